From an optimization exercise on the open Yosys and OpenROAD flow, aimed at a short achievable clock period and few clock cycles; shortcuts taken in it are not production practice. The RTL was checked by simulation tests, not by an equivalence proof against the original design. Runs are listed by start time; runs that overlapped did not see each other's results, and the first one shown may already differ from the original design. The series may have gaps, and a smaller design here may also do less where the tests do not look. Power figures rest on the tool's default switching activity, not on a simulated workload.

===== design/flow/run.sh =====
#!/bin/bash
# synth_recipe.tcl (not shown) runs the flow's synth.tcl, then flattens the netlist and writes it again
# the make line also repeats each setting of config.mk as NAME=value (left out here)
make -C /OpenROAD-flow-scripts/flow DESIGN_CONFIG=/design/flow/config.mk WORK_HOME=/design/flow/orfs CLKGATE_MAP_FILE= SYNTH_SCRIPT=/design/flow/synth_recipe.tcl finish

===== design/flow/config.mk =====
export PLATFORM = sky130hd
export DESIGN_NAME = rv_core
export DESIGN_NICKNAME = rv_core
export VERILOG_FILES = /design/flow/design.v
export SDC_FILE = /design/flow/constraint.sdc
export NUM_CORES = 4
export LEC_CHECK = 0
export CAP_MARGIN = 20
export CORE_MARGIN = 2
export CORE_UTILIZATION = 40
export SLEW_MARGIN = 20

===== design/flow/constraint.sdc =====
create_clock -name core_clock -period 6.0 [get_ports {clk}]
set_input_delay 1.2000 -clock core_clock [delete_from_list [all_inputs] [get_ports {clk}]]
set_output_delay 1.2000 -clock core_clock [all_outputs]
set_load 0.01 [all_outputs]

===== design/flow/design.v =====
`default_nettype none
package rv_pkg;
    localparam int xlen       = 32;   
    localparam int reg_addr_w = 5;    
    localparam logic [6:0] opc_itype = 7'b0010011;   
    localparam logic [6:0] opc_rtype = 7'b0110011;   
    localparam logic [6:0] opc_stype = 7'b0100011;   
    typedef logic [xlen-1:0]       word_t;
    typedef logic [reg_addr_w-1:0] reg_idx_t;
    localparam int sel_add  = 0;
    localparam int sel_sub  = 1;
    localparam int sel_sll  = 2;
    localparam int sel_slt  = 3;
    localparam int sel_sltu = 4;
    localparam int sel_xor  = 5;
    localparam int sel_sr   = 6;    
    localparam int sel_or   = 7;
    localparam int sel_and  = 8;
    localparam int sel_w    = 9;
endpackage
`default_nettype wire
`default_nettype none
module fetch_pc (
    input  logic          clk,
    input  logic          rst_n,
    output rv_pkg::word_t imem_addr,
    input  rv_pkg::word_t imem_insn,
    output rv_pkg::word_t insn,       
    output logic          valid       
);
    logic [29:0] pc;   
    assign imem_addr = {pc, 2'b00};
    always_ff @(posedge clk or negedge rst_n) begin
        if (!rst_n) begin
            pc    <= '0;
            valid <= 1'b0;
        end else begin
            pc    <= pc + 30'd1;
            valid <= 1'b1;
        end
    end
    always_ff @(posedge clk) begin
        insn <= imem_insn;
    end
endmodule
`default_nettype wire
`default_nettype none
module hazard_ctrl (
    input  rv_pkg::reg_idx_t rs,        
    input  logic             id_wr,     
    input  rv_pkg::reg_idx_t id_rd,
    input  logic             ex_wr,     
    input  rv_pkg::reg_idx_t ex_rd,
    output logic             fwd_ex,    
    output logic             fwd_wb,    
    output logic [31:0]      rf_sel     
);
    always_comb begin
        fwd_ex = id_wr && (id_rd == rs);
        fwd_wb = ex_wr && (ex_rd == rs);
        for (int i = 0; i < 32; i++) begin
            rf_sel[i] = (i != 0) && (rs == 5'(i)) && !fwd_wb;
        end
    end
endmodule
`default_nettype wire
`default_nettype none
module decode_unit (
    input  rv_pkg::word_t    insn,
    input  logic             valid,
    output logic             is_imm,    
    output rv_pkg::word_t    imm,
    output logic [rv_pkg::sel_w-1:0] sel,   
    output logic             reg_wr,    
    output logic             store,
    output rv_pkg::reg_idx_t rd
);
    logic [6:0] opcode;
    logic [2:0] funct3;
    logic       bit30;
    logic       is_i, is_r, is_s;
    assign opcode = insn[6:0];
    assign funct3 = insn[14:12];
    assign bit30  = insn[30];
    assign rd     = insn[11:7];
    assign is_i = valid && (opcode == rv_pkg::opc_itype);
    assign is_r = valid && (opcode == rv_pkg::opc_rtype);
    assign is_s = valid && (opcode == rv_pkg::opc_stype);
    assign is_imm = !is_r;
    assign imm    = is_s ? {{20{insn[31]}}, insn[31:25], insn[11:7]}
                         : {{20{insn[31]}}, insn[31:20]};
    assign reg_wr = (is_i || is_r) && (rd != 5'd0);
    assign store  = is_s;
    always_comb begin
        sel = '0;
        if (is_s) begin
            sel[rv_pkg::sel_add] = 1'b1;   
        end else begin
            case (funct3)
                3'b000: begin
                    if (is_r && bit30) sel[rv_pkg::sel_sub] = 1'b1;
                    else               sel[rv_pkg::sel_add] = 1'b1;
                end
                3'b001:  sel[rv_pkg::sel_sll]  = 1'b1;
                3'b010:  sel[rv_pkg::sel_slt]  = 1'b1;
                3'b011:  sel[rv_pkg::sel_sltu] = 1'b1;
                3'b100:  sel[rv_pkg::sel_xor]  = 1'b1;
                3'b101:  sel[rv_pkg::sel_sr]   = 1'b1;
                3'b110:  sel[rv_pkg::sel_or]   = 1'b1;
                default: sel[rv_pkg::sel_and]  = 1'b1;
            endcase
        end
    end
endmodule
`default_nettype wire
`default_nettype none
module reg_file (
    input  logic          clk,
    input  logic [31:0]   sel1,     
    input  logic [31:0]   sel2,
    input  logic          byp1,     
    input  logic          byp2,
    output rv_pkg::word_t rdata1,
    output rv_pkg::word_t rdata2,
    input  logic          we,
    input  rv_pkg::reg_idx_t waddr,
    input  rv_pkg::word_t wdata
);
    rv_pkg::word_t regs [1:31];
    always_ff @(posedge clk) begin
        for (int i = 1; i < 32; i++) begin
            if (we && waddr == 5'(i)) begin
                regs[i] <= wdata;
            end
        end
    end
    always_comb begin
        rdata1 = byp1 ? wdata : '0;
        rdata2 = byp2 ? wdata : '0;
        for (int i = 1; i < 32; i++) begin
            rdata1 = rdata1 | (regs[i] & {32{sel1[i]}});
            rdata2 = rdata2 | (regs[i] & {32{sel2[i]}});
        end
    end
endmodule
`default_nettype wire
`default_nettype none
module alu (
    input  logic [rv_pkg::sel_w-1:0] sel,
    input  logic            arith,   
    input  rv_pkg::word_t   a,
    input  rv_pkg::word_t   b,
    output rv_pkg::word_t   sum,     
    output rv_pkg::word_t   result
);
    rv_pkg::word_t diff, sl, sr, lx, lo, la;
    logic [4:0]    sh;
    logic          lt_s, lt_u;
    assign sh   = b[4:0];
    assign sum  = a + b;
    assign diff = a - b;
    assign lt_u = a < b;
    assign lt_s = $signed(a) < $signed(b);
    assign sl   = a << sh;
    assign sr   = 32'($signed({arith & a[31], a}) >>> sh);
    assign lx   = a ^ b;
    assign lo   = a | b;
    assign la   = a & b;
    assign result = ({32{sel[rv_pkg::sel_add]}} & sum)
                  | ({32{sel[rv_pkg::sel_sub]}} & diff)
                  | ({32{sel[rv_pkg::sel_sll]}} & sl)
                  | ({32{sel[rv_pkg::sel_sr]}}  & sr)
                  | ({32{sel[rv_pkg::sel_xor]}} & lx)
                  | ({32{sel[rv_pkg::sel_or]}}  & lo)
                  | ({32{sel[rv_pkg::sel_and]}} & la)
                  | {31'd0, (sel[rv_pkg::sel_slt] & lt_s) | (sel[rv_pkg::sel_sltu] & lt_u)};
endmodule
`default_nettype wire
`default_nettype none
module stage_reg #(
    parameter int width = 1
) (
    input  logic             clk,
    input  logic [width-1:0] d,
    output logic [width-1:0] q
);
    always_ff @(posedge clk) begin
        q <= d;
    end
endmodule
`default_nettype wire
`default_nettype none
module rv_core (
    input  logic          clk,
    input  logic          rst_n,
    output rv_pkg::word_t imem_addr,
    input  rv_pkg::word_t imem_insn,
    output rv_pkg::word_t dmem_addr,
    output rv_pkg::word_t dmem_wdata,
    output logic          dmem_wen
);
    rv_pkg::word_t insn;
    logic          id_valid;
    fetch_pc u_fetch (
        .clk, .rst_n, .imem_addr, .imem_insn,
        .insn, .valid (id_valid)
    );
    logic                     id_imm_sel;
    rv_pkg::word_t            id_imm;
    logic [rv_pkg::sel_w-1:0] id_sel;
    logic                     id_wr;
    logic                     id_store;
    rv_pkg::reg_idx_t         id_rd;
    decode_unit u_decode (
        .insn, .valid (id_valid),
        .is_imm (id_imm_sel), .imm (id_imm), .sel (id_sel),
        .reg_wr (id_wr), .store (id_store), .rd (id_rd)
    );
    logic             ex_wr, ex_store;
    rv_pkg::reg_idx_t ex_rd;
    logic             wb_we;
    rv_pkg::reg_idx_t wb_rd;
    rv_pkg::word_t    wb_data;
    logic        f_fwd1, f_fwd2, f_byp1, f_byp2;
    logic [31:0] f_sel1, f_sel2;
    hazard_ctrl u_hz1 (
        .rs (imem_insn[19:15]), .id_wr, .id_rd, .ex_wr, .ex_rd,
        .fwd_ex (f_fwd1), .fwd_wb (f_byp1), .rf_sel (f_sel1)
    );
    hazard_ctrl u_hz2 (
        .rs (imem_insn[24:20]), .id_wr, .id_rd, .ex_wr, .ex_rd,
        .fwd_ex (f_fwd2), .fwd_wb (f_byp2), .rf_sel (f_sel2)
    );
    logic        d_fwd1, d_fwd2, d_byp1, d_byp2;
    logic [31:0] d_sel1, d_sel2;
    stage_reg #(.width(68)) u_if_id (
        .clk,
        .d ({f_fwd1, f_fwd2, f_byp1, f_byp2, f_sel1, f_sel2}),
        .q ({d_fwd1, d_fwd2, d_byp1, d_byp2, d_sel1, d_sel2})
    );
    rv_pkg::word_t rf1, rf2;
    reg_file u_regs (
        .clk,
        .sel1 (d_sel1), .sel2 (d_sel2), .byp1 (d_byp1), .byp2 (d_byp2),
        .rdata1 (rf1), .rdata2 (rf2),
        .we (wb_we), .waddr (wb_rd), .wdata (wb_data)
    );
    rv_pkg::word_t alu_sum, alu_result;
    rv_pkg::word_t src1, src2;
    rv_pkg::word_t ex_a, ex_b, ex_sd;
    logic [rv_pkg::sel_w-1:0] ex_sel;
    logic          ex_arith;
    assign src1 = d_fwd1 ? alu_result : rf1;
    assign src2 = d_fwd2 ? alu_result : rf2;
    stage_reg #(.width(96 + rv_pkg::sel_w + 1)) u_id_ex (
        .clk,
        .d ({src1, id_imm_sel ? id_imm : src2, src2, id_sel, insn[30]}),
        .q ({ex_a, ex_b, ex_sd, ex_sel, ex_arith})
    );
    always_ff @(posedge clk or negedge rst_n) begin
        if (!rst_n) begin
            ex_wr    <= 1'b0;
            ex_store <= 1'b0;
        end else begin
            ex_wr    <= id_wr;
            ex_store <= id_store;
        end
    end
    always_ff @(posedge clk) begin
        ex_rd <= id_rd;
    end
    alu u_alu (
        .sel (ex_sel), .arith (ex_arith), .a (ex_a), .b (ex_b),
        .sum (alu_sum), .result (alu_result)
    );
    always_ff @(posedge clk or negedge rst_n) begin
        if (!rst_n) begin
            wb_we    <= 1'b0;
            dmem_wen <= 1'b0;
        end else begin
            wb_we    <= ex_wr;
            dmem_wen <= ex_store;
        end
    end
    always_ff @(posedge clk) begin
        wb_rd      <= ex_rd;
        wb_data    <= alu_result;
        dmem_addr  <= alu_sum;
        dmem_wdata <= ex_sd;
    end
endmodule
`default_nettype wire

==> flow_summary.json, run 1 <==
{
  "status": "no timing/DRC/antenna violations",
  "cts_hold_buf": 0,
  "clockBufferDepth": 3,
  "grt.total_usage": 0.370,
  "wl_per_cell_um": 43.0,
  "fp.dieH_um": 388,
  "max_freq_ghz": 0.215,
  "ys_top_cells_by_count": "edfxtp_1, a221oi_1, a22o_1",
  "cts_resized": 0,
  "avgViaCountPerCell": 7.57,
  "antenna_found_initial": 16,
  "totalWireLength_um": 288000,
  "p_leak_nw": 23.2,
  "initial_core_util": 0.404,
  "hold_depth": 0,
  "crit_fanout": 49,
  "hp-start": "u_id_ex.q[37]",
  "endpoint_kind": "flip-flop",
  "layout-area-overhead-vs-synth_pct": 14.9,
  "worstMarginPinSlew_ns": 1.36,
  "cap_violations": 0,
  "drv_slew": 0,
  "yosysUniqueCellTypes": 92,
  "synth_warnings": 8,
  "clk-insertion-delay-late_ns": 0.81,
  "first_iter_violations": 11600,
  "hold_viol_final": 0,
  "yosys.cell_count.top_type": "edfxtp_1",
  "setup_viol_count_final": 0,
  "dr_wl_met2_um": 118000,
  "grt_pass1_vias": 47100,
  "hold_path_class": "flip-flop to flip-flop",
  "grt_start_max_net_pins": 61,
  "die_area_mm2": 0.151,
  "ys_seq_area_frac": 0.623,
  "grt_pass1_wl_um": 387000,
  "crit_type": "flip-flop to flip-flop",
  "clkSlewWorstSetupHoldPaths_ns": 0.07,
  "ys_seq_elements": 1332,
  "post-route-period-util": 0.775,
  "remaining_drc_errors": 0,
  "dp.cells": 6423,
  "drive_above_1_share": 0.129,
  "fin_nets": 4788,
  "powerDensity_mw_per_mm2": 339,
  "r2r_start": "u_id_ex.q[43]",
  "cts_tree": "done",
  "io_buffers": 128,
  "critPathLaunchType": "flip-flop",
  "period_needed_ns": 4.65,
  "ios": 131,
  "wl_met1_um": 95000,
  "h-tree-depth": 4,
  "synth_ff_type": "edfxtp_1",
  "timing.rr.end": "u_id_ex.q[27]",
  "ir_drop_mv": 0.321,
  "cts_buffers": 143,
  "arrival_ns": 5.29,
  "rows": 140,
  "num_vias": 50700,
  "yosys-top-cells-area": "edfxtp_1, dfxtp_1, a221oi_1, a22o_1, a22oi_1",
  "drtAntennaViolNets": 0,
  "fin_cells": 6700,
  "cp.required_ns": 6.64,
  "synth_edf_count": 992,
  "worst_hold_path.endpoint": "dmem_wdata[27]",
  "rr_worst_depth": 11,
  "dr.max_layer_used": "met5",
  "drt_pass1_iterations": 11,
  "syn_area_mm2": 0.0590,
  "async_reset_ff_frac": 0.0263,
  "finalSetupTns_ns": 0,
  "synthDominantCellAreaShare": 0.505,
  "yosysTopAreaCell": "edfxtp_1",
  "root_buffer": "clkbuf_16",
  "die_w_um": 388,
  "syn_avg_cell_area_um2": 13.0,
  "cts_sinks": 1332,
  "routed-wl-met3_um": 48600,
  "slew_headroom": 0.0834,
  "syn_inst": 4537,
  "place_congestion": 1.01,
  "rsz0062_at_grt": "no",
  "fin_worst_skew_ns": 0.0383,
  "postCtsSetupRepairBufs": 0,
  "r2r_slack_ns": 1.35,
  "dp_hpwl_um": 171000,
  "overflow": 0,
  "core-area_mm2": 0.146
}
[worst max path at each step]
stage / from / endpoint / slack (ns) / cells past startpoint
after global placement: u_id_ex.q[86] / u_id_ex.q[36] / 1.56 / 11
after floorplan: u_id_ex.q[44] / u_id_ex.q[70] / 1.66 / 16
after detailed placement: u_id_ex.q[43] / u_id_ex.q[27] / 1.52 / 11
final: u_id_ex.q[43] / u_id_ex.q[27] / 1.35 / 11
after CTS: u_id_ex.q[43] / u_id_ex.q[27] / 1.50 / 11
after global routing: u_id_ex.q[43] / u_id_ex.q[27] / 1.09 / 11
[flip-flops by register name, summed over array words and instances (netlist names), 5 cells and up]
signal        cells
u_fetch.pc       30
dmem_addr        32
u_fetch.insn     27
u_if_id.q        66
u_regs.regs     992
u_id_ex.q       106
ex_rd             5
wb_data          32
dmem_wdata       32
wb_rd             5
[metrics by stage]
step           hold slack (ns)  setup WS, ns  power, mW  utilization  cell area (um2)
3_3_place_gp             0.311          1.56       14.1        0.431            63000
6_report                 0.309          1.35       23.0        0.464            67800
5_1_grt                  0.326          1.09       23.5        0.464            67800
3_5_place_dp             0.312          1.52       14.1        0.432            63100
4_1_cts                  0.303          1.50       22.8        0.463            67700
2_1_floorplan            0.310          1.66       12.6            -            59000
[cell families (layout without fill, tap and decap cells)]
group	count (synthesis)	after routing	synth area share
buffers and inverters	460	693	0.0303
flip-flops	1332	1332	0.623
multiplexers	122	122	0.0331
other	2	15	0.000127
AND/OR/NAND/NOR	852	852	0.0710
adder cells (fa/ha/maj)	100	100	0.0215
AO/OA/AOI/OAI	1575	1575	0.207
XOR/XNOR	94	94	0.0140
[report_power, final]
part	internal [mW]	total [mW]	switching, mW	leakage, nW
clock network	5.00	8.86	3.86	2.24
registers	10.5	11.1	0.609	12.1
logic	1.06	3.01	1.95	8.89
total	16.6	23.0	6.42	23.2
[cell usage in the layout (no fill, tap or decap), types with 42 or more instances in the layout]
master           count
o21ai_0            101
a21oi_1            232
nand2_1            164
dfxtp_1            228
inv_1              131
dfxtp_2             68
clkbuf_16          148
a222oi_1            64
nor2_1             196
a22o_1             323
nand4_1            136
nor3_1              73
clkdlybuf4s50_1    127
buf_4              159
ha_1                98
a22oi_1            263
clkbuf_1            42
nand3_1            120
a221oi_1           335
mux4_2              55
xnor2_1             68
edfxtp_1           992
[cell type report]
| cell class | count | area [um2] |
|---|---|---|
| diodes | 12 | 30.0 |
| clock buffers | 197 | 3960 |
| clock inverters | 65 | 652 |
| fillers | 13000 | 78300 |
| inverters | 135 | 507 |
| multi-input cells | 2746 | 20700 |
| flip-flops and latches | 1332 | 36900 |
| well taps | 1917 | 2400 |
| repair buffers | 296 | 2650 |
[critical path, stage by stage (launching register included)]
cell and delay, ns:
dfxtp_4 0.75, inv_1 0.25, ha_1 0.41, nor2_1 0.09, o311ai_0 0.61, a2111oi_2 0.20
o31ai_2 0.56, nand2_1 0.21, a21oi_1 0.35, xor2_1 0.12, a221oi_1 0.70, a21boi_0 0.23
[routing by layer]
layer | global-route usage | up-vias
met2 | 0.528 | 5682
met4 | 0.255 | 20
met5 | 0.0140 | -
met1 | 0.443 | 24600
li1 | - | 18800
met3 | 0.169 | 1659
Testbench counts, summed over its fixed seeds: cycles 3,080.
==> run 2: changes to the inputs <==
--- a/design/flow/design.v
+++ b/design/flow/design.v
@@ -60,5 +60,5 @@
         fwd_wb = ex_wr && (ex_rd == rs);
         for (int i = 0; i < 32; i++) begin
-            rf_sel[i] = (i != 0) && (rs == 5'(i)) && !fwd_wb;
+            rf_sel[i] = (i != 0) && (rs == 5'(i));
         end
     end
@@ -136,43 +136,112 @@
     end
     always_comb begin
-        rdata1 = byp1 ? wdata : '0;
-        rdata2 = byp2 ? wdata : '0;
+        rdata1 = '0;
+        rdata2 = '0;
         for (int i = 1; i < 32; i++) begin
             rdata1 = rdata1 | (regs[i] & {32{sel1[i]}});
             rdata2 = rdata2 | (regs[i] & {32{sel2[i]}});
         end
+        if (byp1) rdata1 = wdata;
+        if (byp2) rdata2 = wdata;
     end
 endmodule
 `default_nettype wire
 `default_nettype none
+module prefix_carry (
+    input  logic [31:0] g,
+    input  logic [31:0] p,
+    input  logic        cin,
+    output logic [32:0] c
+);
+    logic [31:0] gl [0:5];
+    logic [31:0] pl [0:5];
+    always_comb begin
+        gl[0] = g;
+        pl[0] = p;
+        gl[0][0] = g[0] | (p[0] & cin);   
+        for (int l = 0; l < 5; l++) begin
+            for (int i = 0; i < 32; i++) begin
+                if (i >= (1 << l)) begin
+                    gl[l+1][i] = gl[l][i] | (pl[l][i] & gl[l][i - (1 << l)]);
+                    pl[l+1][i] = pl[l][i] & pl[l][i - (1 << l)];
+                end else begin
+                    gl[l+1][i] = gl[l][i];
+                    pl[l+1][i] = pl[l][i];
+                end
+            end
+        end
+        c[0] = cin;
+        for (int i = 0; i < 32; i++) begin
+            c[i+1] = gl[5][i];
+        end
+    end
+endmodule
+module shift_left (
+    input  rv_pkg::word_t a,
+    input  logic [3:0]    sh1,
+    input  logic [3:0]    sh4,
+    input  logic          sh16,
+    output rv_pkg::word_t y
+);
+    rv_pkg::word_t l0, l1;
+    always_comb begin
+        for (int k = 0; k < 32; k++) begin
+            l0[k] = 1'b0;
+            for (int j = 0; j < 4; j++) begin
+                if (k >= j) l0[k] = l0[k] | (sh1[j] & a[k - j]);
+            end
+        end
+        for (int k = 0; k < 32; k++) begin
+            l1[k] = 1'b0;
+            for (int j = 0; j < 4; j++) begin
+                if (k >= 4 * j) l1[k] = l1[k] | (sh4[j] & l0[k - 4 * j]);
+            end
+        end
+        y = sh16 ? {l1[15:0], 16'd0} : l1;
+    end
+endmodule
 module alu (
     input  logic [rv_pkg::sel_w-1:0] sel,
-    input  logic            arith,   
-    input  rv_pkg::word_t   a,
-    input  rv_pkg::word_t   b,
+    input  logic            cin,     
+    input  rv_pkg::word_t   t,
+    input  rv_pkg::word_t   g,
+    input  rv_pkg::word_t   sa_l,    
+    input  logic [3:0]      shl1,
+    input  logic [3:0]      shl4,
+    input  logic            shl16,
+    input  rv_pkg::word_t   sa_r,    
+    input  logic            fill,    
+    input  logic [3:0]      shr1,
+    input  logic [3:0]      shr4,
+    input  logic            shr16,
     output rv_pkg::word_t   sum,     
     output rv_pkg::word_t   result
 );
-    rv_pkg::word_t diff, sl, sr, lx, lo, la;
-    logic [4:0]    sh;
-    logic          lt_s, lt_u;
-    assign sh   = b[4:0];
-    assign sum  = a + b;
-    assign diff = a - b;
-    assign lt_u = a < b;
-    assign lt_s = $signed(a) < $signed(b);
-    assign sl   = a << sh;
-    assign sr   = 32'($signed({arith & a[31], a}) >>> sh);
-    assign lx   = a ^ b;
-    assign lo   = a | b;
-    assign la   = a & b;
+    rv_pkg::word_t x, sl, srr, sr, lg;
+    logic [32:0]   c;
+    logic          lt;
+    assign x = t & ~g;   
+    prefix_carry u_add (.g (g), .p (t), .cin (cin), .c (c));
+    assign sum = x ^ c[31:0];
+    assign lt = (sel[rv_pkg::sel_sltu] & !c[32])
+              | (sel[rv_pkg::sel_slt]  & (c[32] ^ x[31]));
+    shift_left u_sl (.a (sa_l), .sh1 (shl1), .sh4 (shl4), .sh16 (shl16), .y (sl));
+    shift_left u_sr (.a (sa_r), .sh1 (shr1), .sh4 (shr4), .sh16 (shr16), .y (srr));
+    rv_pkg::word_t fmask, fm_r;
+    shift_left u_fm (.a ('1), .sh1 (shr1), .sh4 (shr4), .sh16 (shr16), .y (fm_r));
+    always_comb begin
+        for (int k = 0; k < 32; k++) begin
+            sr[k]    = srr[31 - k];
+            fmask[k] = !fm_r[31 - k];
+        end
+    end
+    assign lg = ({32{sel[rv_pkg::sel_xor]}} & x)
+              | ({32{sel[rv_pkg::sel_or]}}  & t)
+              | ({32{sel[rv_pkg::sel_and]}} & g);
     assign result = ({32{sel[rv_pkg::sel_add]}} & sum)
-                  | ({32{sel[rv_pkg::sel_sub]}} & diff)
                   | ({32{sel[rv_pkg::sel_sll]}} & sl)
-                  | ({32{sel[rv_pkg::sel_sr]}}  & sr)
-                  | ({32{sel[rv_pkg::sel_xor]}} & lx)
-                  | ({32{sel[rv_pkg::sel_or]}}  & lo)
-                  | ({32{sel[rv_pkg::sel_and]}} & la)
-                  | {31'd0, (sel[rv_pkg::sel_slt] & lt_s) | (sel[rv_pkg::sel_sltu] & lt_u)};
+                  | ({32{sel[rv_pkg::sel_sr]}}  & (sr | ({32{fill}} & fmask)))
+                  | lg
+                  | {31'd0, lt};
 endmodule
 `default_nettype wire
@@ -247,14 +316,56 @@
     );
     rv_pkg::word_t alu_sum, alu_result;
-    rv_pkg::word_t src1, src2;
-    rv_pkg::word_t ex_a, ex_b, ex_sd;
-    logic [rv_pkg::sel_w-1:0] ex_sel;
-    logic          ex_arith;
-    assign src1 = d_fwd1 ? alu_result : rf1;
-    assign src2 = d_fwd2 ? alu_result : rf2;
-    stage_reg #(.width(96 + rv_pkg::sel_w + 1)) u_id_ex (
+    rv_pkg::word_t ex_t, ex_g, ex_sa_l, ex_sa_r, ex_sd;
+    logic [3:0]    ex_shl1, ex_shl4, ex_shr1, ex_shr4;
+    logic          ex_shl16, ex_shr16, ex_fill, ex_cin;
+    logic [rv_pkg::sel_w-1:0] ex_sel, id_exsel;
+    logic          id_sll, id_sr, id_sub, fw1, fw2;
+    assign id_sub = id_sel[rv_pkg::sel_sub] | id_sel[rv_pkg::sel_slt] | id_sel[rv_pkg::sel_sltu];
+    always_comb begin
+        id_exsel = id_sel;
+        id_exsel[rv_pkg::sel_add] = id_sel[rv_pkg::sel_add] | id_sel[rv_pkg::sel_sub];
+        id_exsel[rv_pkg::sel_sub] = 1'b0;
+    end
+    assign id_sll = id_sel[rv_pkg::sel_sll];
+    assign id_sr  = id_sel[rv_pkg::sel_sr];
+    assign fw1 = d_fwd1;
+    assign fw2 = d_fwd2 & !id_imm_sel;
+    rv_pkg::word_t e2, a1, a0, b1, b0;        
+    rv_pkg::word_t t1, t0, g1, g0;
+    rv_pkg::word_t t_d, g_d, sal_d, sar_d;
+    logic [3:0]    oh1, oh4;
+    logic          b4;
+    assign e2 = id_imm_sel ? id_imm : rf2;
+    always_comb begin
+        for (int k = 0; k < 32; k++) begin
+            a1[k] = fw1 ? 1'b1 : rf1[k];
+            a0[k] = fw1 ? 1'b0 : rf1[k];
+            b1[k] = fw2 ? !id_sub : (e2[k] ^ id_sub);
+            b0[k] = fw2 ?  id_sub : (e2[k] ^ id_sub);
+            t1[k] = a1[k] | b1[k];
+            t0[k] = a0[k] | b0[k];
+            g1[k] = a1[k] & b1[k];
+            g0[k] = a0[k] & b0[k];
+            t_d[k]   = alu_result[k] ? t1[k] : t0[k];
+            g_d[k]   = alu_result[k] ? g1[k] : g0[k];
+            sal_d[k] = id_sll & (alu_result[k] ? a1[k] : a0[k]);
+            sar_d[k] = id_sr  & (alu_result[31 - k] ? a1[31 - k] : a0[31 - k]);
+        end
+        for (int j = 0; j < 4; j++) begin
+            oh1[j] = fw2 ? (alu_result[1:0] == 2'(j)) : (e2[1:0] == 2'(j));
+            oh4[j] = fw2 ? (alu_result[3:2] == 2'(j)) : (e2[3:2] == 2'(j));
+        end
+        b4 = fw2 ? alu_result[4] : e2[4];
+    end
+    stage_reg #(.width(160 + 20 + 1 + rv_pkg::sel_w)) u_id_ex (
         .clk,
-        .d ({src1, id_imm_sel ? id_imm : src2, src2, id_sel, insn[30]}),
-        .q ({ex_a, ex_b, ex_sd, ex_sel, ex_arith})
+        .d ({t_d, g_d, sal_d, sar_d,
+             oh1 & {4{id_sll}}, oh4 & {4{id_sll}}, b4 & id_sll,
+             oh1 & {4{id_sr}},  oh4 & {4{id_sr}},  b4 & id_sr,
+             id_sr & insn[30] & (alu_result[31] ? a1[31] : a0[31]),
+             d_fwd2 ? alu_result : rf2, id_sub, id_exsel}),
+        .q ({ex_t, ex_g, ex_sa_l, ex_sa_r,
+             ex_shl1, ex_shl4, ex_shl16, ex_shr1, ex_shr4, ex_shr16, ex_fill,
+             ex_sd, ex_cin, ex_sel})
     );
     always_ff @(posedge clk or negedge rst_n) begin
@@ -271,5 +382,7 @@
     end
     alu u_alu (
-        .sel (ex_sel), .arith (ex_arith), .a (ex_a), .b (ex_b),
+        .sel (ex_sel), .cin (ex_cin), .t (ex_t), .g (ex_g),
+        .sa_l (ex_sa_l), .shl1 (ex_shl1), .shl4 (ex_shl4), .shl16 (ex_shl16),
+        .sa_r (ex_sa_r), .fill (ex_fill), .shr1 (ex_shr1), .shr4 (ex_shr4), .shr16 (ex_shr16),
         .sum (alu_sum), .result (alu_result)
     );
--- a/design/flow/config.mk
+++ b/design/flow/config.mk
@@ -6,6 +6,10 @@
 export NUM_CORES = 4
 export LEC_CHECK = 0
+export ABC_AREA = 1
 export CAP_MARGIN = 20
 export CORE_MARGIN = 2
 export CORE_UTILIZATION = 40
+export CTS_CLUSTER_DIAMETER = 60
+export CTS_CLUSTER_SIZE = 20
+export SETUP_SLACK_MARGIN = 4
 export SLEW_MARGIN = 20
==> flow_summary.json, run 2 <==
{
  "synth_ff_type": "edfxtp_1",
  "grt.total_usage": 0.406,
  "wl_per_cell_um": 33.5,
  "post-route-period-util": 0.429,
  "grt_pass1_wl_um": 474000,
  "largest_reg_flops": 992,
  "fin_worst_skew_ns": 0.0762,
  "cp.required_ns": 4.80,
  "yosys-top-cells-area": "edfxtp_1, nand2_1, dfxtp_1, nor2_1, inv_1",
  "yosysUniqueCellTypes": 63,
  "fillers": 14400,
  "worstPathBufferInverterCount": 1,
  "ys_seq_area_frac": 0.584,
  "worstMarginPinSlew_ns": 1.19,
  "syn_inst": 7628,
  "async_reset_ff_frac": 0.0248,
  "max_stage_delay_ns": 0.42,
  "ir_drop_mv": 0.269,
  "synth_warnings": 15,
  "rows": 148,
  "ys_seq_elements": 1414,
  "syn_area_mm2": 0.0657,
  "avgViaCountPerCell": 6.24,
  "crit_type": "flip-flop to output pin",
  "fin_util": 0.536,
  "cap_violations": 0,
  "clockBufferDepth": 3,
  "io_buffers": 128,
  "fp.dieH_um": 409,
  "fin_nets": 8311,
  "period_needed_ns": 2.58,
  "grt_start_max_net_pins": 54,
  "hold_path_class": "flip-flop to flip-flop",
  "die_area_mm2": 0.168,
  "clkSlewWorstSetupHoldPaths_ns": 0.08,
  "critPathLaunchType": "flip-flop",
  "antenna_found_initial": 18,
  "initial_core_util": 0.403,
  "hold_viol_final": 0,
  "r2r_start": "u_id_ex.q[48]",
  "seqCellArea_mm2": 0.0389,
  "syn_avg_cell_area_um2": 8.62,
  "share_comb_of_total_power": 0.170,
  "first_iter_violations": 12300,
  "drv_slew": 0,
  "cts_tree": "done",
  "power.total_mw": 24.6,
  "hp-start": "u_id_ex.q[38]",
  "yosys.cell_count.top_type": "nand2_1",
  "clk-insertion-delay-late_ns": 0.82,
  "synthDominantCellAreaShare": 0.453,
  "top_register": "u_regs.regs",
  "crit_fanout": 4,
  "overflow": 0,
  "place_congestion": 1.07,
  "layout_common_cells": "nand2_1, edfxtp_1, nor2_1, inv_1, buf_4",
  "grt_pass1_vias": 60400,
  "internal_power_mw": 16.8,
  "setup_viol_count_final": 0,
  "cp_top_family": "flip-flops",
  "totalWireLength_um": 353000,
  "cts_buffers": 113,
  "crit_slowest_cell": "dfrtp_1",
  "crit_start": "u_fetch.pc[11]",
  "switching_share": 0.318,
  "ys_top_cells_by_count": "nand2_1, edfxtp_1, nor2_1",
  "drtAntennaViolNets": 0,
  "path_cells": "buf_2",
  "remaining_drc_errors": 0,
  "cts_sinks": 1414,
  "seqPwrFrac": 0.492,
  "layout-area-overhead-vs-synth_pct": 32.9,
  "root_buffer": "clkbuf_16",
  "synth_edf_count": 992,
  "p_leak_nw": 35.2,
  "drive_above_1_share": 0.280,
  "top_regs": "u_regs.regs x992, u_id_ex.q x188, u_if_id.q x66",
  "rsz0062_at_grt": "yes",
  "finalInstanceArea_mm2": 0.0874,
  "cts_hold_buf": 0,
  "status": "no timing/DRC/antenna violations",
  "drt_pass1_iterations": 10,
  "arrival_ns": 1.38,
  "p_sw_mw": 7.82,
  "multi_input_area_mm2": 0.0294,
  "num_vias": 65900,
  "layout_commonest_cell": "nand2_1",
  "slew_headroom": 0.206,
  "max_freq_ghz": 0.388,
  "dp_hpwl_um": 205000,
  "core-area_mm2": 0.163,
  "dpl_cell_area_mm2": 0.0697,
  "clkPwrFrac": 0.338,
  "yosysTopAreaCell": "edfxtp_1",
  "die_w_um": 409,
  "powerDensity_mw_per_mm2": 282,
  "finalSetupTns_ns": 0,
  "h-tree-depth": 3,
  "endpoint_kind": "output pin",
  "ios": 131
}
-- run 2: cell count changes in the layout (fill, tap and decap cells not counted), sizes merged, moves of 136 or more --
cell,delta
a22o,-276
nor2,+494
a221oi,-223
buf,+639
inv,+386
a22oi,-258
nand4,+136
nand2,+3025
nand3,+194
-- run 2: power by group through the flow --
stage               registers [mW]  logic [mW]  clock network, mW
finish                        12.1        4.19               8.33
CTS                           12.0        3.63               8.29
global route                  12.1        4.38               8.65
detailed placement            12.2        2.90                  0
global placement              12.3        2.88                  0
floorplan                     11.9        1.48                  0
-- run 2: per-layer routing --
| layer | vias up | wire length, um | track usage |
|---|---|---|---|
| met5 | - | 263 | 0.00259 |
| met4 | 22 | 36800 | 0.326 |
| met3 | 1850 | 57900 | 0.164 |
| met2 | 6249 | 141000 | 0.570 |
| met1 | 31000 | 118000 | 0.488 |
| li1 | 26800 | - | - |
-- run 2: area by class of cell --
class                   instances  area share
inverters                     499      0.0242
flip-flops and latches       1414       0.445
well taps                    2175      0.0311
clock buffers                 124      0.0336
repair inverters               13     0.00205
diodes                         12    0.000344
repair buffers                851       0.114
clock inverters                87      0.0129
multi-input cells            5384       0.337
-- run 2: cell families after synthesis --
kind of cell	after synthesis	share of synthesized area
simple gates	4630	0.290
flops	1414	0.584
buf+inv	834	0.0516
compound gates	694	0.0669
xor+xnor	53	0.00706
other cells	2	0.000114
fa+ha+maj	1	0.000190
-- run 2: metrics by stage --
stage | instances | hold slack, ns | setup WS (ns)
after floorplan | 7629 | 0.310 | 3.52
after global placement | 9744 | 0.311 | 2.49
after detailed placement | 9746 | 0.312 | 2.49
after CTS | 10400 | 0.330 | 3.40
after global routing | 10600 | 0.333 | 3.39
final | 10600 | 0.328 | 3.42
-- run 2: worst paths after layout --
| path | endpoint | slack, ns | cells after the start |
|---|---|---|---|
| max | imem_addr[13] | 3.42 | 1 |
| min | dmem_wdata[28] | 0.33 | 0 |
| max reg2reg | u_id_ex.q[166] | 3.62 | 16 |
| min reg2reg | dmem_wdata[28] | 0.33 | 0 |
| max in group asynchronous | u_fetch.pc[26] | 4.83 | 1 |
| min in group asynchronous | u_fetch.valid | 0.53 | 1 |
-- run 2: repair_timing --
action	in CTS	in global routing
setup endpoints to repair	1184	759
cloned	47	0
pin swaps	415	383
gates resized for setup	1921	691
setup buffers	431	112
Testbench counts for the RTL of run 2, summed over its fixed seeds: cycles 3,080.
==> run 3: changes to the inputs <==
--- a/design/flow/design.v
+++ b/design/flow/design.v
@@ -25,22 +25,20 @@
     input  logic          rst_n,
     output rv_pkg::word_t imem_addr,
-    input  rv_pkg::word_t imem_insn,
-    output rv_pkg::word_t insn,       
     output logic          valid       
 );
-    logic [29:0] pc;   
+    logic [29:0] pc;        
+    logic [29:0] pc_next;   
     assign imem_addr = {pc, 2'b00};
     always_ff @(posedge clk or negedge rst_n) begin
         if (!rst_n) begin
-            pc    <= '0;
-            valid <= 1'b0;
+            pc      <= 30'd0;
+            pc_next <= 30'd1;
+            valid   <= 1'b0;
         end else begin
-            pc    <= pc + 30'd1;
-            valid <= 1'b1;
+            pc      <= pc_next;
+            pc_next <= pc_next + 30'd1;
+            valid   <= 1'b1;
         end
     end
-    always_ff @(posedge clk) begin
-        insn <= imem_insn;
-    end
 endmodule
 `default_nettype wire
@@ -179,4 +177,5 @@
 module shift_left (
     input  rv_pkg::word_t a,
+    input  logic          fill,
     input  logic [3:0]    sh1,
     input  logic [3:0]    sh4,
@@ -189,5 +188,5 @@
             l0[k] = 1'b0;
             for (int j = 0; j < 4; j++) begin
-                if (k >= j) l0[k] = l0[k] | (sh1[j] & a[k - j]);
+                l0[k] = l0[k] | (sh1[j] & ((k >= j) ? a[k - j] : fill));
             end
         end
@@ -195,8 +194,8 @@
             l1[k] = 1'b0;
             for (int j = 0; j < 4; j++) begin
-                if (k >= 4 * j) l1[k] = l1[k] | (sh4[j] & l0[k - 4 * j]);
+                l1[k] = l1[k] | (sh4[j] & ((k >= 4 * j) ? l0[k - 4 * j] : fill));
             end
         end
-        y = sh16 ? {l1[15:0], 16'd0} : l1;
+        y = sh16 ? {l1[15:0], {16{fill}}} : l1;
     end
 endmodule
@@ -216,32 +215,41 @@
     input  logic            shr16,
     output rv_pkg::word_t   sum,     
+    output rv_pkg::word_t   late,    
+    output rv_pkg::word_t   res1,    
+    output rv_pkg::word_t   res0,    
     output rv_pkg::word_t   result
 );
-    rv_pkg::word_t x, sl, srr, sr, lg;
+    rv_pkg::word_t x, sl, srr, rest;
     logic [32:0]   c;
-    logic          lt;
-    assign x = t & ~g;   
+    logic          add, lt1, lt0;
+    assign add = sel[rv_pkg::sel_add];
+    assign x   = t & ~g;   
     prefix_carry u_add (.g (g), .p (t), .cin (cin), .c (c));
     assign sum = x ^ c[31:0];
-    assign lt = (sel[rv_pkg::sel_sltu] & !c[32])
-              | (sel[rv_pkg::sel_slt]  & (c[32] ^ x[31]));
-    shift_left u_sl (.a (sa_l), .sh1 (shl1), .sh4 (shl4), .sh16 (shl16), .y (sl));
-    shift_left u_sr (.a (sa_r), .sh1 (shr1), .sh4 (shr4), .sh16 (shr16), .y (srr));
-    rv_pkg::word_t fmask, fm_r;
-    shift_left u_fm (.a ('1), .sh1 (shr1), .sh4 (shr4), .sh16 (shr16), .y (fm_r));
+    shift_left u_sl (.a (sa_l), .fill (1'b0), .sh1 (shl1), .sh4 (shl4), .sh16 (shl16), .y (sl));
+    shift_left u_sr (.a (sa_r), .fill (fill), .sh1 (shr1), .sh4 (shr4), .sh16 (shr16), .y (srr));
+    always_comb begin
+        for (int k = 0; k < 32; k++) begin
+            rest[k] = sl[k] | srr[31 - k]
+                    | (sel[rv_pkg::sel_xor] & x[k])
+                    | (sel[rv_pkg::sel_or]  & t[k])
+                    | (sel[rv_pkg::sel_and] & g[k]);
+        end
+    end
+    assign lt1 = sel[rv_pkg::sel_slt] & !x[31];
+    assign lt0 = sel[rv_pkg::sel_sltu] | (sel[rv_pkg::sel_slt] & x[31]);
     always_comb begin
+        late[0] = c[32];
+        res1[0] = (add & (x[0] ^ cin)) | rest[0] | lt1;
+        res0[0] = (add & (x[0] ^ cin)) | rest[0] | lt0;
+        for (int k = 1; k < 32; k++) begin
+            late[k] = c[k];
+            res1[k] = (add & !x[k]) | rest[k];
+            res0[k] = (add &  x[k]) | rest[k];
+        end
         for (int k = 0; k < 32; k++) begin
-            sr[k]    = srr[31 - k];
-            fmask[k] = !fm_r[31 - k];
+            result[k] = late[k] ? res1[k] : res0[k];
         end
     end
-    assign lg = ({32{sel[rv_pkg::sel_xor]}} & x)
-              | ({32{sel[rv_pkg::sel_or]}}  & t)
-              | ({32{sel[rv_pkg::sel_and]}} & g);
-    assign result = ({32{sel[rv_pkg::sel_add]}} & sum)
-                  | ({32{sel[rv_pkg::sel_sll]}} & sl)
-                  | ({32{sel[rv_pkg::sel_sr]}}  & (sr | ({32{fill}} & fmask)))
-                  | lg
-                  | {31'd0, lt};
 endmodule
 `default_nettype wire
@@ -269,21 +277,36 @@
     output logic          dmem_wen
 );
-    rv_pkg::word_t insn;
     logic          id_valid;
     fetch_pc u_fetch (
-        .clk, .rst_n, .imem_addr, .imem_insn,
-        .insn, .valid (id_valid)
+        .clk, .rst_n, .imem_addr, .valid (id_valid)
     );
-    logic                     id_imm_sel;
+    logic                     f_imm_sel, f_wr, f_store, f_sub, f_sra, f_fw2;
+    rv_pkg::word_t            f_imm;
+    logic [rv_pkg::sel_w-1:0] f_sel, f_exsel;
+    rv_pkg::reg_idx_t         f_rd;
+    decode_unit u_decode (
+        .insn (imem_insn), .valid (1'b1),
+        .is_imm (f_imm_sel), .imm (f_imm), .sel (f_sel),
+        .reg_wr (f_wr), .store (f_store), .rd (f_rd)
+    );
+    assign f_sub = f_sel[rv_pkg::sel_sub] | f_sel[rv_pkg::sel_slt] | f_sel[rv_pkg::sel_sltu];
+    assign f_sra = f_sel[rv_pkg::sel_sr] & imem_insn[30];
+    always_comb begin
+        f_exsel = f_sel;
+        f_exsel[rv_pkg::sel_add] = f_sel[rv_pkg::sel_add] | f_sel[rv_pkg::sel_sub];
+        f_exsel[rv_pkg::sel_sub] = 1'b0;
+    end
+    logic                     id_imm_sel, id_wr_any, id_store_any, id_sub, id_sra;
     rv_pkg::word_t            id_imm;
-    logic [rv_pkg::sel_w-1:0] id_sel;
-    logic                     id_wr;
-    logic                     id_store;
+    logic [rv_pkg::sel_w-1:0] id_sel, id_exsel;
     rv_pkg::reg_idx_t         id_rd;
-    decode_unit u_decode (
-        .insn, .valid (id_valid),
-        .is_imm (id_imm_sel), .imm (id_imm), .sel (id_sel),
-        .reg_wr (id_wr), .store (id_store), .rd (id_rd)
+    logic                     id_wr, id_store;
+    stage_reg #(.width(32 + 2 * rv_pkg::sel_w + 5 + 5)) u_if_id_dec (
+        .clk,
+        .d ({f_imm, f_sel, f_exsel, f_rd, f_imm_sel, f_wr, f_store, f_sub, f_sra}),
+        .q ({id_imm, id_sel, id_exsel, id_rd, id_imm_sel, id_wr_any, id_store_any, id_sub, id_sra})
     );
+    assign id_wr    = id_wr_any & id_valid;
+    assign id_store = id_store_any & id_valid;
     logic             ex_wr, ex_store;
     rv_pkg::reg_idx_t ex_rd;
@@ -302,9 +325,11 @@
     );
     logic        d_fwd1, d_fwd2, d_byp1, d_byp2;
+    logic        d_fw1a, d_fw1b_n, d_fw2a, d_fw2b_n;
     logic [31:0] d_sel1, d_sel2;
-    stage_reg #(.width(68)) u_if_id (
+    assign f_fw2 = f_fwd2 & !f_imm_sel;
+    stage_reg #(.width(72)) u_if_id (
         .clk,
-        .d ({f_fwd1, f_fwd2, f_byp1, f_byp2, f_sel1, f_sel2}),
-        .q ({d_fwd1, d_fwd2, d_byp1, d_byp2, d_sel1, d_sel2})
+        .d ({f_fwd1, f_fwd2, f_byp1, f_byp2, f_sel1, f_sel2, f_fwd1, !f_fwd1, f_fw2, !f_fw2}),
+        .q ({d_fwd1, d_fwd2, d_byp1, d_byp2, d_sel1, d_sel2, d_fw1a, d_fw1b_n, d_fw2a, d_fw2b_n})
     );
     rv_pkg::word_t rf1, rf2;
@@ -315,20 +340,15 @@
         .we (wb_we), .waddr (wb_rd), .wdata (wb_data)
     );
-    rv_pkg::word_t alu_sum, alu_result;
+    rv_pkg::word_t alu_sum, alu_result, alu_late, alu_res1, alu_res0;
     rv_pkg::word_t ex_t, ex_g, ex_sa_l, ex_sa_r, ex_sd;
     logic [3:0]    ex_shl1, ex_shl4, ex_shr1, ex_shr4;
     logic          ex_shl16, ex_shr16, ex_fill, ex_cin;
-    logic [rv_pkg::sel_w-1:0] ex_sel, id_exsel;
-    logic          id_sll, id_sr, id_sub, fw1, fw2;
-    assign id_sub = id_sel[rv_pkg::sel_sub] | id_sel[rv_pkg::sel_slt] | id_sel[rv_pkg::sel_sltu];
-    always_comb begin
-        id_exsel = id_sel;
-        id_exsel[rv_pkg::sel_add] = id_sel[rv_pkg::sel_add] | id_sel[rv_pkg::sel_sub];
-        id_exsel[rv_pkg::sel_sub] = 1'b0;
-    end
+    logic [rv_pkg::sel_w-1:0] ex_sel;
+    logic          id_sll, id_sr;
+    logic [31:0]   fw1, fw2;
     assign id_sll = id_sel[rv_pkg::sel_sll];
     assign id_sr  = id_sel[rv_pkg::sel_sr];
-    assign fw1 = d_fwd1;
-    assign fw2 = d_fwd2 & !id_imm_sel;
+    assign fw1 = {{16{!d_fw1b_n}}, {16{d_fw1a}}};
+    assign fw2 = {{16{!d_fw2b_n}}, {16{d_fw2a}}};
     rv_pkg::word_t e2, a1, a0, b1, b0;        
     rv_pkg::word_t t1, t0, g1, g0;
@@ -339,22 +359,24 @@
     always_comb begin
         for (int k = 0; k < 32; k++) begin
-            a1[k] = fw1 ? 1'b1 : rf1[k];
-            a0[k] = fw1 ? 1'b0 : rf1[k];
-            b1[k] = fw2 ? !id_sub : (e2[k] ^ id_sub);
-            b0[k] = fw2 ?  id_sub : (e2[k] ^ id_sub);
+            a1[k] = fw1[k] ? 1'b1 : rf1[k];
+            a0[k] = fw1[k] ? 1'b0 : rf1[k];
+            b1[k] = fw2[k] ? !id_sub : (e2[k] ^ id_sub);
+            b0[k] = fw2[k] ?  id_sub : (e2[k] ^ id_sub);
             t1[k] = a1[k] | b1[k];
             t0[k] = a0[k] | b0[k];
             g1[k] = a1[k] & b1[k];
             g0[k] = a0[k] & b0[k];
-            t_d[k]   = alu_result[k] ? t1[k] : t0[k];
-            g_d[k]   = alu_result[k] ? g1[k] : g0[k];
-            sal_d[k] = id_sll & (alu_result[k] ? a1[k] : a0[k]);
-            sar_d[k] = id_sr  & (alu_result[31 - k] ? a1[31 - k] : a0[31 - k]);
+            t_d[k]   = alu_late[k] ? (alu_res1[k] ? t1[k] : t0[k]) : (alu_res0[k] ? t1[k] : t0[k]);
+            g_d[k]   = alu_late[k] ? (alu_res1[k] ? g1[k] : g0[k]) : (alu_res0[k] ? g1[k] : g0[k]);
+            sal_d[k] = id_sll & (alu_late[k] ? (alu_res1[k] ? a1[k] : a0[k])
+                                             : (alu_res0[k] ? a1[k] : a0[k]));
+            sar_d[k] = id_sr & (alu_late[31 - k] ? (alu_res1[31 - k] ? a1[31 - k] : a0[31 - k])
+                                                 : (alu_res0[31 - k] ? a1[31 - k] : a0[31 - k]));
         end
         for (int j = 0; j < 4; j++) begin
-            oh1[j] = fw2 ? (alu_result[1:0] == 2'(j)) : (e2[1:0] == 2'(j));
-            oh4[j] = fw2 ? (alu_result[3:2] == 2'(j)) : (e2[3:2] == 2'(j));
+            oh1[j] = fw2[0] ? (alu_result[1:0] == 2'(j)) : (e2[1:0] == 2'(j));
+            oh4[j] = fw2[0] ? (alu_result[3:2] == 2'(j)) : (e2[3:2] == 2'(j));
         end
-        b4 = fw2 ? alu_result[4] : e2[4];
+        b4 = fw2[0] ? alu_result[4] : e2[4];
     end
     stage_reg #(.width(160 + 20 + 1 + rv_pkg::sel_w)) u_id_ex (
@@ -363,5 +385,5 @@
              oh1 & {4{id_sll}}, oh4 & {4{id_sll}}, b4 & id_sll,
              oh1 & {4{id_sr}},  oh4 & {4{id_sr}},  b4 & id_sr,
-             id_sr & insn[30] & (alu_result[31] ? a1[31] : a0[31]),
+             id_sra & (alu_result[31] ? a1[31] : a0[31]),
              d_fwd2 ? alu_result : rf2, id_sub, id_exsel}),
         .q ({ex_t, ex_g, ex_sa_l, ex_sa_r,
@@ -385,5 +407,6 @@
         .sa_l (ex_sa_l), .shl1 (ex_shl1), .shl4 (ex_shl4), .shl16 (ex_shl16),
         .sa_r (ex_sa_r), .fill (ex_fill), .shr1 (ex_shr1), .shr4 (ex_shr4), .shr16 (ex_shr16),
-        .sum (alu_sum), .result (alu_result)
+        .sum (alu_sum), .late (alu_late), .res1 (alu_res1), .res0 (alu_res0),
+        .result (alu_result)
     );
     always_ff @(posedge clk or negedge rst_n) begin
--- a/design/flow/config.mk
+++ b/design/flow/config.mk
@@ -10,6 +10,6 @@
 export CORE_MARGIN = 2
 export CORE_UTILIZATION = 40
-export CTS_CLUSTER_DIAMETER = 60
-export CTS_CLUSTER_SIZE = 20
+export CTS_CLUSTER_DIAMETER = 80
+export CTS_CLUSTER_SIZE = 24
 export SETUP_SLACK_MARGIN = 4
 export SLEW_MARGIN = 20
==> flow_summary.json, run 3 <==
{
  "drive_above_1_share": 0.248,
  "grt_pass1_vias": 58500,
  "yosysTopAreaCell": "edfxtp_1",
  "critPathLaunchType": "flip-flop",
  "async_reset_ff_frac": 0.0449,
  "cts_tree": "done",
  "dr_wl_met2_um": 138000,
  "die_w_um": 411,
  "grt.total_usage": 0.384,
  "remaining_drc_errors": 0,
  "drv_slew": 0,
  "totalWireLength_um": 334000,
  "clk-insertion-delay-late_ns": 0.76,
  "p_leak_nw": 33.7,
  "antenna_found_initial": 10,
  "hold_path_class": "flip-flop to flip-flop",
  "clkSlewWorstSetupHoldPaths_ns": 0.10,
  "overflow": 0,
  "dr.max_layer_used": "met5",
  "fin_nets": 8156,
  "yosys.cell_count.top_type": "nand2_1",
  "wl_met1_um": 112000,
  "initial_core_util": 0.402,
  "path_cells": "buf_8 -> inv_1 -> o21ai_0 -> a221oi_2 -> nand4_1 -> nand2_2 -> nor2_4 -> nor2_1 -> nand2_1 -> nand2_1 -> inv_1",
  "ys_seq_area_frac": 0.592,
  "rows": 149,
  "synth_edf_count": 992,
  "ir_drop_mv": 0.295,
  "ys_top_cells_by_count": "nand2_1, edfxtp_1, nor2_1",
  "num_vias": 63600,
  "switching_share": 0.314,
  "routed-wl-met3_um": 51800,
  "syn_avg_cell_area_um2": 8.74,
  "slew_headroom": 0.191,
  "synthDominantCellAreaShare": 0.449,
  "max_stage_delay_ns": 0.64,
  "dp_hpwl_um": 195000,
  "grt_start_max_net_pins": 47,
  "internal_power_mw": 15.9,
  "synth_warnings": 16,
  "layout_commonest_cell": "nand2_1",
  "core-area_mm2": 0.165,
  "p_sw_mw": 7.28,
  "layout_common_cells": "nand2_1, edfxtp_1, nor2_1, inv_1, buf_4",
  "h-tree-depth": 3,
  "period_needed_ns": 2.58,
  "layout-area-overhead-vs-synth_pct": 26.8,
  "max_freq_ghz": 0.387,
  "synth_ff_type": "edfxtp_1",
  "fillers": 14900,
  "place_congestion": 1.01,
  "cts_sinks": 1448,
  "rsz0062_at_grt": "yes",
  "finalSetupTns_ns": 0,
  "post-route-period-util": 0.430,
  "top_regs": "u_regs.regs x992, u_id_ex.q x186, u_if_id.q x69",
  "clockBufferDepth": 3,
  "fin_util": 0.510,
  "largest_reg_flops": 992,
  "io_buffers": 128,
  "powerDensity_mw_per_mm2": 276,
  "setup_viol_count_final": 0,
  "ios": 131,
  "status": "no timing/DRC/antenna violations",
  "crit_type": "flip-flop to flip-flop",
  "worstMarginPinSlew_ns": 1.21,
  "root_buffer": "clkbuf_16",
  "cp.required_ns": 6.65,
  "crit_fanout": 16,
  "crit_slowest_cell": "nand4_1",
  "share_comb_of_total_power": 0.183,
  "drtAntennaViolNets": 0,
  "cap_violations": 0,
  "hold_viol_final": 0,
  "syn_inst": 7582,
  "r2r_slack_ns": 3.42,
  "ys_seq_elements": 1448,
  "yosys-top-cells-area": "edfxtp_1, nand2_1, dfxtp_1, nor2_1, inv_1",
  "top_register": "u_regs.regs",
  "endpoint_kind": "flip-flop",
  "cts_hold_buf": 0,
  "die_area_mm2": 0.169,
  "fp.dieH_um": 411,
  "syn_area_mm2": 0.0663,
  "avgViaCountPerCell": 6.13,
  "drt_pass1_iterations": 6,
  "wl_per_cell_um": 32.2,
  "grt_pass1_wl_um": 452000,
  "seqPwrFrac": 0.532,
  "first_iter_violations": 11600,
  "fin_worst_skew_ns": 0.0648,
  "arrival_ns": 3.24,
  "cts_buffers": 83,
  "power.total_mw": 23.2,
  "yosysUniqueCellTypes": 66,
  "clkPwrFrac": 0.285
}
## run 3: cell count changes in the layout (fill, tap and decap cells not counted), moves of 22 or more
cell	delta
nand3_1	-24
inv_1	+24
nand2_2	-22
nand2_1	+55
clkbuf_16	-30
nand2_4	-56
nand3_4	-26
buf_6	+22
dfrtp_1	+34
buf_4	-59
## run 3: repair_timing
action,in CTS,in global routing
gates cloned,17,0
pin swaps,429,305
resized for setup,1801,466
endpoints found under the hold margin,0,0
setup buffers,415,62
setup endpoints to repair,1157,868
## run 3: cell families (layout without fill, tap and decap cells)
family                     count (synthesis)  in the layout  synth area share
adders and majority gates                  1              1          0.000189
AOI/OAI and AO/OA                        683            683            0.0662
DFF                                     1448           1448             0.592
and+or+nand+nor                         4565           4568             0.284
buffers and inverters                    834           1431            0.0510
other                                      2             12          0.000113
xor gates and xnor gates                  49             49           0.00670
## run 3: stage by stage
| step | hold WS [ns] | cell area, um2 | setup WS, ns | std cells |
|---|---|---|---|---|
| CTS | 0.328 | 81800 | 3.46 | 10300 |
| finish | 0.328 | 84100 | 3.42 | 10400 |
| global placement | 0.310 | 70400 | 2.53 | 9730 |
| detailed placement | 0.312 | 70400 | 2.55 | 9731 |
| global route | 0.333 | 84000 | 3.43 | 10400 |
| floorplan | 0.310 | 66300 | 3.52 | 7583 |
## run 3: final cells by class
| class | instances | area (um2) | area share |
|---|---|---|---|
| diodes | 9 | 22.5 | 0.000268 |
| clock buffers | 109 | 2280 | 0.0271 |
| clock inverters | 38 | 464 | 0.00552 |
| inverters | 510 | 2090 | 0.0249 |
| multi-input cells | 5304 | 28100 | 0.335 |
| flip-flops and latches | 1448 | 39700 | 0.472 |
| well taps | 2189 | 2740 | 0.0326 |
| repair buffers | 770 | 8660 | 0.103 |
| repair inverters | 4 | 30.0 | 0.000357 |
## run 3: final timing paths
kind,from,end,cells past startpoint
worst max register to register,u_if_id.q[63],u_id_ex.q[160],11
worst max-delay path,u_if_id.q[63],u_id_ex.q[160],11
worst min-delay path,u_if_id_dec.q[10],u_id_ex.q[0],0
worst min register to register,u_if_id_dec.q[10],u_id_ex.q[0],0
min in group asynchronous,rst_n,u_fetch.pc_next[21],1
max in group asynchronous,rst_n,ex_wr,2
## run 3: power by group through the flow
stage	logic [mW]	clock network, mW	registers [mW]
global placement	3.07	0	12.5
global route	4.46	6.92	12.4
floorplan	1.62	0	12.2
CTS	3.85	6.62	12.3
detailed placement	3.06	0	12.5
finish	4.24	6.62	12.3
## run 3: per-layer routing
layer | vias to the layer above | GRT usage
met5 | - | 0
met4 | 2 | 0.285
met3 | 1563 | 0.137
met2 | 5683 | 0.559
met1 | 30000 | 0.466
li1 | 26300 | -
## run 3: critical path: cells and delay by family, from the launching register on
kind                   cells  cell delay (ns)
and+or+nand+nor            6             1.25
DFF                        1             0.42
AOI/OAI and AO/OA          2             0.37
buffers and inverters      3             0.43
Testbench counts for the RTL of run 3, summed over its fixed seeds: cycles 3,080.
==> run 4: changes to the inputs <==
--- a/design/flow/design.v
+++ b/design/flow/design.v
@@ -29,14 +29,22 @@
     logic [29:0] pc;        
     logic [29:0] pc_next;   
+    logic        run;       
     assign imem_addr = {pc, 2'b00};
     always_ff @(posedge clk or negedge rst_n) begin
         if (!rst_n) begin
+            run   <= 1'b0;
+            valid <= 1'b0;
+        end else begin
+            run   <= 1'b1;
+            valid <= run;
+        end
+    end
+    always_ff @(posedge clk) begin
+        if (!run) begin
             pc      <= 30'd0;
             pc_next <= 30'd1;
-            valid   <= 1'b0;
         end else begin
             pc      <= pc_next;
             pc_next <= pc_next + 30'd1;
-            valid   <= 1'b1;
         end
     end
==> flow_summary.json, run 4 <==
{
  "wl_per_cell_um": 33.0,
  "syn_inst": 7675,
  "top_regs": "u_regs.regs x992, u_id_ex.q x186, u_if_id.q x69",
  "clk-insertion-delay-late_ns": 0.78,
  "die_w_um": 411,
  "worstPathBufferInverterCount": 1,
  "hold_path_class": "flip-flop to flip-flop",
  "synth_warnings": 16,
  "worstMarginPinSlew_ns": 1.26,
  "max_stage_delay_ns": 0.39,
  "ir_drop_mv": 0.219,
  "avgViaCountPerCell": 6.23,
  "slew_headroom": 0.157,
  "cts_buffers": 85,
  "first_iter_violations": 12400,
  "seqCellArea_mm2": 0.0394,
  "cts_sinks": 1449,
  "syn_avg_cell_area_um2": 8.65,
  "synthDominantCellAreaShare": 0.449,
  "finalSetupTns_ns": 0,
  "cts_hold_buf": 0,
  "drtAntennaViolNets": 0,
  "crit_type": "flip-flop to output pin",
  "arrival_ns": 1.26,
  "yosysUniqueCellTypes": 66,
  "yosys-top-cells-area": "edfxtp_1, nand2_1, dfxtp_1, nor2_1, inv_1",
  "cts_tree": "done",
  "die_area_mm2": 0.169,
  "fin_nets": 8247,
  "layout_common_cells": "nand2_1, edfxtp_1, nor2_1, inv_1, nand2_2",
  "remaining_drc_errors": 0,
  "cp_top_family": "flip-flops",
  "hold_viol_final": 0,
  "grt_start_max_net_pins": 47,
  "num_vias": 65300,
  "grt_pass1_wl_um": 458000,
  "path_cells": "buf_6",
  "ys_top_cells_by_count": "nand2_1, edfxtp_1, nor2_1",
  "largest_reg_flops": 992,
  "antenna_found_initial": 22,
  "multi_input_area_mm2": 0.0290,
  "crit_slowest_cell": "dfrtp_1",
  "p_leak_nw": 34.1,
  "rows": 149,
  "powerDensity_mw_per_mm2": 274,
  "endpoint_kind": "output pin",
  "h-tree-depth": 3,
  "syn_area_mm2": 0.0664,
  "top_register": "u_regs.regs",
  "ios": 131,
  "yosys.cell_count.top_type": "nand2_1",
  "io_buffers": 128,
  "clkSlewWorstSetupHoldPaths_ns": 0.09,
  "grt.total_usage": 0.388,
  "hold_ws_ns": 0.330,
  "post-route-period-util": 0.410,
  "drt_pass1_iterations": 27,
  "period_needed_ns": 2.46,
  "max_freq_ghz": 0.406,
  "core-area_mm2": 0.165,
  "async_reset_ff_frac": 0.00414,
  "layout-area-overhead-vs-synth_pct": 28.8,
  "crit_fanout": 1,
  "ys_seq_area_frac": 0.587,
  "ys_seq_elements": 1449,
  "grt_pass1_vias": 58900,
  "place_congestion": 1.02,
  "drv_slew": 0,
  "totalWireLength_um": 346000,
  "rsz0062_at_grt": "yes",
  "cap_violations": 0,
  "synth_edf_count": 992,
  "critPathLaunchType": "flip-flop",
  "root_buffer": "clkbuf_16",
  "initial_core_util": 0.402,
  "setup_viol_count_final": 0,
  "layout_commonest_cell": "nand2_1",
  "cp.required_ns": 4.80,
  "fp.dieH_um": 411,
  "fin_worst_skew_ns": 0.0490,
  "synth_ff_type": "edfxtp_1",
  "status": "no timing/DRC/antenna violations",
  "fillers": 14700,
  "drive_above_1_share": 0.269,
  "overflow": 0,
  "clockBufferDepth": 3,
  "dp_hpwl_um": 195000,
  "yosysTopAreaCell": "edfxtp_1"
}
==> run 4: cell count changes after synthesis, sizes merged, moves of 7 or more <==
| cell | before | now |
|---|---|---|
| a21oi | 187 | 211 |
| a22o | 53 | 67 |
| clkbuf | 187 | 194 |
| dfrtp | 64 | 6 |
| dfxtp | 391 | 451 |
| inv | 504 | 538 |
| nand2 | 3151 | 3132 |
| nor2 | 727 | 747 |
| o21ai | 214 | 235 |
| o22ai | 41 | 49 |
| xor2 | 42 | 23 |
==> run 4: final timing paths <==
kind                       depth (start not counted)  slack [ns]           from        endpoint
max in group asynchronous                          1        5.05          rst_n           wb_we
min                                                0        0.33  u_id_ex.q[19]   dmem_wdata[9]
max                                                1        3.54       dmem_wen        dmem_wen
max reg2reg                                        9        3.55  u_if_id.q[45]  u_id_ex.q[108]
min reg2reg                                        0        0.33  u_id_ex.q[19]   dmem_wdata[9]
min in group asynchronous                          1        0.71          rst_n           ex_wr
==> run 4: power breakdown <==
group	total (mW)	leakage, nW	switching [mW]	internal [mW]
logic	4.34	19.8	2.83	1.51
clock network	6.75	1.38	3.83	2.93
registers	12.3	12.9	0.818	11.5
total	23.4	34.1	7.47	16.0
==> run 4: timing repair <==
item                       in CTS  in global routing
setup buffers                 348                114
pin swaps                     408                526
setup endpoints to repair    1298                781
gates cloned                   24                 14
gates resized for setup      1737                743
==> run 4: stage by stage <==
stage	power, mW	cells	area (um2)	util	setup WS (ns)
floorplan	13.8	7676	66500	-	3.52
global placement	15.6	9814	70500	0.427	2.86
detailed placement	15.6	9814	70500	0.427	2.87
CTS	22.8	10300	81500	0.494	3.50
global route	24.0	10500	85500	0.518	3.50
finish	23.4	10500	85500	0.518	3.54
==> run 4: cell type report <==
| type | instances | share of cell area |
|---|---|---|
| multi-input combinational | 5347 | 0.339 |
| clock buffer | 101 | 0.0262 |
| sequential | 1449 | 0.461 |
| clock inverter | 51 | 0.00704 |
| timing repair buffer | 774 | 0.108 |
| timing repair inverter | 6 | 0.000468 |
| tap | 2189 | 0.0320 |
| antenna | 13 | 0.000380 |
| inverter | 549 | 0.0261 |
==> run 4: logic make-up after synthesis <==
logic type / after synthesis / share of synthesized area
simple gates: 4567 / 0.284
buf+inv: 882 / 0.0537
compound gates: 746 / 0.0714
fa+ha+maj: 1 / 0.000188
xor+xnor: 27 / 0.00413
other cells: 2 / 0.000113
mux: 1 / 0.000151
flops: 1449 / 0.587
==> run 4: routing by layer <==
metal  global-route usage  share of wire  vias up
li1                     -              -    26700
met3                0.146           0.15     1965
met1                0.450           0.32    30600
met2                0.564           0.41     6051
met5               0.0116         0.0014        -
met4                0.330           0.11       28
Testbench counts for the RTL of run 4, summed over its fixed seeds: cycles 3,088.
==> run 5: changes to the inputs <==
--- a/design/flow/design.v
+++ b/design/flow/design.v
@@ -25,4 +25,6 @@
     input  logic          rst_n,
     output rv_pkg::word_t imem_addr,
+    input  rv_pkg::word_t imem_insn,
+    output rv_pkg::word_t insn,       
     output logic          valid       
 );
@@ -49,4 +51,7 @@
         end
     end
+    always_ff @(posedge clk) begin
+        insn <= imem_insn;
+    end
 endmodule
 `default_nettype wire
@@ -125,4 +130,6 @@
     input  logic [31:0]   sel1,     
     input  logic [31:0]   sel2,
+    input  logic [31:0]   sel1h_n,  
+    input  logic [31:0]   sel2h_n,
     input  logic          byp1,     
     input  logic          byp2,
@@ -145,6 +152,6 @@
         rdata2 = '0;
         for (int i = 1; i < 32; i++) begin
-            rdata1 = rdata1 | (regs[i] & {32{sel1[i]}});
-            rdata2 = rdata2 | (regs[i] & {32{sel2[i]}});
+            rdata1 = rdata1 | (regs[i] & {{16{!sel1h_n[i]}}, {16{sel1[i]}}});
+            rdata2 = rdata2 | (regs[i] & {{16{!sel2h_n[i]}}, {16{sel2[i]}}});
         end
         if (byp1) rdata1 = wdata;
@@ -185,5 +192,4 @@
 module shift_left (
     input  rv_pkg::word_t a,
-    input  logic          fill,
     input  logic [3:0]    sh1,
     input  logic [3:0]    sh4,
@@ -196,5 +202,5 @@
             l0[k] = 1'b0;
             for (int j = 0; j < 4; j++) begin
-                l0[k] = l0[k] | (sh1[j] & ((k >= j) ? a[k - j] : fill));
+                if (k >= j) l0[k] = l0[k] | (sh1[j] & a[k - j]);
             end
         end
@@ -202,8 +208,8 @@
             l1[k] = 1'b0;
             for (int j = 0; j < 4; j++) begin
-                l1[k] = l1[k] | (sh4[j] & ((k >= 4 * j) ? l0[k - 4 * j] : fill));
+                if (k >= 4 * j) l1[k] = l1[k] | (sh4[j] & l0[k - 4 * j]);
             end
         end
-        y = sh16 ? {l1[15:0], {16{fill}}} : l1;
+        y = sh16 ? {l1[15:0], 16'd0} : l1;
     end
 endmodule
@@ -223,41 +229,32 @@
     input  logic            shr16,
     output rv_pkg::word_t   sum,     
-    output rv_pkg::word_t   late,    
-    output rv_pkg::word_t   res1,    
-    output rv_pkg::word_t   res0,    
     output rv_pkg::word_t   result
 );
-    rv_pkg::word_t x, sl, srr, rest;
+    rv_pkg::word_t x, sl, srr, sr, lg;
     logic [32:0]   c;
-    logic          add, lt1, lt0;
-    assign add = sel[rv_pkg::sel_add];
-    assign x   = t & ~g;   
+    logic          lt;
+    assign x = t & ~g;   
     prefix_carry u_add (.g (g), .p (t), .cin (cin), .c (c));
     assign sum = x ^ c[31:0];
-    shift_left u_sl (.a (sa_l), .fill (1'b0), .sh1 (shl1), .sh4 (shl4), .sh16 (shl16), .y (sl));
-    shift_left u_sr (.a (sa_r), .fill (fill), .sh1 (shr1), .sh4 (shr4), .sh16 (shr16), .y (srr));
-    always_comb begin
-        for (int k = 0; k < 32; k++) begin
-            rest[k] = sl[k] | srr[31 - k]
-                    | (sel[rv_pkg::sel_xor] & x[k])
-                    | (sel[rv_pkg::sel_or]  & t[k])
-                    | (sel[rv_pkg::sel_and] & g[k]);
-        end
-    end
-    assign lt1 = sel[rv_pkg::sel_slt] & !x[31];
-    assign lt0 = sel[rv_pkg::sel_sltu] | (sel[rv_pkg::sel_slt] & x[31]);
+    assign lt = (sel[rv_pkg::sel_sltu] & !c[32])
+              | (sel[rv_pkg::sel_slt]  & (c[32] ^ x[31]));
+    shift_left u_sl (.a (sa_l), .sh1 (shl1), .sh4 (shl4), .sh16 (shl16), .y (sl));
+    shift_left u_sr (.a (sa_r), .sh1 (shr1), .sh4 (shr4), .sh16 (shr16), .y (srr));
+    rv_pkg::word_t fmask, fm_r;
+    shift_left u_fm (.a ('1), .sh1 (shr1), .sh4 (shr4), .sh16 (shr16), .y (fm_r));
     always_comb begin
-        late[0] = c[32];
-        res1[0] = (add & (x[0] ^ cin)) | rest[0] | lt1;
-        res0[0] = (add & (x[0] ^ cin)) | rest[0] | lt0;
-        for (int k = 1; k < 32; k++) begin
-            late[k] = c[k];
-            res1[k] = (add & !x[k]) | rest[k];
-            res0[k] = (add &  x[k]) | rest[k];
-        end
         for (int k = 0; k < 32; k++) begin
-            result[k] = late[k] ? res1[k] : res0[k];
+            sr[k]    = srr[31 - k];
+            fmask[k] = !fm_r[31 - k];
         end
     end
+    assign lg = ({32{sel[rv_pkg::sel_xor]}} & x)
+              | ({32{sel[rv_pkg::sel_or]}}  & t)
+              | ({32{sel[rv_pkg::sel_and]}} & g);
+    assign result = ({32{sel[rv_pkg::sel_add]}} & sum)
+                  | ({32{sel[rv_pkg::sel_sll]}} & sl)
+                  | ({32{sel[rv_pkg::sel_sr]}}  & (sr | ({32{fill}} & fmask)))
+                  | lg
+                  | {31'd0, lt};
 endmodule
 `default_nettype wire
@@ -285,36 +282,21 @@
     output logic          dmem_wen
 );
+    rv_pkg::word_t insn;
     logic          id_valid;
     fetch_pc u_fetch (
-        .clk, .rst_n, .imem_addr, .valid (id_valid)
+        .clk, .rst_n, .imem_addr, .imem_insn,
+        .insn, .valid (id_valid)
     );
-    logic                     f_imm_sel, f_wr, f_store, f_sub, f_sra, f_fw2;
-    rv_pkg::word_t            f_imm;
-    logic [rv_pkg::sel_w-1:0] f_sel, f_exsel;
-    rv_pkg::reg_idx_t         f_rd;
-    decode_unit u_decode (
-        .insn (imem_insn), .valid (1'b1),
-        .is_imm (f_imm_sel), .imm (f_imm), .sel (f_sel),
-        .reg_wr (f_wr), .store (f_store), .rd (f_rd)
-    );
-    assign f_sub = f_sel[rv_pkg::sel_sub] | f_sel[rv_pkg::sel_slt] | f_sel[rv_pkg::sel_sltu];
-    assign f_sra = f_sel[rv_pkg::sel_sr] & imem_insn[30];
-    always_comb begin
-        f_exsel = f_sel;
-        f_exsel[rv_pkg::sel_add] = f_sel[rv_pkg::sel_add] | f_sel[rv_pkg::sel_sub];
-        f_exsel[rv_pkg::sel_sub] = 1'b0;
-    end
-    logic                     id_imm_sel, id_wr_any, id_store_any, id_sub, id_sra;
+    logic                     id_imm_sel;
     rv_pkg::word_t            id_imm;
-    logic [rv_pkg::sel_w-1:0] id_sel, id_exsel;
+    logic [rv_pkg::sel_w-1:0] id_sel;
+    logic                     id_wr;
+    logic                     id_store;
     rv_pkg::reg_idx_t         id_rd;
-    logic                     id_wr, id_store;
-    stage_reg #(.width(32 + 2 * rv_pkg::sel_w + 5 + 5)) u_if_id_dec (
-        .clk,
-        .d ({f_imm, f_sel, f_exsel, f_rd, f_imm_sel, f_wr, f_store, f_sub, f_sra}),
-        .q ({id_imm, id_sel, id_exsel, id_rd, id_imm_sel, id_wr_any, id_store_any, id_sub, id_sra})
+    decode_unit u_decode (
+        .insn, .valid (id_valid),
+        .is_imm (id_imm_sel), .imm (id_imm), .sel (id_sel),
+        .reg_wr (id_wr), .store (id_store), .rd (id_rd)
     );
-    assign id_wr    = id_wr_any & id_valid;
-    assign id_store = id_store_any & id_valid;
     logic             ex_wr, ex_store;
     rv_pkg::reg_idx_t ex_rd;
@@ -333,30 +315,34 @@
     );
     logic        d_fwd1, d_fwd2, d_byp1, d_byp2;
-    logic        d_fw1a, d_fw1b_n, d_fw2a, d_fw2b_n;
-    logic [31:0] d_sel1, d_sel2;
-    assign f_fw2 = f_fwd2 & !f_imm_sel;
-    stage_reg #(.width(72)) u_if_id (
+    logic [31:0] d_sel1, d_sel2, d_sel1h_n, d_sel2h_n;
+    stage_reg #(.width(132)) u_if_id (
         .clk,
-        .d ({f_fwd1, f_fwd2, f_byp1, f_byp2, f_sel1, f_sel2, f_fwd1, !f_fwd1, f_fw2, !f_fw2}),
-        .q ({d_fwd1, d_fwd2, d_byp1, d_byp2, d_sel1, d_sel2, d_fw1a, d_fw1b_n, d_fw2a, d_fw2b_n})
+        .d ({f_fwd1, f_fwd2, f_byp1, f_byp2, f_sel1, f_sel2, ~f_sel1, ~f_sel2}),
+        .q ({d_fwd1, d_fwd2, d_byp1, d_byp2, d_sel1, d_sel2, d_sel1h_n, d_sel2h_n})
     );
     rv_pkg::word_t rf1, rf2;
     reg_file u_regs (
         .clk,
-        .sel1 (d_sel1), .sel2 (d_sel2), .byp1 (d_byp1), .byp2 (d_byp2),
+        .sel1 (d_sel1), .sel2 (d_sel2), .sel1h_n (d_sel1h_n), .sel2h_n (d_sel2h_n),
+        .byp1 (d_byp1), .byp2 (d_byp2),
         .rdata1 (rf1), .rdata2 (rf2),
         .we (wb_we), .waddr (wb_rd), .wdata (wb_data)
     );
-    rv_pkg::word_t alu_sum, alu_result, alu_late, alu_res1, alu_res0;
+    rv_pkg::word_t alu_sum, alu_result;
     rv_pkg::word_t ex_t, ex_g, ex_sa_l, ex_sa_r, ex_sd;
     logic [3:0]    ex_shl1, ex_shl4, ex_shr1, ex_shr4;
     logic          ex_shl16, ex_shr16, ex_fill, ex_cin;
-    logic [rv_pkg::sel_w-1:0] ex_sel;
-    logic          id_sll, id_sr;
-    logic [31:0]   fw1, fw2;
+    logic [rv_pkg::sel_w-1:0] ex_sel, id_exsel;
+    logic          id_sll, id_sr, id_sub, fw1, fw2;
+    assign id_sub = id_sel[rv_pkg::sel_sub] | id_sel[rv_pkg::sel_slt] | id_sel[rv_pkg::sel_sltu];
+    always_comb begin
+        id_exsel = id_sel;
+        id_exsel[rv_pkg::sel_add] = id_sel[rv_pkg::sel_add] | id_sel[rv_pkg::sel_sub];
+        id_exsel[rv_pkg::sel_sub] = 1'b0;
+    end
     assign id_sll = id_sel[rv_pkg::sel_sll];
     assign id_sr  = id_sel[rv_pkg::sel_sr];
-    assign fw1 = {{16{!d_fw1b_n}}, {16{d_fw1a}}};
-    assign fw2 = {{16{!d_fw2b_n}}, {16{d_fw2a}}};
+    assign fw1 = d_fwd1;
+    assign fw2 = d_fwd2 & !id_imm_sel;
     rv_pkg::word_t e2, a1, a0, b1, b0;        
     rv_pkg::word_t t1, t0, g1, g0;
@@ -367,24 +353,22 @@
     always_comb begin
         for (int k = 0; k < 32; k++) begin
-            a1[k] = fw1[k] ? 1'b1 : rf1[k];
-            a0[k] = fw1[k] ? 1'b0 : rf1[k];
-            b1[k] = fw2[k] ? !id_sub : (e2[k] ^ id_sub);
-            b0[k] = fw2[k] ?  id_sub : (e2[k] ^ id_sub);
+            a1[k] = fw1 ? 1'b1 : rf1[k];
+            a0[k] = fw1 ? 1'b0 : rf1[k];
+            b1[k] = fw2 ? !id_sub : (e2[k] ^ id_sub);
+            b0[k] = fw2 ?  id_sub : (e2[k] ^ id_sub);
             t1[k] = a1[k] | b1[k];
             t0[k] = a0[k] | b0[k];
             g1[k] = a1[k] & b1[k];
             g0[k] = a0[k] & b0[k];
-            t_d[k]   = alu_late[k] ? (alu_res1[k] ? t1[k] : t0[k]) : (alu_res0[k] ? t1[k] : t0[k]);
-            g_d[k]   = alu_late[k] ? (alu_res1[k] ? g1[k] : g0[k]) : (alu_res0[k] ? g1[k] : g0[k]);
-            sal_d[k] = id_sll & (alu_late[k] ? (alu_res1[k] ? a1[k] : a0[k])
-                                             : (alu_res0[k] ? a1[k] : a0[k]));
-            sar_d[k] = id_sr & (alu_late[31 - k] ? (alu_res1[31 - k] ? a1[31 - k] : a0[31 - k])
-                                                 : (alu_res0[31 - k] ? a1[31 - k] : a0[31 - k]));
+            t_d[k]   = alu_result[k] ? t1[k] : t0[k];
+            g_d[k]   = alu_result[k] ? g1[k] : g0[k];
+            sal_d[k] = id_sll & (alu_result[k] ? a1[k] : a0[k]);
+            sar_d[k] = id_sr  & (alu_result[31 - k] ? a1[31 - k] : a0[31 - k]);
         end
         for (int j = 0; j < 4; j++) begin
-            oh1[j] = fw2[0] ? (alu_result[1:0] == 2'(j)) : (e2[1:0] == 2'(j));
-            oh4[j] = fw2[0] ? (alu_result[3:2] == 2'(j)) : (e2[3:2] == 2'(j));
+            oh1[j] = fw2 ? (alu_result[1:0] == 2'(j)) : (e2[1:0] == 2'(j));
+            oh4[j] = fw2 ? (alu_result[3:2] == 2'(j)) : (e2[3:2] == 2'(j));
         end
-        b4 = fw2[0] ? alu_result[4] : e2[4];
+        b4 = fw2 ? alu_result[4] : e2[4];
     end
     stage_reg #(.width(160 + 20 + 1 + rv_pkg::sel_w)) u_id_ex (
@@ -393,5 +377,5 @@
              oh1 & {4{id_sll}}, oh4 & {4{id_sll}}, b4 & id_sll,
              oh1 & {4{id_sr}},  oh4 & {4{id_sr}},  b4 & id_sr,
-             id_sra & (alu_result[31] ? a1[31] : a0[31]),
+             id_sr & insn[30] & (alu_result[31] ? a1[31] : a0[31]),
              d_fwd2 ? alu_result : rf2, id_sub, id_exsel}),
         .q ({ex_t, ex_g, ex_sa_l, ex_sa_r,
@@ -415,6 +399,5 @@
         .sa_l (ex_sa_l), .shl1 (ex_shl1), .shl4 (ex_shl4), .shl16 (ex_shl16),
         .sa_r (ex_sa_r), .fill (ex_fill), .shr1 (ex_shr1), .shr4 (ex_shr4), .shr16 (ex_shr16),
-        .sum (alu_sum), .late (alu_late), .res1 (alu_res1), .res0 (alu_res0),
-        .result (alu_result)
+        .sum (alu_sum), .result (alu_result)
     );
     always_ff @(posedge clk or negedge rst_n) begin
--- a/design/flow/config.mk
+++ b/design/flow/config.mk
@@ -10,6 +10,6 @@
 export CORE_MARGIN = 2
 export CORE_UTILIZATION = 40
-export CTS_CLUSTER_DIAMETER = 80
-export CTS_CLUSTER_SIZE = 24
+export CTS_CLUSTER_DIAMETER = 60
+export CTS_CLUSTER_SIZE = 20
 export SETUP_SLACK_MARGIN = 4
 export SLEW_MARGIN = 20
==> flow_summary.json, run 5 <==
{
  "period_needed_ns": 2.57,
  "finalSetupTns_ns": 0,
  "crit_fanout": 4,
  "layout-area-overhead-vs-synth_pct": 31.7,
  "cap_violations": 0,
  "wl_per_cell_um": 32.4,
  "crit_type": "flip-flop to flip-flop",
  "layout_commonest_cell": "nand2_1",
  "async_reset_ff_frac": 0.00398,
  "syn_inst": 8003,
  "rows": 151,
  "ir_drop_mv": 0.283,
  "synth_warnings": 15,
  "clkSlewWorstSetupHoldPaths_ns": 0.08,
  "synth_ff_type": "edfxtp_1",
  "max_freq_ghz": 0.389,
  "cts_tree": "done",
  "yosys.cell_count.top_type": "nand2_1",
  "syn_avg_cell_area_um2": 8.57,
  "r2r_start": "u_fetch.insn[2]",
  "hold_depth": 0,
  "grt_pass1_vias": 62000,
  "drtAntennaViolNets": 0,
  "grt_pass1_wl_um": 473000,
  "top_register": "u_regs.regs",
  "root_buffer": "clkbuf_16",
  "clk-insertion-delay-late_ns": 0.84,
  "yosys-top-cells-area": "edfxtp_1, dfxtp_1, nand2_1, inv_1, nor2_1",
  "timing.rr.end": "u_id_ex.q[59]",
  "cts_buffers": 121,
  "core-area_mm2": 0.170,
  "yosysTopAreaCell": "edfxtp_1",
  "num_vias": 67400,
  "slew_headroom": 0.189,
  "cts_sinks": 1507,
  "h-tree-depth": 3,
  "p_leak_nw": 37.3,
  "drv_slew": 0,
  "synthDominantCellAreaShare": 0.434,
  "hold_path_class": "flip-flop to flip-flop",
  "critPathLaunchType": "flip-flop",
  "grt.total_usage": 0.388,
  "syn_area_mm2": 0.0686,
  "clockBufferDepth": 3,
  "hp-start": "u_id_ex.q[34]",
  "arrival_ns": 3.30,
  "synth_edf_count": 992,
  "initial_core_util": 0.404,
  "worstMarginPinSlew_ns": 1.21,
  "antenna_found_initial": 25,
  "powerDensity_mw_per_mm2": 285,
  "rr_worst_depth": 16,
  "ys_top_cells_by_count": "nand2_1, edfxtp_1, inv_1",
  "fin_util": 0.532,
  "yosysUniqueCellTypes": 58,
  "top_regs": "u_regs.regs x992, u_id_ex.q x188, u_if_id.q x128",
  "fp.dieH_um": 418,
  "first_iter_violations": 11700,
  "ys_seq_area_frac": 0.585,
  "fillers": 14800,
  "fin_nets": 8709,
  "status": "no timing/DRC/antenna violations",
  "overflow": 0,
  "setup_viol_count_final": 0,
  "post-route-period-util": 0.429,
  "drive_above_1_share": 0.278,
  "cp.required_ns": 6.73,
  "die_area_mm2": 0.175,
  "fin_worst_skew_ns": 0.0848,
  "die_w_um": 418,
  "drt_pass1_iterations": 9,
  "endpoint_kind": "flip-flop",
  "hold_viol_final": 0,
  "layout_common_cells": "nand2_1, edfxtp_1, inv_1, nor2_1, buf_4",
  "r2r_slack_ns": 3.43,
  "ys_seq_elements": 1507,
  "remaining_drc_errors": 0,
  "largest_reg_flops": 992,
  "rsz0062_at_grt": "yes",
  "ios": 131,
  "totalWireLength_um": 357000,
  "place_congestion": 1.01,
  "worst_hold_path.endpoint": "dmem_wdata[24]",
  "dp_hpwl_um": 214000,
  "avgViaCountPerCell": 6.12,
  "io_buffers": 128,
  "grt_start_max_net_pins": 47
}
-- run 5: cell types whose count changed in the layout (fill, tap and decap cells not counted), sizes merged, moves of 45 or more --
cell,change
nor2,+83
inv,+385
o22ai,+176
nand2,-434
a21oi,-54
dfxtp,+58
nand4,-85
buf,+119
a22o,-45
o21ai,+180
-- run 5: cells by family after synthesis --
logic type	count (synthesis)	share of synthesized area
other	2	0.000110
AOI/OAI and AO/OA	1004	0.0881
xor gates and xnor gates	29	0.00370
DFF	1507	0.585
adders and majority gates	1	0.000182
and+or+nand+nor	4179	0.249
buffers and inverters	1281	0.0733
-- run 5: report_power, final --
group | leakage (nW) | switching (mW) | internal (mW)
combinational | 21.8 | 2.83 | 1.53
sequential | 13.4 | 0.763 | 11.9
clock | 2.08 | 4.51 | 4.21
total | 37.3 | 8.10 | 17.6
-- run 5: cell type report --
cell class / count / area (um2) / area share
clock inverter: 90 / 1060 / 0.0118
tap: 2218 / 2780 / 0.0307
sequential: 1507 / 40600 / 0.449
inverter: 935 / 3900 / 0.0431
multi-input combinational: 5224 / 29300 / 0.324
clock buffer: 136 / 3200 / 0.0354
timing repair inverter: 8 / 95.1 / 0.00105
antenna: 22 / 55.1 / 0.000610
timing repair buffer: 877 / 9390 / 0.104
-- run 5: critical path, cell delays in order (launching register included) --
cell and delay (ns):
dfxtp_2 0.32, nor2_2 0.11, nand3_2 0.12, nor3_4 0.26
nand2_4 0.19, clkinv_4 0.11, buf_12 0.11, buf_12 0.13
buf_12 0.11, buf_6 0.11, buf_8 0.13, nand3_4 0.11
nand2_4 0.16, nor2_4 0.05, nor2_4 0.10, nand3_2 0.11
nor2_2 0.25
-- run 5: how the worst max path moves through the flow --
stage,start,endpoint,slack [ns],cells after the start
finish,u_fetch.insn[2],u_id_ex.q[59],3.43,16
global route,u_fetch.insn[2],u_id_ex.q[59],3.24,16
CTS,dmem_wen,dmem_wen,3.45,1
detailed placement,u_fetch.insn[3],u_id_ex.q[164],2.52,11
global placement,u_fetch.insn[3],u_id_ex.q[164],2.55,11
floorplan,wb_we,u_regs.regs[17][0],3.52,3
-- run 5: metal layers --
metal  vias to the layer above  track usage  share of wire
met1                     31900        0.469           0.34
met4                        18        0.299          0.099
li1                      27900            -              -
met3                      1711        0.127           0.14
met2                      5848        0.570           0.42
met5                         -      0.00667        0.00059
-- run 5: repair_timing --
item / 4_1_cts / 5_1_grt
pin swaps: 411 / 439
setup buffers: 402 / 135
gates cloned: 38 / 8
endpoints found under the setup margin: 1190 / 420
hold buffers: 0 / 0
resized for setup: 1946 / 750
-- run 5: per-stage QoR --
stage / cells / cell area, um2 / setup WS, ns / hold WS [ns] / total power [mW]
3_3_place_gp: 10200 / 72800 / 2.55 / 0.312 / 15.8
6_report: 11000 / 90300 / 3.43 / 0.328 / 25.7
2_1_floorplan: 8004 / 68600 / 3.52 / 0.310 / 14.0
4_1_cts: 10900 / 86100 / 3.45 / 0.328 / 25.0
5_1_grt: 11000 / 90300 / 3.24 / 0.333 / 26.3
3_5_place_dp: 10200 / 72800 / 2.52 / 0.312 / 15.8
Testbench counts for the RTL of run 5, summed over its fixed seeds: cycles 3,088.

[afterwards: timing with drivers on the ports]
No port has a modelled driver above. Below, the same layouts with a new extraction and two added sets of constraints.
Step 1, drivers: a clkbuf_16 drives clk and a buf_2 each remaining input, both assumed.
Step 2 moves the port delays by t, midway between the first and last clock arrival at a register: inputs arrive t later, outputs are due t later. That takes back most of the time a late clock gives input paths.
Slacks: no drivers / after step 1 / after step 2; pairs: no drivers / after step 1.
| run | t (ns) | setup WS [ns] | worst setup path at the end | worst register clock-pin slew, ns | cell pins on the clock port's net |
|---|---|---|---|---|---|
| run 1 | 0.867 | 1.350 / 1.350 / 1.350 | register to register | 0.07 / 0.07 | 1 |
| run 2 | 0.865 | 3.425 / 3.345 / 3.246 | input to register | 0.09 / 0.09 | 1 |
| run 3 | 0.811 | 3.418 / 3.418 / 3.322 | input to register | 0.10 / 0.10 | 1 |
| run 4 | 0.837 | 3.539 / 3.454 / 3.244 | input to register | 0.10 / 0.10 | 1 |
| run 5 | 0.893 | 3.427 / 3.409 / 3.126 | input to register | 0.09 / 0.09 | 1 |
After both steps every run listed still meets setup and hold. For run 5, which loses most, drivers alone change the setup slack by -0.018 ns; drivers and shift together by -0.301 ns.
